This is an optimization exercise on Yosys and OpenROAD, whose aim is a short achievable clock period and few clock cycles, not a production implementation. The RTL was checked by simulation tests, not by an equivalence proof against the original design. Order is by start time. A run may have started before the one above it ended, and the first run may already hold edits. Not every run is shown, and edits may drop behaviour that the tests do not exercise. No activity file was given, so power comes from the tool's default toggle rates.

==> flow/design.v <==
`default_nettype none
package dtq_pkg;
   localparam int unsigned HANDLE_W    = 8;
   localparam int unsigned DEADLINE_W  = 63;
   localparam int unsigned INTERVAL_W  = 48;
   localparam int unsigned REQ_TDATA_W = 184;
   localparam int unsigned RSP_TDATA_W = 80;
   localparam int unsigned MAX_RESULTS = 16;
   localparam int unsigned FIRE_IDX_W  = 4;
   localparam int unsigned FIRE_CNT_W  = 5;
   localparam logic ACTION_ADD  = 1'b0;
   localparam logic ACTION_TICK = 1'b1;
   localparam logic [DEADLINE_W-1:0] DEADLINE_MAX = {DEADLINE_W{1'b1}};
   typedef struct packed {
      logic [DEADLINE_W-1:0] deadline;
      logic [INTERVAL_W-1:0] interval;
      logic [HANDLE_W-1:0]   handle;
   } entry_type;
   localparam int unsigned ENTRY_W = DEADLINE_W + INTERVAL_W + HANDLE_W;
   typedef struct packed {
      logic [RSP_TDATA_W-HANDLE_W-DEADLINE_W-5:0] pad;
      logic                                       queue_empty;
      logic [DEADLINE_W-1:0]                      next_deadline;
      logic                                       dropped;
      logic                                       earliest_changed;
      logic                                       expired_valid;
      logic [HANDLE_W-1:0]                        expired_handle;
   } rsp_type;
endpackage
`default_nettype wire
`default_nettype none
module dtq_ram #(
   parameter int unsigned WIDTH = 8,
   parameter int unsigned DEPTH = 16
) (
   input  wire logic                                     clock,
   input  wire logic                                     wr_en,
   input  wire logic [((DEPTH > 1) ? $clog2(DEPTH) : 1)-1:0] wr_addr,
   input  wire logic [WIDTH-1:0]                         wr_data,
   input  wire logic [((DEPTH > 1) ? $clog2(DEPTH) : 1)-1:0] rd_addr,
   output logic      [WIDTH-1:0]                         rd_data
);
   logic [WIDTH-1:0] mem_ff [DEPTH];
   logic [WIDTH-1:0] rd_data_ff;
   always_ff @(posedge clock) begin
      if (wr_en) begin
         mem_ff[wr_addr] <= wr_data;
      end
      rd_data_ff <= mem_ff[rd_addr];
   end
   assign rd_data = rd_data_ff;
endmodule
`default_nettype wire
`default_nettype none
module deadline_timer_queue_top #(
   parameter int unsigned CAPACITY = 16
) (
   input  wire logic                              clock,
   input  wire logic                              reset,
   input  wire logic                              req_tvalid,
   output logic                                   req_tready,
   input  wire logic [dtq_pkg::REQ_TDATA_W-1:0]   req_tdata,
   input  wire logic                              req_tuser,
   output logic                                   rsp_tvalid,
   input  wire logic                              rsp_tready,
   output logic      [dtq_pkg::RSP_TDATA_W-1:0]   rsp_tdata,
   output logic                                   rsp_tlast
);
   localparam int unsigned PTR_W = (CAPACITY > 1) ? $clog2(CAPACITY) : 1;
   localparam int unsigned CNT_W = $clog2(CAPACITY + 1);
   localparam int unsigned SUM_W = CNT_W + 1;
   localparam logic [3:0] ST_IDLE      = 4'd0;
   localparam logic [3:0] ST_INS_CHK   = 4'd1;
   localparam logic [3:0] ST_INS_CMP   = 4'd2;
   localparam logic [3:0] ST_SCAN_CHK  = 4'd3;
   localparam logic [3:0] ST_SCAN_CMP  = 4'd4;
   localparam logic [3:0] ST_SCAN_DONE = 4'd5;
   localparam logic [3:0] ST_REARM     = 4'd6;
   localparam logic [3:0] ST_HEAD_RD   = 4'd7;
   localparam logic [3:0] ST_HEAD_WAIT = 4'd8;
   localparam logic [3:0] ST_EMIT      = 4'd9;
   function automatic logic [PTR_W-1:0] phys(input logic [PTR_W-1:0] head,
                                             input logic [CNT_W-1:0] idx);
      logic [SUM_W-1:0] sum;
      sum = SUM_W'(head) + SUM_W'(idx);
      if (sum >= SUM_W'(CAPACITY)) begin
         sum = sum - SUM_W'(CAPACITY);
      end
      phys = PTR_W'(sum);
   endfunction
   logic [3:0]                        state_ff, state_in;
   logic [CNT_W-1:0]                  count_ff, count_in;
   logic [PTR_W-1:0]                  head_ff, head_in;
   logic [CNT_W-1:0]                  pos_ff, pos_in;
   logic [dtq_pkg::FIRE_CNT_W-1:0]    n_ff, n_in;
   logic [dtq_pkg::FIRE_CNT_W-1:0]    k_ff, k_in;
   logic                              is_tick_ff, is_tick_in;
   logic                              early_ff, early_in;
   logic                              drop_ff, drop_in;
   logic [dtq_pkg::DEADLINE_W-1:0]    now_ff, now_in;
   logic [dtq_pkg::DEADLINE_W-1:0]    head_dl_ff, head_dl_in;
   dtq_pkg::entry_type                ins_ff, ins_in;
   logic                              rsp_valid_ff, rsp_valid_in;
   dtq_pkg::rsp_type                  rsp_data_ff, rsp_data_in;
   logic                              rsp_last_ff, rsp_last_in;
   logic [dtq_pkg::HANDLE_W-1:0]      fired_h_ff  [dtq_pkg::MAX_RESULTS];
   logic [dtq_pkg::INTERVAL_W-1:0]    fired_iv_ff [dtq_pkg::MAX_RESULTS];
   logic                              fire_wr;
   logic                              ram_wr_en;
   logic [PTR_W-1:0]                  ram_wr_addr;
   dtq_pkg::entry_type                ram_wr_data;
   logic [PTR_W-1:0]                  ram_rd_addr;
   dtq_pkg::entry_type                ram_rd_data;
   logic [dtq_pkg::ENTRY_W-1:0]       ram_rd_bits;
   logic                              accept;
   logic                              slot_free;
   logic [dtq_pkg::FIRE_IDX_W-1:0]    k_idx;
   logic [dtq_pkg::DEADLINE_W:0]      rearm_sum;
   logic [dtq_pkg::DEADLINE_W-1:0]    rearm_dl;
   logic [CNT_W-1:0]                  n_cnt;
   logic [CNT_W-1:0]                  pos_m1;
   logic                              fire_out;
   dtq_ram #(
      .WIDTH (dtq_pkg::ENTRY_W),
      .DEPTH (CAPACITY)
   ) u_entries (
      .clock   (clock),
      .wr_en   (ram_wr_en),
      .wr_addr (ram_wr_addr),
      .wr_data (ram_wr_data),
      .rd_addr (ram_rd_addr),
      .rd_data (ram_rd_bits)
   );
   assign ram_rd_data = dtq_pkg::entry_type'(ram_rd_bits);
   assign req_tready = (state_ff == ST_IDLE);
   assign accept     = req_tvalid && req_tready;
   assign slot_free  = !rsp_valid_ff || rsp_tready;
   assign k_idx      = k_ff[dtq_pkg::FIRE_IDX_W-1:0];
   assign n_cnt      = CNT_W'(n_ff);
   assign pos_m1     = pos_ff - CNT_W'(1);
   assign fire_out   = is_tick_ff && (n_ff != '0);
   assign rearm_sum  = {1'b0, now_ff} + (dtq_pkg::DEADLINE_W + 1)'(fired_iv_ff[k_idx]);
   assign rearm_dl   = rearm_sum[dtq_pkg::DEADLINE_W] ? dtq_pkg::DEADLINE_MAX
                                                      : rearm_sum[dtq_pkg::DEADLINE_W-1:0];
   always_comb begin
      state_in     = state_ff;
      count_in     = count_ff;
      head_in      = head_ff;
      pos_in       = pos_ff;
      n_in         = n_ff;
      k_in         = k_ff;
      is_tick_in   = is_tick_ff;
      early_in     = early_ff;
      drop_in      = drop_ff;
      now_in       = now_ff;
      head_dl_in   = head_dl_ff;
      ins_in       = ins_ff;
      rsp_valid_in = rsp_valid_ff && !rsp_tready;
      rsp_data_in  = rsp_data_ff;
      rsp_last_in  = rsp_last_ff;
      fire_wr      = 1'b0;
      ram_wr_en    = 1'b0;
      ram_wr_addr  = phys(head_ff, pos_ff);
      ram_wr_data  = ins_ff;
      ram_rd_addr  = phys(head_ff, pos_m1);
      unique case (state_ff)
         ST_IDLE: begin
            if (accept) begin
               ins_in.handle   = req_tdata[7:0];
               ins_in.deadline = req_tdata[70:8];
               ins_in.interval = req_tdata[118:71];
               now_in          = req_tdata[181:119];
               k_in            = '0;
               n_in            = '0;
               drop_in         = 1'b0;
               early_in        = 1'b0;
               pos_in          = count_ff;
               if (req_tuser == dtq_pkg::ACTION_TICK) begin
                  is_tick_in = 1'b1;
                  state_in   = ST_SCAN_CHK;
               end else begin
                  is_tick_in = 1'b0;
                  if (count_ff == CNT_W'(CAPACITY)) begin
                     drop_in  = 1'b1;
                     state_in = ST_EMIT;
                  end else begin
                     early_in = (count_ff == '0) || (req_tdata[70:8] < head_dl_ff);
                     state_in = ST_INS_CHK;
                  end
               end
            end
         end
         ST_INS_CHK: begin
            if (pos_ff == '0) begin
               ram_wr_en = 1'b1;
               count_in  = count_ff + CNT_W'(1);
               state_in  = is_tick_ff ? ST_REARM : ST_HEAD_RD;
            end else begin
               state_in = ST_INS_CMP;
            end
         end
         ST_INS_CMP: begin
            ram_wr_en = 1'b1;
            if (ram_rd_data.deadline > ins_ff.deadline) begin
               ram_wr_data = ram_rd_data;
               pos_in      = pos_m1;
               ram_rd_addr = phys(head_ff, pos_m1 - CNT_W'(1));
               if (pos_m1 == '0) begin
                  state_in = ST_INS_CHK;
               end
            end else begin
               count_in = count_ff + CNT_W'(1);
               state_in = is_tick_ff ? ST_REARM : ST_HEAD_RD;
            end
         end
         ST_SCAN_CHK: begin
            ram_rd_addr = phys(head_ff, n_cnt);
            if ((n_cnt < count_ff) && (n_ff < dtq_pkg::FIRE_CNT_W'(dtq_pkg::MAX_RESULTS))) begin
               state_in = ST_SCAN_CMP;
            end else begin
               state_in = ST_SCAN_DONE;
            end
         end
         ST_SCAN_CMP: begin
            if (ram_rd_data.deadline <= now_ff) begin
               fire_wr  = 1'b1;
               n_in     = n_ff + dtq_pkg::FIRE_CNT_W'(1);
               state_in = ST_SCAN_CHK;
            end else begin
               state_in = ST_SCAN_DONE;
            end
         end
         ST_SCAN_DONE: begin
            head_in  = phys(head_ff, n_cnt);
            count_in = count_ff - n_cnt;
            k_in     = '0;
            state_in = ST_REARM;
         end
         ST_REARM: begin
            if (k_ff == n_ff) begin
               state_in = ST_HEAD_RD;
            end else begin
               k_in = k_ff + dtq_pkg::FIRE_CNT_W'(1);
               if (fired_iv_ff[k_idx] != '0) begin
                  ins_in.handle   = fired_h_ff[k_idx];
                  ins_in.interval = fired_iv_ff[k_idx];
                  ins_in.deadline = rearm_dl;
                  pos_in          = count_ff;
                  state_in        = ST_INS_CHK;
               end
            end
         end
         ST_HEAD_RD: begin
            ram_rd_addr = head_ff;
            state_in    = ST_HEAD_WAIT;
         end
         ST_HEAD_WAIT: begin
            head_dl_in = ram_rd_data.deadline;
            k_in       = '0;
            state_in   = ST_EMIT;
         end
         ST_EMIT: begin
            if (slot_free) begin
               rsp_valid_in                 = 1'b1;
               rsp_data_in.pad              = '0;
               rsp_data_in.queue_empty      = (count_ff == '0);
               rsp_data_in.next_deadline    = (count_ff == '0) ? '0 : head_dl_ff;
               rsp_data_in.dropped          = drop_ff;
               rsp_data_in.earliest_changed = early_ff;
               rsp_data_in.expired_valid    = fire_out;
               rsp_data_in.expired_handle   = fire_out ? fired_h_ff[k_idx] : '0;
               rsp_last_in = !fire_out || (k_ff + dtq_pkg::FIRE_CNT_W'(1) == n_ff);
               k_in        = k_ff + dtq_pkg::FIRE_CNT_W'(1);
               if (rsp_last_in) begin
                  state_in = ST_IDLE;
               end
            end
         end
         default: begin
            state_in = ST_IDLE;
         end
      endcase
   end
   always_ff @(posedge clock) begin
      if (reset) begin
         state_ff     <= ST_IDLE;
         count_ff     <= '0;
         head_ff      <= '0;
         rsp_valid_ff <= 1'b0;
      end else begin
         state_ff     <= state_in;
         count_ff     <= count_in;
         head_ff      <= head_in;
         rsp_valid_ff <= rsp_valid_in;
      end
   end
   always_ff @(posedge clock) begin
      pos_ff      <= pos_in;
      n_ff        <= n_in;
      k_ff        <= k_in;
      is_tick_ff  <= is_tick_in;
      early_ff    <= early_in;
      drop_ff     <= drop_in;
      now_ff      <= now_in;
      head_dl_ff  <= head_dl_in;
      ins_ff      <= ins_in;
      rsp_data_ff <= rsp_data_in;
      rsp_last_ff <= rsp_last_in;
      if (fire_wr) begin
         fired_h_ff[n_ff[dtq_pkg::FIRE_IDX_W-1:0]]  <= ram_rd_data.handle;
         fired_iv_ff[n_ff[dtq_pkg::FIRE_IDX_W-1:0]] <= ram_rd_data.interval;
      end
   end
   assign rsp_tvalid = rsp_valid_ff;
   assign rsp_tdata  = rsp_data_ff;
   assign rsp_tlast  = rsp_last_ff;
endmodule
`default_nettype wire
==> flow/run.sh <==
#!/bin/bash
# synth_recipe.tcl (not shown) runs the flow's synth.tcl, then flattens the netlist and writes it again
# the make line also repeats each setting of config.mk as NAME=value (left out here)
make -C /OpenROAD-flow-scripts/flow DESIGN_CONFIG=/design/flow/config.mk WORK_HOME=/design/flow/orfs CLKGATE_MAP_FILE= SYNTH_SCRIPT=/design/flow/synth_recipe.tcl finish
==> flow/config.mk <==
export PLATFORM = sky130hd
export DESIGN_NAME = deadline_timer_queue_top
export DESIGN_NICKNAME = deadline_timer_queue_top
export VERILOG_FILES = /design/flow/design.v
export SDC_FILE = /design/flow/constraint.sdc
export NUM_CORES = 4
export LEC_CHECK = 0
export CAP_MARGIN = 20
export CORE_MARGIN = 2
export CORE_UTILIZATION = 40
export SLEW_MARGIN = 20
==> flow/constraint.sdc <==
create_clock -name core_clock -period 9.0 [get_ports {clock}]
set_input_delay 1.8000 -clock core_clock [delete_from_list [all_inputs] [get_ports {clock}]]
set_output_delay 1.8000 -clock core_clock [all_outputs]
set_load 0.01 [all_outputs]
==> results.txt, run 1 <==
status timing/DRC/antenna clean; CTS tree done; Cell Chain, Critical Path buf_12 > mux4_2 > mux4_2 > ha_1 > a21o_1 > a21o_1 > a211oi_1 > a211oi_1 > buf_4 > o211ai_1 > or3b_1 > a221o_1 > and2_1 > a31oi_4 > buf_4 > a21oi_1; max_cap viols 0; clk slew on worst S/H paths approximately 60 ps; Hold Crit Class reg2reg; routability congestion estimate from global placement between 0.8 and 0.9; fraction of registers with async set/reset 0%; dpl hpwl around 220 mm; Netlist cell types 79; pre-CTS setup slack slightly above 2000 ps; core area about 330000 sq um; DRC violations left 0; Main synth FF type edfxtp_1; htree depth 5; Max Fclk 142 MHz; pwr dens between 400 and 500 nW/um^2; leakage between 50 and 60 nW; I/O pin cnt approximately 270; Area Overhead vs Synth 15.0%; Rows roughly 210; largest net degree at the start of global routing between 100 and 150; CP Capture Type flip-flop; Post-Route Setup TNS 0 ps; CTS buffer count ~340; maximum root-to-sink buffer count 4; minimum clock period between 7000 and 8000 ps; WL/cell around 31 microns; Post-CTS Setup Inserts 0; share of layout cells above drive strength 1 20.3%; initial cell density of the core 40.2%; I/O Buffers approximately 260; IR drop worst, VDD 0.551 mV; Setup Skew 58.0 ps; vias in the first global route approximately 72000; EDFF count, synth around 3100; Vias roughly 73000; fillers 27800; slowest library cell on the worst path dfxtp_4; syn_area_per_cell between 15 and 20 sq um; # clock sinks approximately 3300; Synth Warn # 2; Clock Root Buffer clkbuf_16; GRT Total Usage 22.5%; Post-CTS Resized 0; commonest non-fill, non-tap cells in the layout 3139 x edfxtp_1, 537 x mux2_2, 479 x mux2i_1; global-route wire length before repair 542 mm; Synth Register Bits roughly 3300; Vert. Die Dim ~580 microns; Final Hold Fails 0; Routed Antenna Nets 0; clock latency on the worst-skew pair approximately 940 ps; final clock period utilization by the worst path between 70% and 80%; Synth area leader edfxtp_1; antenna violations before repair 22; worst setup margin 1960 ps; Pre-antenna DRT Iters 6; CP Launch Type flip-flop; Req. time, crit path between 9000 and 10000 ps; CP Max Fanout 50; hold_buf cts 0; top-area cell type share of the netlist area between 70% and 80%; CP peak stage delay around 750 ps; initial drt markers around 8300; number of nets in the layout approximately 8400; final WL a little under 400 mm; Seq/Total Area, Yosys between 70% and 80%; Worst Max-Slew Pin Slew 1120 ps; synth top area cells edfxtp_1 71%, mux4_2 4.7%, mux2_2 4.6%; die area ~340000 sq um; slew margin rel. between 20% and 30%; Critical Path AT roughly 7700 ps; Max Slew Vio Count 0; Avg Vias per Cell 5.82; Final setup violation count 0; Netlist Area Pre-Place between 100000 and 150000 sq um; commonest non-fill, non-tap cell in the layout edfxtp_1; global route overflow 0; Horiz. Die Dim 580 microns; Post-Syn Instances around 7500; unrepaired setup endpoints after global routing no; CP Class reg2reg
per-layer routing:
layer / global-route usage [%] / part of all wire [%] / up-vias
met2: 36.0 / 47 / 3195
met5: 0 / 0.0062 / -
met1: 31.7 / 42 / 38600
met4: 6.92 / 3.3 / 4
li1: - / - / 30800
met3: 3.49 / 7.8 / 595
critical path, delay by kind of cell, from the launching register on:
family,cells,cell delay (ps)
AOI/OAI and AO/OA,8,2100
adders and majority gates,1,430
buffers and inverters,3,1230
DFF,1,750
muxes,2,1240
and+or+nand+nor,2,850
final cells by class:
cell class / instances / area [sq um] / area share [%]
diodes: 10 / 25.0 / 0.0164
clock buffers: 451 / 9310 / 6.09
clock inverters: 184 / 2030 / 1.33
inverters: 224 / 841 / 0.550
multi-input cells: 3587 / 33500 / 21.9
flip-flops and latches: 3276 / 97000 / 63.5
well taps: 4366 / 5460 / 3.58
repair buffers: 473 / 4570 / 2.99
registers in the layout (all words and copies together) (netlist names), 4 cells and up, named ones only:
signal / cells
now_ff: 63
n_ff: 5
head_ff: 4
u_entries.rd_data_ff: 119
head_dl_ff: 63
count_ff: 5
state_ff: 4
fired_iv_ff: 768
fired_h_ff: 128
k_ff: 5
ins_ff: 119
rsp_data_ff: 75
u_entries.mem_ff: 1904
pos_ff: 5
power by group:
group          switching, mW  internal [mW]  total, mW
Clock                   5.99           8.20       14.2
Combinational           16.1           9.81       25.9
Sequential              1.49           20.3       21.8
path summary, 6_finish.rpt:
kind / to / cells past startpoint / slack [ps] / startpoint
max: ins_ff[63]$_DFFE_PP_ / 16 / 1960 / flip-flop
min: rsp_data_ff[10]$_DFFE_PP_ / 0 / 420 / drop_ff$_SDFFCE_PP0P_
max reg2reg: ins_ff[63]$_DFFE_PP_ / 16 / 1960 / flip-flop
min reg2reg: rsp_data_ff[10]$_DFFE_PP_ / 0 / 420 / drop_ff$_SDFFCE_PP0P_
per-stage QoR:
step | hold slack [ps] | utilization (%) | power, mW | instance area [sq um] | instances
global route | 434 | 46.2 | 64.2 | 153000 | 12600
CTS | 431 | 46.2 | 61.9 | 153000 | 12600
floorplan | 400 | - | 38.5 | 133000 | 7457
detailed placement | 413 | 42.8 | 47.7 | 141000 | 11900
finish | 425 | 46.2 | 61.9 | 153000 | 12600
global placement | 406 | 42.8 | 47.4 | 141000 | 11900
cells in the mapped netlist (129+ instances only):
| library cell | count |
|---|---|
| nor2_1 | 222 |
| nand2_1 | 325 |
| inv_1 | 223 |
| a21oi_1 | 161 |
| ha_1 | 261 |
| edfxtp_1 | 3139 |
| clkbuf_1 | 206 |
| o21ai_0 | 129 |
| dfxtp_1 | 137 |
| mux4_2 | 280 |
| o22ai_1 | 241 |
| mux2i_1 | 479 |
| mux2_2 | 537 |
cell families after synthesis:
kind of cell,after synthesis,synth area share (%)
XOR/XNOR,89,0.587
other,1,0.00282
flip-flops,3276,73.0
AND/OR/NAND/NOR,804,2.71
buffers and inverters,594,2.05
AO/OA/AOI/OAI,1126,6.18
adder cells (fa/ha/maj),267,2.55
multiplexers,1296,12.9
Testbench counts, summed over its fixed seeds: cycles 197,742.
==> inputs of run 2 (changes only) <==
==> flow/design.v (replaced) <==
`default_nettype none
package dtq_pkg;
   localparam int unsigned HANDLE_W    = 8;
   localparam int unsigned DEADLINE_W  = 63;
   localparam int unsigned INTERVAL_W  = 48;
   localparam int unsigned REQ_TDATA_W = 184;
   localparam int unsigned RSP_TDATA_W = 80;
   localparam int unsigned MAX_RESULTS = 16;
   localparam int unsigned FIRE_IDX_W  = 4;
   localparam int unsigned FIRE_CNT_W  = 5;
   localparam logic ACTION_ADD  = 1'b0;
   localparam logic ACTION_TICK = 1'b1;
   localparam logic [DEADLINE_W-1:0] DEADLINE_MAX = {DEADLINE_W{1'b1}};
   typedef struct packed {
      logic [DEADLINE_W-1:0] deadline;
      logic [INTERVAL_W-1:0] interval;
      logic [HANDLE_W-1:0]   handle;
   } entry_type;
   localparam int unsigned ENTRY_W = DEADLINE_W + INTERVAL_W + HANDLE_W;
   typedef struct packed {
      logic [RSP_TDATA_W-HANDLE_W-DEADLINE_W-5:0] pad;
      logic                                       queue_empty;
      logic [DEADLINE_W-1:0]                      next_deadline;
      logic                                       dropped;
      logic                                       earliest_changed;
      logic                                       expired_valid;
      logic [HANDLE_W-1:0]                        expired_handle;
   } rsp_type;
endpackage
`default_nettype wire
`default_nettype none
module dtq_ram #(
   parameter int unsigned WIDTH = 8,
   parameter int unsigned DEPTH = 16
) (
   input  wire logic                                     clock,
   input  wire logic                                     wr_en,
   input  wire logic [((DEPTH > 1) ? $clog2(DEPTH) : 1)-1:0] wr_addr,
   input  wire logic [WIDTH-1:0]                         wr_data,
   input  wire logic [((DEPTH > 1) ? $clog2(DEPTH) : 1)-1:0] rd_addr,
   output logic      [WIDTH-1:0]                         rd_data
);
   logic [WIDTH-1:0] mem_ff [DEPTH];
   logic [WIDTH-1:0] rd_data_ff;
   always_ff @(posedge clock) begin
      if (wr_en) begin
         mem_ff[wr_addr] <= wr_data;
      end
      rd_data_ff <= mem_ff[rd_addr];
   end
   assign rd_data = rd_data_ff;
endmodule
`default_nettype wire
`default_nettype none
module deadline_timer_queue_top #(
   parameter int unsigned CAPACITY = 16
) (
   input  wire logic                              clock,
   input  wire logic                              reset,
   input  wire logic                              req_tvalid,
   output logic                                   req_tready,
   input  wire logic [dtq_pkg::REQ_TDATA_W-1:0]   req_tdata,
   input  wire logic                              req_tuser,
   output logic                                   rsp_tvalid,
   input  wire logic                              rsp_tready,
   output logic      [dtq_pkg::RSP_TDATA_W-1:0]   rsp_tdata,
   output logic                                   rsp_tlast
);
   localparam int N   = CAPACITY;
   localparam int DW  = dtq_pkg::DEADLINE_W;
   localparam int IW  = dtq_pkg::INTERVAL_W;
   localparam int HW  = dtq_pkg::HANDLE_W;
   localparam int CW  = $clog2(N + 1);
   localparam int QD  = 4;      
   localparam int BPW = 5;      
   localparam int BD  = 1 << BPW;
   localparam logic [DW-1:0] DL_MAX = {DW{1'b1}};
   function automatic logic [DW-1:0] sat_add(input logic [DW-1:0] a, input logic [IW-1:0] b);
      logic [DW:0] s;
      s = {1'b0, a} + {{(DW + 1 - IW){1'b0}}, b};
      sat_add = s[DW] ? DL_MAX : s[DW-1:0];
   endfunction
   logic [N-1:0][DW-1:0] e_dl;
   logic [N-1:0][IW-1:0] e_iv;
   logic [N-1:0][HW-1:0] e_h;
   logic [N-1:0]         e_nz;      
   logic [N-1:0]         v;         
   logic [CW-1:0]        cnt;
   logic [QD-1:0]          q_v;
   logic [QD-1:0]          q_tick;
   logic [QD-1:0][HW-1:0]  q_h;
   logic [QD-1:0][DW-1:0]  q_key;   
   logic [QD-1:0][IW-1:0]  q_iv;
   logic [QD-1:0]          q_nz;
   logic                   rdy_ff;
   logic          in_tick;      
   logic [CW-1:0] rem;          
   logic          h_valid;      
   logic [DW-1:0] h_ff;
   logic          done_d;       
   logic [BD-1:0][HW+3:0] b_mem;    
   logic [BPW:0]          b_wr, b_rd;
   logic [BD-1:0][DW:0]   i_mem;    
   logic [BPW:0]          i_wr, i_rd;
   logic                   out_v;
   logic [HW+3+DW:0]       out_d;
   logic                   out_last;
   logic [N-1:0] ge;    
   logic [N-1:0] g;     
   always_comb begin
      for (int i = 0; i < N; i++) begin
         ge[i] = v[i] && (e_dl[i] <= q_key[0]);
         g[i]  = (i == 0) ? 1'b1 : ((v[i] && (e_dl[i] <= h_ff)) || !e_nz[0]);
      end
   end
   logic [BPW:0] b_cnt, i_cnt;
   assign b_cnt = b_wr - b_rd;
   assign i_cnt = i_wr - i_rd;
   logic room, full, first, x0, x1, prep, step;
   logic op_add, op_drop, op_pop, complete;
   assign room     = (b_cnt < (BPW + 1)'(BD)) && (i_cnt < (BPW + 1)'(BD - 2));
   assign full     = v[N-1];
   assign first    = !in_tick;
   assign x0       = first ? ge[0] : 1'b1;
   assign x1       = ge[1] && (first || (rem >= CW'(2)));
   assign prep     = q_v[0] && q_tick[0] && !h_valid;
   assign step     = q_v[0] && room && (!q_tick[0] || h_valid);
   assign op_add   = step && !q_tick[0] && !full;
   assign op_drop  = step && !q_tick[0] && full;
   assign op_pop   = step && q_tick[0] && x0;
   assign complete = step && (!q_tick[0] || !x0 || !x1);
   logic [DW-1:0] s_cur, s_n0, s_n1, s_na;
   assign s_cur = sat_add(q_key[0], h_valid ? e_iv[1] : e_iv[0]);
   assign s_n0  = sat_add(q_key[1], e_iv[0]);
   assign s_n1  = sat_add(q_key[1], e_iv[1]);
   assign s_na  = sat_add(q_key[1], q_iv[0]);
   logic [N-1:0][DW-1:0] e_dl_n;
   logic [N-1:0][IW-1:0] e_iv_n;
   logic [N-1:0][HW-1:0] e_h_n;
   logic [N-1:0]         e_nz_n;
   logic [N-1:0]         v_n;
   always_comb begin
      for (int i = 0; i < N; i++) begin
         logic s_up, s_r, s_a, s_dn;
         logic gi1, gprev, geprev;
         gi1    = (i == N - 1) ? 1'b0 : g[i + 1];
         gprev  = (i == 0) ? 1'b1 : g[i];
         geprev = (i == 0) ? 1'b1 : ge[i - 1];
         s_up = op_pop && gi1;
         s_r  = op_pop && !gi1 && gprev;
         s_a  = op_add && !ge[i] && geprev;
         s_dn = op_add && !ge[i] && !geprev;
         e_dl_n[i] = e_dl[i];
         e_iv_n[i] = e_iv[i];
         e_h_n[i]  = e_h[i];
         e_nz_n[i] = e_nz[i];
         if (s_up) begin
            e_dl_n[i] = e_dl[(i == N - 1) ? i : i + 1];
            e_iv_n[i] = e_iv[(i == N - 1) ? i : i + 1];
            e_h_n[i]  = e_h[(i == N - 1) ? i : i + 1];
            e_nz_n[i] = e_nz[(i == N - 1) ? i : i + 1];
         end
         if (s_r) begin
            e_dl_n[i] = h_ff;
            e_iv_n[i] = e_iv[0];
            e_h_n[i]  = e_h[0];
            e_nz_n[i] = 1'b1;
         end
         if (s_a) begin
            e_dl_n[i] = q_key[0];
            e_iv_n[i] = q_iv[0];
            e_h_n[i]  = q_h[0];
            e_nz_n[i] = q_nz[0];
         end
         if (s_dn) begin
            e_dl_n[i] = e_dl[(i == 0) ? 0 : i - 1];
            e_iv_n[i] = e_iv[(i == 0) ? 0 : i - 1];
            e_h_n[i]  = e_h[(i == 0) ? 0 : i - 1];
            e_nz_n[i] = e_nz[(i == 0) ? 0 : i - 1];
         end
         if (op_add) begin
            v_n[i] = (i == 0) ? 1'b1 : v[i - 1];
         end else if (op_pop && !e_nz[0]) begin
            v_n[i] = (i == N - 1) ? 1'b0 : v[i + 1];
         end else begin
            v_n[i] = v[i];
         end
      end
   end
   logic [DW-1:0] h_n;
   logic          h_valid_n;
   always_comb begin
      h_n       = h_ff;
      h_valid_n = h_valid;
      if (!q_v[0]) begin
         h_valid_n = 1'b0;
      end else if (prep) begin
         h_n       = s_cur;
         h_valid_n = 1'b1;
      end else if (step) begin
         if (!complete) begin
            h_n = s_cur;
         end else begin
            h_valid_n = q_v[1];
            if (op_add && !ge[0]) begin
               h_n = s_na;
            end else if (op_pop && !(e_nz[0] && !g[1])) begin
               h_n = s_n1;
            end else begin
               h_n = s_n0;
            end
         end
      end
   end
   logic                   enq;
   logic [QD-1:0]          sv;
   logic [QD-1:0]          q_v_n;
   logic [DW-1:0]          in_key;
   assign enq    = req_tvalid && rdy_ff;
   assign in_key = req_tuser ? req_tdata[181:119] : req_tdata[70:8];
   always_comb begin
      for (int i = 0; i < QD; i++) begin
         sv[i] = complete ? ((i == QD - 1) ? 1'b0 : q_v[i + 1]) : q_v[i];
      end
      for (int i = 0; i < QD; i++) begin
         q_v_n[i] = sv[i] || (enq && ((i == 0) || sv[i - 1]));
      end
   end
   always_ff @(posedge clock) begin
      if (reset) begin
         v       <= '0;
         cnt     <= '0;
         q_v     <= '0;
         rdy_ff  <= 1'b1;
         in_tick <= 1'b0;
         h_valid <= 1'b0;
         done_d  <= 1'b0;
         b_wr    <= '0;
         b_rd    <= '0;
         i_wr    <= '0;
         i_rd    <= '0;
         out_v   <= 1'b0;
      end else begin
         v       <= v_n;
         if (op_add) begin
            cnt <= cnt + CW'(1);
         end else if (op_pop && !e_nz[0]) begin
            cnt <= cnt - CW'(1);
         end
         q_v     <= q_v_n;
         rdy_ff  <= !q_v_n[QD-1];
         if (step) begin
            in_tick <= q_tick[0] && !complete;
         end
         h_valid <= h_valid_n;
         done_d  <= complete;
         if (step) begin
            b_wr <= b_wr + 1'b1;
         end
         if (done_d) begin
            i_wr <= i_wr + 1'b1;
         end
         if ((!out_v || rsp_tready) && (b_cnt != '0) && (i_cnt != '0)) begin
            out_v <= 1'b1;
            b_rd  <= b_rd + 1'b1;
            if (b_mem[b_rd[BPW-1:0]][HW+3]) begin
               i_rd <= i_rd + 1'b1;
            end
         end else if (rsp_tready) begin
            out_v <= 1'b0;
         end
      end
   end
   always_ff @(posedge clock) begin
      e_dl <= e_dl_n;
      e_iv <= e_iv_n;
      e_h  <= e_h_n;
      e_nz <= e_nz_n;
      h_ff <= h_n;
      if (op_pop) begin
         rem <= (first ? cnt : rem) - CW'(1);
      end
      for (int i = 0; i < QD; i++) begin
         if (enq && !sv[i] && ((i == 0) || sv[i - 1])) begin
            q_tick[i] <= req_tuser;
            q_h[i]    <= req_tdata[7:0];
            q_key[i]  <= in_key;
            q_iv[i]   <= req_tdata[118:71];
            q_nz[i]   <= (req_tdata[118:71] != '0);
         end else if (complete && (i != QD - 1)) begin
            q_tick[i] <= q_tick[i + 1];
            q_h[i]    <= q_h[i + 1];
            q_key[i]  <= q_key[i + 1];
            q_iv[i]   <= q_iv[i + 1];
            q_nz[i]   <= q_nz[i + 1];
         end
      end
      if (step) begin
         b_mem[b_wr[BPW-1:0]] <= {!(op_pop && x1), op_drop, op_add && !ge[0], op_pop,
                                  op_pop ? e_h[0] : {HW{1'b0}}};
      end
      if (done_d) begin
         i_mem[i_wr[BPW-1:0]] <= {(cnt == '0), (cnt == '0) ? {DW{1'b0}} : e_dl[0]};
      end
      if ((!out_v || rsp_tready) && (b_cnt != '0) && (i_cnt != '0)) begin
         out_d    <= {i_mem[i_rd[BPW-1:0]], b_mem[b_rd[BPW-1:0]][HW+2:0]};
         out_last <= b_mem[b_rd[BPW-1:0]][HW+3];
      end
   end
   assign req_tready = rdy_ff;
   assign rsp_tvalid = out_v;
   assign rsp_tdata  = {{(dtq_pkg::RSP_TDATA_W - (HW + 4 + DW)){1'b0}}, out_d};
   assign rsp_tlast  = out_last;
endmodule
`default_nettype wire
==> results.txt, run 2 <==
routability congestion estimate from global placement around 1.0; syn_area_per_cell between 10 and 15 sq um; global route overflow 0; Req. time, crit path just under 10000 ps; I/O pin cnt 272; Horiz. Die Dim around 880 microns; unrepaired setup endpoints after global routing no; slew margin rel. 14.4%; DRC violations left 0; top-area cell type share of the netlist area ~49%; post-synthesis adder-cell area fraction around 8.7%; status timing/DRC/antenna clean; switch share about two fifths; clock share of power between 20 and 30%; CTS tree done; share of layout cells above drive strength 1 a little under an eighth; Synth Register Bits about 5000; Final setup violation count 0; dpl hpwl 853 mm; Rows between 300 and 400; vias in the first global route roughly 240k; Psw 33.8 mW; Setup Skew approximately 97 ps; EDFF count, synth between 4000 and 5000; leakage roughly 130 nW; clk slew on worst S/H paths 60 ps; Critical Path AT 8840 ps; Main synth FF type edfxtp_1; commonest non-fill, non-tap cell in the layout edfxtp_1; antenna violations before repair 95; Avg Vias per Cell roughly 6.5; Vias ~240k; Clock Root Buffer clkbuf_16; largest family of logic cells by synthesized area compound AO/OA/AOI/OAI gates; Vert. Die Dim between 800 and 900 microns; CP Launch Type flip-flop; Compound-Gate Fraction of Synth Area 16.7%; sequential power share ~37%; Design Power 88.2 mW; most frequent cells after synthesis 4980 x edfxtp_1, 3900 x nand2_1, 3114 x o21ai_0; final clock period utilization by the worst path between 80% and 90%; die area 771000 sq um; max_cap viols 0; reg2reg start q_key[58]$_DFFE_PP_; initial drt markers ~32000; area share of xor/xnor cells in the synthesized design less than 1%; synth top area cells edfxtp_1 49%, ha_1 8.6%, mux4_2 5.6%; Worst Max-Slew Pin Slew ~1300 ps; Post-Syn Instances 27500; global-route wire length before repair ~1700 mm; CP peak stage delay between 1000 and 1500 ps; pwr dens roughly 260 nW/um^2; slowest library cell on the worst path edfxtp_1; IR drop worst, VDD around 0.28 mV; critical path's most frequent cell buf_4; hold_buf cts 0; # clock sinks 5034; post-synthesis simple-gate area fraction a little under a tenth; Pre-antenna DRT Iters 7; CP Class reg2reg; maximum root-to-sink buffer count 4; number of nets in the layout a little under 30000; Cell Chain, Critical Path inv_1 > buf_4 > ha_1 > nand4_1 > nor3_1 > buf_4 > nand3_1 > or3_1 > a31oi_1 > nor4b_1 > nor3_2 > buf_4 > nand2_4 > buf_12 > o22ai_1 > a21oi_1; Routed Antenna Nets 0; fraction of registers with async set/reset 0%; Critical Path Start q_key[58]$_DFFE_PP_; CP Capture Type flip-flop; core area approximately 760000 sq um; Max Slew Vio Count 0; Final Hold Fails 0; Placed Instances approximately 37000; HP Start q_iv[51]$_DFFE_PP_; clock latency on the worst-skew pair approximately 1200 ps; Post-CTS Resized 0; CP Max Fanout between 50 and 60; max reg flops 2048; Post-Layout Cell Count between 30000 and 40000; Synth Warn # 8; Area Overhead vs Synth 11.5%; GRT Total Usage around 30%; Synth area leader edfxtp_1; minimum clock period about 8000 ps; largest net degree at the start of global routing between 200 and 250; commonest non-fill, non-tap cells in the layout 4980 x edfxtp_1, 3842 x nand2_1, 3102 x o21ai_0; initial cell density of the core between 40% and 50%; placed cell area ~320000 sq um; Final Cell Area about 340000 sq um; top-count cell post-synth edfxtp_1; Seq/Total Area, Yosys about half; WL/cell 32.7 microns; Post-Route Setup TNS 0 ps; Max Fclk between 100 and 150 MHz; CTS buffer count about 600; mux contribution to synthesized area between 10% and 20%; Internal Dissipation around 54 mW; Netlist Area Pre-Place between 300000 and 400000 sq um; I/O Buffers approximately 260; Netlist cell types around 100; Logic pwr share between 30% and 40%; final WL 1230 mm; Hold Crit Class reg2reg; Post-CTS Setup Inserts 0; htree depth 6
run 2: kinds of logic (layout without fill, tap and decap cells):
family	Yosys count	count (layout)
compound gates	8373	8373
xor+xnor	249	249
fa+ha+maj	2117	2117
buf+inv	2512	2509
flops	5034	5034
mux	2700	2700
other cells	1	42
simple gates	6470	6470
run 2: power by group through the flow:
stage	clock network, mW	registers [mW]	logic (mW)
4_1_cts	24.4	32.8	30.2
5_1_grt	25.2	33.1	32.9
3_3_place_gp	0	33.2	29.6
2_1_floorplan	0	33.1	18.0
3_5_place_dp	0	33.3	30.1
6_report	24.1	33.0	31.0
run 2: worst paths after layout:
check / endpoint / slack (ps) / cells past startpoint
setup reg to reg: e_iv[365]$_DFFE_PP_ / 1020 / 16
setup / recovery: e_iv[365]$_DFFE_PP_ / 1020 / 16
hold / removal: q_iv[3]$_DFFE_PP_ / 500 / 1
hold reg to reg: q_iv[3]$_DFFE_PP_ / 500 / 1
run 2: area by class of cell:
cell class | count | area (sq um)
Fill cell | 70100 | 422000
Sequential cell | 5034 | 151000
Multi-Input combinational cell | 19900 | 146000
Clock buffer | 745 | 15400
Tap cell | 10200 | 12700
Timing Repair Buffer | 1147 | 11000
Clock inverter | 315 | 3500
Inverter | 302 | 1160
Antenna cell | 37 | 92.6
run 2: critical path, delay by kind of cell, from the launching register on:
kind / cells / cell delay (ps)
and+or+nand+nor: 7 / 2640
buffers and inverters: 5 / 2250
adders and majority gates: 1 / 300
AOI/OAI and AO/OA: 3 / 1250
DFF: 1 / 1030
run 2: metrics by stage:
stage          hold WS (ps)  setup WS [ps]  utilization, %
2_1_floorplan           468          -7430               -
3_3_place_gp            487           1280            42.1
3_5_place_dp            496           1450            42.2
4_1_cts                 489           1430            44.6
5_1_grt                 509           1100            44.7
6_report                502           1020            44.7
run 2: layer usage:
metal | vias to the layer above | global-route usage [%] | wire (microns)
met1 | 121000 | 39.4 | 470000
li1 | 105000 | - | -
met3 | 3076 | 7.71 | 137000
met5 | - | 0 | 241
met2 | 14500 | 47.3 | 542000
met4 | 38 | 17.2 | 83300
Testbench counts for the RTL of run 2, summed over its fixed seeds: cycles 19,781.
==> inputs of run 3 (changes only) <==
==> flow/design.v (replaced) <==
`default_nettype none
package dtq_pkg;
   localparam int unsigned HANDLE_W    = 8;
   localparam int unsigned DEADLINE_W  = 63;
   localparam int unsigned INTERVAL_W  = 48;
   localparam int unsigned REQ_TDATA_W = 184;
   localparam int unsigned RSP_TDATA_W = 80;
   localparam int unsigned MAX_RESULTS = 16;
   localparam int unsigned FIRE_IDX_W  = 4;
   localparam int unsigned FIRE_CNT_W  = 5;
   localparam logic ACTION_ADD  = 1'b0;
   localparam logic ACTION_TICK = 1'b1;
   localparam logic [DEADLINE_W-1:0] DEADLINE_MAX = {DEADLINE_W{1'b1}};
   typedef struct packed {
      logic [DEADLINE_W-1:0] deadline;
      logic [INTERVAL_W-1:0] interval;
      logic [HANDLE_W-1:0]   handle;
   } entry_type;
   localparam int unsigned ENTRY_W = DEADLINE_W + INTERVAL_W + HANDLE_W;
   typedef struct packed {
      logic [RSP_TDATA_W-HANDLE_W-DEADLINE_W-5:0] pad;
      logic                                       queue_empty;
      logic [DEADLINE_W-1:0]                      next_deadline;
      logic                                       dropped;
      logic                                       earliest_changed;
      logic                                       expired_valid;
      logic [HANDLE_W-1:0]                        expired_handle;
   } rsp_type;
endpackage
`default_nettype wire
`default_nettype none
module dtq_ram #(
   parameter int unsigned WIDTH = 8,
   parameter int unsigned DEPTH = 16
) (
   input  wire logic                                     clock,
   input  wire logic                                     wr_en,
   input  wire logic [((DEPTH > 1) ? $clog2(DEPTH) : 1)-1:0] wr_addr,
   input  wire logic [WIDTH-1:0]                         wr_data,
   input  wire logic [((DEPTH > 1) ? $clog2(DEPTH) : 1)-1:0] rd_addr,
   output logic      [WIDTH-1:0]                         rd_data
);
   logic [WIDTH-1:0] mem_ff [DEPTH];
   logic [WIDTH-1:0] rd_data_ff;
   always_ff @(posedge clock) begin
      if (wr_en) begin
         mem_ff[wr_addr] <= wr_data;
      end
      rd_data_ff <= mem_ff[rd_addr];
   end
   assign rd_data = rd_data_ff;
endmodule
`default_nettype wire
`default_nettype none
module dtq_le #(
   parameter int unsigned WIDTH = 63
) (
   input  wire logic [WIDTH-1:0] a,
   input  wire logic [WIDTH-1:0] b,
   output logic                  le
);
   assign le = (a <= b);
endmodule
`default_nettype wire
`default_nettype none
module dtq_sat_add #(
   parameter int unsigned AW = 63,
   parameter int unsigned BW = 48
) (
   input  wire logic [AW-1:0] a,
   input  wire logic [BW-1:0] b,
   output logic      [AW-1:0] s
);
   logic [AW:0] sum;
   assign sum = {1'b0, a} + {{(AW + 1 - BW){1'b0}}, b};
   assign s   = sum[AW] ? {AW{1'b1}} : sum[AW-1:0];
endmodule
`default_nettype wire
`default_nettype none
module deadline_timer_queue_top #(
   parameter int unsigned CAPACITY = 16
) (
   input  wire logic                              clock,
   input  wire logic                              reset,
   input  wire logic                              req_tvalid,
   output logic                                   req_tready,
   input  wire logic [dtq_pkg::REQ_TDATA_W-1:0]   req_tdata,
   input  wire logic                              req_tuser,
   output logic                                   rsp_tvalid,
   input  wire logic                              rsp_tready,
   output logic      [dtq_pkg::RSP_TDATA_W-1:0]   rsp_tdata,
   output logic                                   rsp_tlast
);
   localparam int N   = CAPACITY;
   localparam int DW  = dtq_pkg::DEADLINE_W;
   localparam int IW  = dtq_pkg::INTERVAL_W;
   localparam int HW  = dtq_pkg::HANDLE_W;
   localparam int CW  = $clog2(N + 1);
   localparam int QD  = 4;      
   localparam int BPW = 5;      
   localparam int BD  = 1 << BPW;
   localparam int IPW = 4;      
   localparam int ID  = 1 << IPW;
   localparam logic [DW-1:0] DL_MAX = {DW{1'b1}};
   logic [N-1:0][DW-1:0] e_dl;
   logic [N-1:0][IW-1:0] e_iv;
   logic [N-1:0][HW-1:0] e_h;
   logic [N-1:0]         e_nz;      
   logic [N-1:0]         v;         
   logic [CW-1:0]        cnt;
   logic                 rp_v;
   logic [DW-1:0]        rp_dl;
   logic [IW-1:0]        rp_iv;
   logic [HW-1:0]        rp_h;
   logic [QD-1:0]          q_v;
   logic [QD-1:0]          q_tick;
   logic [QD-1:0][HW-1:0]  q_h;
   logic [QD-1:0][DW-1:0]  q_key;   
   logic [QD-1:0][IW-1:0]  q_iv;
   logic [QD-1:0]          q_nz;
   logic                   rdy_ff;
   logic          cmp_ok;       
   logic [N-1:0]  ge;           
   logic [N-1:0]  gr;           
   logic          rle;          
   logic [DW-1:0] hh;           
   logic          in_tick;      
   logic [CW-1:0] rem;          
   logic          done_d;       
   logic [BD-1:0][HW+3:0] b_mem;    
   logic [BPW:0]          b_wr, b_rd;
   logic [ID-1:0][DW:0]   i_mem;    
   logic [IPW:0]          i_wr, i_rd;
   logic                   out_v;
   logic [HW+3+DW:0]       out_d;
   logic                   out_last;
   logic [BPW:0] b_cnt;           
   logic [IPW:0] i_cnt;
   logic         room;            
   logic         b_ne, i_ne;      
   logic wempty, rhead, w_le, full, first, v1_le, x0, x1;
   logic go, go2, fl2, refresh, stall, idle;
   logic op_add, op_drop, op_pop, op_none, pope, complete, keep;
   logic ins_a1, ins_r1, ins_2;
   logic [CW-1:0] wcnt;
   assign wempty   = !v[0] && !rp_v;
   assign rhead    = rp_v && !gr[0];
   assign w_le     = rhead ? rle : ge[0];
   assign full     = v[N-1] || (v[N-2] && rp_v);
   assign first    = !in_tick;
   assign v1_le    = rhead ? ge[0] : ((rp_v && !gr[1]) ? rle : ge[1]);
   assign x0       = first ? w_le : 1'b1;
   assign x1       = v1_le && (first || (rem >= CW'(2)));
   assign wcnt     = cnt + CW'(rp_v);
   assign go       = q_v[0] && cmp_ok && room;
   assign refresh  = q_v[0] && !cmp_ok;
   assign stall    = q_v[0] && cmp_ok && !room;
   assign idle     = !q_v[0];
   assign fl2      = go && q_tick[0] && first && rhead && rle;
   assign go2      = go && !fl2;
   assign op_add   = go2 && !q_tick[0] && !full;
   assign op_drop  = go2 && !q_tick[0] && full;
   assign op_pop   = go2 && q_tick[0] && x0;
   assign op_none  = go2 && q_tick[0] && !x0;
   assign pope     = op_pop;
   assign complete = go2 && (!q_tick[0] || !x0 || !x1);
   assign keep     = go2 && !complete;
   assign ins_a1   = op_add && !rp_v;
   assign ins_2    = op_add && rp_v;
   assign ins_r1   = rp_v && (op_drop || op_none || refresh || idle || fl2);
   logic [N-1:0] s_h, s_m1, s_m2, s_p1, s_a, s_r;
   logic [N+1:0] gex, grx;    
   assign gex = {1'b0, ge, 1'b1};
   assign grx = {1'b0, gr, 1'b1};
   always_comb begin
      for (int j = 0; j < N; j++) begin
         logic tf_j, tf_jm1, ts_jm1, ts_jm2;
         s_h[j] = 1'b0; s_m1[j] = 1'b0; s_m2[j] = 1'b0;
         s_p1[j] = 1'b0; s_a[j] = 1'b0; s_r[j] = 1'b0;
         tf_j   = rle ? grx[j + 1] : gex[j + 1];
         tf_jm1 = rle ? grx[j] : gex[j];
         ts_jm1 = rle ? gex[j] : grx[j];
         ts_jm2 = (j == 0) ? 1'b0 : ((j == 1) ? 1'b1 : (rle ? gex[j - 1] : grx[j - 1]));
         if (pope) begin
            if (rp_v) begin
               if (grx[j + 2])      s_p1[j] = 1'b1;
               else if (grx[j + 1] || j == 0) s_r[j] = 1'b1;
               else                 s_h[j] = 1'b1;
            end else begin
               s_p1[j] = 1'b1;
            end
         end else if (ins_a1) begin
            if (gex[j + 1])         s_h[j] = 1'b1;
            else if (gex[j])        s_a[j] = 1'b1;
            else                    s_m1[j] = 1'b1;
         end else if (ins_r1) begin
            if (grx[j + 1])         s_h[j] = 1'b1;
            else if (grx[j])        s_r[j] = 1'b1;
            else                    s_m1[j] = 1'b1;
         end else if (ins_2) begin
            if (tf_j)               s_h[j] = 1'b1;
            else if (tf_jm1) begin
               if (rle) s_r[j] = 1'b1; else s_a[j] = 1'b1;
            end else if (ts_jm1)    s_m1[j] = 1'b1;
            else if (ts_jm2) begin
               if (rle) s_a[j] = 1'b1; else s_r[j] = 1'b1;
            end else                s_m2[j] = 1'b1;
         end else begin
            s_h[j] = 1'b1;
         end
      end
   end
   logic [CW-1:0] cnt_n;
   logic [N-1:0]  v_n;
   always_comb begin
      cnt_n = cnt;
      if (op_add && rp_v)                  cnt_n = cnt + CW'(2);
      else if (op_add || ins_r1)           cnt_n = cnt + CW'(1);
      else if (pope && !rp_v)              cnt_n = cnt - CW'(1);
      for (int j = 0; j < N; j++) v_n[j] = (cnt_n > CW'(j));
   end
   logic [N-1:0][DW-1:0] e_dl_n;
   logic [N-1:0][IW-1:0] e_iv_n;
   logic [N-1:0][HW-1:0] e_h_n;
   logic [N-1:0]         e_nz_n;
   always_comb begin
      for (int j = 0; j < N; j++) begin
         e_dl_n[j] = ({DW{s_h[j]}} & e_dl[j])
                   | ({DW{s_m1[j]}} & e_dl[(j >= 1) ? j - 1 : 0])
                   | ({DW{s_m2[j]}} & e_dl[(j >= 2) ? j - 2 : 0])
                   | ({DW{s_p1[j]}} & e_dl[(j <= N - 2) ? j + 1 : N - 1])
                   | ({DW{s_a[j]}}  & q_key[0])
                   | ({DW{s_r[j]}}  & rp_dl);
         e_iv_n[j] = ({IW{s_h[j]}} & e_iv[j])
                   | ({IW{s_m1[j]}} & e_iv[(j >= 1) ? j - 1 : 0])
                   | ({IW{s_m2[j]}} & e_iv[(j >= 2) ? j - 2 : 0])
                   | ({IW{s_p1[j]}} & e_iv[(j <= N - 2) ? j + 1 : N - 1])
                   | ({IW{s_a[j]}}  & q_iv[0])
                   | ({IW{s_r[j]}}  & rp_iv);
         e_h_n[j]  = ({HW{s_h[j]}} & e_h[j])
                   | ({HW{s_m1[j]}} & e_h[(j >= 1) ? j - 1 : 0])
                   | ({HW{s_m2[j]}} & e_h[(j >= 2) ? j - 2 : 0])
                   | ({HW{s_p1[j]}} & e_h[(j <= N - 2) ? j + 1 : N - 1])
                   | ({HW{s_a[j]}}  & q_h[0])
                   | ({HW{s_r[j]}}  & rp_h);
         e_nz_n[j] = (s_h[j] & e_nz[j])
                   | (s_m1[j] & e_nz[(j >= 1) ? j - 1 : 0])
                   | (s_m2[j] & e_nz[(j >= 2) ? j - 2 : 0])
                   | (s_p1[j] & e_nz[(j <= N - 2) ? j + 1 : N - 1])
                   | (s_a[j]  & q_nz[0])
                   | s_r[j];
      end
   end
   logic [DW-1:0] ks;           
   logic [N-1:0] c1, chh;
   logic         ca1, cr1, crh, hh_le0, hh_le1;
   for (genvar j = 0; j < N; j++) begin : g_cmp
      dtq_le #(.WIDTH(DW)) u_c1  (.a(e_dl[j]), .b(ks), .le(c1[j]));
      dtq_le #(.WIDTH(DW)) u_chh (.a(e_dl[j]), .b(hh), .le(chh[j]));
   end
   dtq_le #(.WIDTH(DW)) u_ca1 (.a(q_key[0]), .b(ks),       .le(ca1));
   dtq_le #(.WIDTH(DW)) u_cr1 (.a(rp_dl),    .b(ks),       .le(cr1));
   dtq_le #(.WIDTH(DW)) u_crh (.a(rp_dl),    .b(hh),       .le(crh));
   dtq_le #(.WIDTH(DW)) u_hl0 (.a(hh),       .b(q_key[0]), .le(hh_le0));
   dtq_le #(.WIDTH(DW)) u_hl1 (.a(hh),       .b(ks),       .le(hh_le1));
   logic [DW-1:0] a1, ar, b0, b1, ba, br;
   dtq_sat_add #(.AW(DW), .BW(IW)) u_a1 (.a(q_key[0]), .b(e_iv[1]), .s(a1));
   dtq_sat_add #(.AW(DW), .BW(IW)) u_ar (.a(q_key[0]), .b(rp_iv),   .s(ar));
   dtq_sat_add #(.AW(DW), .BW(IW)) u_b0 (.a(ks),       .b(e_iv[0]), .s(b0));
   dtq_sat_add #(.AW(DW), .BW(IW)) u_b1 (.a(ks),       .b(e_iv[1]), .s(b1));
   dtq_sat_add #(.AW(DW), .BW(IW)) u_ba (.a(ks),       .b(q_iv[0]), .s(ba));
   dtq_sat_add #(.AW(DW), .BW(IW)) u_br (.a(ks),       .b(rp_iv),   .s(br));
   logic [N+1:0] gek, c1x, chhx;    
   assign gek  = {1'b0, ge, 1'b0};
   assign c1x  = {1'b0, c1, 1'b0};
   assign chhx = {1'b0, chh, 1'b0};
   logic [N-1:0]  ge_n, gr_n;
   logic          rle_n, cmp_ok_n, rp_v_n;
   logic [DW-1:0] hh_n;
   always_comb begin
      for (int j = 0; j < N; j++) begin
         logic k_h, k_m1, k_m2, k_p1, k_r;
         k_h  = (keep || stall) ? gek[j + 1] : c1x[j + 1];
         k_m1 = keep ? gek[j]     : c1x[j];
         k_m2 = (j >= 1) ? c1x[j - 1] : 1'b0;
         k_p1 = keep ? gek[j + 2] : c1x[j + 2];
         k_r  = keep ? rle : cr1;
         ge_n[j] = v_n[j] && ((s_h[j] && k_h) || (s_m1[j] && k_m1) || (s_m2[j] && k_m2)
                              || (s_p1[j] && k_p1) || (s_a[j] && ca1) || (s_r[j] && k_r));
      end
      gr_n   = gr;
      rle_n  = rle;
      rp_v_n = rp_v && stall;
      if (pope) begin
         rp_v_n = e_nz[0];
         rle_n  = keep ? hh_le0 : hh_le1;
         for (int j = 0; j < N; j++) begin
            gr_n[j] = v_n[j] && ((s_p1[j] && chhx[j + 2]) || (s_r[j] && crh)
                                 || (s_h[j] && chhx[j + 1]));
         end
      end
      hh_n = hh;
      if (refresh) begin
         hh_n = s_r[0] ? br : b0;
      end else if (keep) begin
         hh_n = s_r[0] ? ar : a1;
      end else if (go2) begin
         hh_n = s_a[0] ? ba : s_r[0] ? br : s_p1[0] ? b1 : b0;
      end
      if (go2) begin
         cmp_ok_n = keep || q_v[1];
      end else if (fl2) begin
         cmp_ok_n = 1'b0;
      end else begin
         cmp_ok_n = q_v[0];
      end
   end
   logic          enq;
   logic [QD-1:0] sv;
   logic [QD-1:0] q_v_n;
   logic [DW-1:0] in_key;
   assign enq    = req_tvalid && rdy_ff;
   assign in_key = req_tuser ? req_tdata[181:119] : req_tdata[70:8];
   logic [QD-1:0]          q_wr;
   logic [1:0][DW-1:0]     q_key_n;
   always_comb begin
      for (int i = 0; i < QD; i++) begin
         sv[i] = complete ? ((i == QD - 1) ? 1'b0 : q_v[i + 1]) : q_v[i];
      end
      for (int i = 0; i < QD; i++) begin
         q_wr[i]  = enq && !sv[i] && ((i == 0) || sv[i - 1]);
         q_v_n[i] = sv[i] || q_wr[i];
      end
      for (int i = 0; i < 2; i++) begin
         q_key_n[i] = q_wr[i] ? in_key : (complete ? q_key[i + 1] : q_key[i]);
      end
   end
   logic ld;
   assign ld = (!out_v || rsp_tready) && b_ne && i_ne;
   logic         i_pop;
   logic [BPW:0] b_cnt_p, b_cnt_n;
   logic [IPW:0] i_cnt_p, i_cnt_n;
   assign i_pop   = ld && b_mem[b_rd[BPW-1:0]][HW+3];
   assign b_cnt_p = b_cnt + (BPW + 1)'(go2);
   assign i_cnt_p = i_cnt + (IPW + 1)'(done_d);
   assign b_cnt_n = ld ? b_cnt_p - (BPW + 1)'(1) : b_cnt_p;
   assign i_cnt_n = i_pop ? i_cnt_p - (IPW + 1)'(1) : i_cnt_p;
   always_ff @(posedge clock) begin
      if (reset) begin
         v       <= '0;
         cnt     <= '0;
         rp_v    <= 1'b0;
         cmp_ok  <= 1'b0;
         q_v     <= '0;
         rdy_ff  <= 1'b1;
         in_tick <= 1'b0;
         done_d  <= 1'b0;
         b_wr    <= '0;
         b_rd    <= '0;
         i_wr    <= '0;
         i_rd    <= '0;
         out_v   <= 1'b0;
         b_cnt   <= '0;
         i_cnt   <= '0;
         room    <= 1'b1;
         b_ne    <= 1'b0;
         i_ne    <= 1'b0;
      end else begin
         b_cnt   <= b_cnt_n;
         i_cnt   <= i_cnt_n;
         room    <= (b_cnt < (BPW + 1)'(BD - 2))
                    && ((IPW + 2)'(i_cnt) + (IPW + 2)'(done_d) + (IPW + 2)'(complete)
                        < (IPW + 2)'(ID - 1));
         b_ne    <= go2 || (b_cnt > (BPW + 1)'(1)) || ((b_cnt == (BPW + 1)'(1)) && !ld);
         i_ne    <= done_d || (i_cnt > (IPW + 1)'(1)) || ((i_cnt == (IPW + 1)'(1)) && !i_pop);
         v       <= v_n;
         cnt     <= cnt_n;
         rp_v    <= rp_v_n;
         cmp_ok  <= cmp_ok_n;
         q_v     <= q_v_n;
         rdy_ff  <= !q_v_n[QD-1];
         if (go2) begin
            in_tick <= keep;
         end
         done_d  <= complete;
         if (go2) begin
            b_wr <= b_wr + 1'b1;
         end
         if (done_d) begin
            i_wr <= i_wr + 1'b1;
         end
         if (ld) begin
            out_v <= 1'b1;
            b_rd  <= b_rd + 1'b1;
            if (i_pop) begin
               i_rd <= i_rd + 1'b1;
            end
         end else if (rsp_tready) begin
            out_v <= 1'b0;
         end
      end
   end
   always_ff @(posedge clock) begin
      e_dl <= e_dl_n;
      e_iv <= e_iv_n;
      e_h  <= e_h_n;
      e_nz <= e_nz_n;
      ge   <= ge_n;
      gr   <= gr_n;
      rle  <= rle_n;
      hh   <= hh_n;
      ks   <= (q_v_n[0] && !cmp_ok_n) ? q_key_n[0] : q_key_n[1];
      if (pope) begin
         rp_dl <= hh;
         rp_iv <= e_iv[0];
         rp_h  <= e_h[0];
      end
      if (op_pop) begin
         rem <= (first ? wcnt : rem) - CW'(1);
      end
      for (int i = 0; i < QD; i++) begin
         if (q_wr[i]) begin
            q_tick[i] <= req_tuser;
            q_h[i]    <= req_tdata[7:0];
            q_key[i]  <= in_key;
            q_iv[i]   <= req_tdata[118:71];
            q_nz[i]   <= (req_tdata[118:71] != '0);
         end else if (complete && (i != QD - 1)) begin
            q_tick[i] <= q_tick[i + 1];
            q_h[i]    <= q_h[i + 1];
            q_key[i]  <= q_key[i + 1];
            q_iv[i]   <= q_iv[i + 1];
            q_nz[i]   <= q_nz[i + 1];
         end
      end
      b_mem[b_wr[BPW-1:0]] <= {!(op_pop && x1), op_drop, op_add && !w_le, op_pop,
                               pope ? e_h[0] : {HW{1'b0}}};
      i_mem[i_wr[IPW-1:0]] <= {wempty, wempty ? {DW{1'b0}} : (rhead ? rp_dl : e_dl[0])};
      if (ld) begin
         out_d    <= {i_mem[i_rd[IPW-1:0]], b_mem[b_rd[BPW-1:0]][HW+2:0]};
         out_last <= b_mem[b_rd[BPW-1:0]][HW+3];
      end
   end
   assign req_tready = rdy_ff;
   assign rsp_tvalid = out_v;
   assign rsp_tdata  = {{(dtq_pkg::RSP_TDATA_W - (HW + 4 + DW)){1'b0}}, out_d};
   assign rsp_tlast  = out_last;
endmodule
`default_nettype wire
--- a/flow/config.mk
+++ b/flow/config.mk
@@ -9,3 +9,5 @@
 export CORE_MARGIN = 2
 export CORE_UTILIZATION = 40
 export SLEW_MARGIN = 20
+export SYNTH_HIERARCHICAL = 1
+export SYNTH_MINIMUM_KEEP_SIZE = 0
==> results.txt, run 3 <==
met2 Use GR 53.0%; Seq/Total Area, Yosys between 30% and 40%; Synth Register Bits between 4000 and 5000; Post-CTS Setup Inserts 0; critical path's most frequent cell a21oi_1; GRT Total Usage roughly 36%; die area 686000 sq um; minimum clock period approximately 6100 ps; CP Capture Type flip-flop; critical path's top delay family compound AO/OA/AOI/OAI gates; Max Fclk around 160 MHz; Area Overhead vs Synth 10.8%; Main synth FF type dfxtp_1; commonest non-fill, non-tap cells in the layout 5045 x nand2_1, 3568 x dfxtp_1, 2650 x ha_1; Synth Warn # 13; I/O pin cnt 272; I/O Buffers about 260; max_cap viols 0; largest net degree at the start of global routing ~130; Netlist cell types 114; Routed Antenna Nets 0; CTS tree done; DRC violations left 0; Logic pwr share approximately two fifths; Worst Max-Slew Pin Slew ~1400 ps; final clock period utilization by the worst path between 60 and 70%; Final setup violation count 0; unrepaired setup endpoints after global routing no; Pre-antenna DRT Iters 17; sequential power share between 30% and 40%; Rows between 300 and 400; Avg Vias per Cell about 6.9; Final Hold Fails 0; Max Slew Vio Count 0; synth top area cells dfxtp_1 26%, ha_1 12%, edfxtp_1 7.0%; Cell Chain, Critical Path ha_1 > a21oi_1 > o21ai_0 > or3_1 > a2111oi_2 > o21a_2 > nor3_2 > o211ai_1 > buf_4 > nand2_1 > mux2i_1 > a32o_1 > a21oi_1; CP Launch Type flip-flop; Horiz. Die Dim 828 microns; Psw around 35 mW; CP Class reg2reg; worst r2r path cells 13; global routing's busiest layer met2; CTS buffer count about 480; slew margin rel. under 10%; routability congestion estimate from global placement approximately 1; Netlist Area Pre-Place roughly 270000 sq um; pre-CTS setup slack around 3200 ps; top-area cell type share of the netlist area between 20% and 30%; Post-Layout Cell Count roughly 40000; fraction of registers with async set/reset 0%; core area slightly below 700000 sq um; worst hold margin 447 ps; number of nets in the layout between 30000 and 40000; dpl hpwl between 900 and 1000 mm; Hold Crit Class reg2reg; IR drop worst, VDD 0.231 mV; Post-Syn Instances slightly above 30000; pwr dens roughly 270 nW/um^2; global route overflow 0; CP Max Fanout 53; R2R setup slack 2930 ps; share of layout cells above drive strength 1 9.86%; placed cell area approximately 280000 sq um; Placed Instances 38500; reg2reg start rp_iv[16]$_DFFE_PP_; Synth area leader dfxtp_1; clock latency on the worst-skew pair about 1200 ps; Vert. Die Dim 828 microns; WP buf/inv 1; Post-Route Setup TNS 0 ps; met1 usage between 40 and 50%; syn_area_per_cell 8.77 sq um; Internal Dissipation roughly 45 mW; Design Power roughly 80 mW; Final Cell Area ~300000 sq um; max reg flops between 1000 and 1500; clock share of power roughly a quarter; initial cell density of the core 40.2%; Critical Path AT just under 7000 ps; hold_buf cts 0; vias in the first global route around 260k; WL/cell roughly 34 microns; commonest non-fill, non-tap cell in the layout nand2_1; hold-critical path depth 2; met3 Use GR under 10%; Critical Path Start rp_iv[16]$_DFFE_PP_; final WL about 1300 mm; antenna violations before repair 53; maximum root-to-sink buffer count 4; reg2reg end hh[36]$_DFFE_PP_; htree depth 5; Req. time, crit path just under 10000 ps; # clock sinks approximately 4200; fillers roughly 65000; worst setup margin roughly 2900 ps; most frequent cells after synthesis 5066 x nand2_1, 3583 x dfxtp_1, 2650 x ha_1; CP peak stage delay between 1000 and 1500 ps; global-route wire length before repair 1870 mm; top-count cell post-synth nand2_1; Worst Hold Endpoint b_mem[79]$_DFF_P_; Vias between 200k and 300k; utilization after layout between 40 and 50%; slowest library cell on the worst path edfxtp_1; HP Start b_mem[79]$_DFF_P_; clk slew on worst S/H paths 60 ps; Setup Skew 150 ps; Clock Root Buffer clkbuf_16; switch share between 40% and 50%; Post-CTS Resized 0; initial drt markers just under 50000; status timing/DRC/antenna clean; EDFF count, synth between 600 and 700; leakage 128 nW
-- run 3: power groups by stage --
| stage | Sequential [mW] | Combinational, mW | Clock [mW] |
|---|---|---|---|
| finish | 27.2 | 32.1 | 20.7 |
| global route | 27.3 | 34.8 | 21.5 |
| CTS | 26.8 | 31.0 | 20.8 |
| detailed placement | 27.2 | 30.8 | 0 |
| global placement | 27.2 | 30.0 | 0 |
| floorplan | 25.6 | 19.5 | 0 |
-- run 3: worst max path at each step --
| stage | to | depth (start not counted) | slack [ps] |
|---|---|---|---|
| floorplan | q_h[24]$_DFFE_PP_ | 9 | 550 |
| global placement | q_tick[1]$_DFFE_PP_ | 11 | 3260 |
| detailed placement | q_tick[1]$_DFFE_PP_ | 11 | 3250 |
| CTS | hh[61]$_DFFE_PP_ | 14 | 3180 |
| global route | q_h[12]$_DFFE_PP_ | 11 | 2980 |
| finish | hh[36]$_DFFE_PP_ | 13 | 2930 |
-- run 3: area by class of cell --
| class | instances | area [sq um] | area share (%) |
|---|---|---|---|
| multi-input combinational | 21700 | 163000 | 54.2 |
| sequential | 4221 | 90900 | 30.2 |
| clock buffer | 693 | 14100 | 4.69 |
| tap | 8968 | 11200 | 3.72 |
| timing repair buffer | 1076 | 9710 | 3.22 |
| inverter | 2517 | 9470 | 3.14 |
| clock inverter | 215 | 2290 | 0.761 |
| antenna | 52 | 130 | 0.0432 |
-- run 3: cells by family after synthesis --
group / count (synthesis) / synth area share, %
flip-flops: 4221 / 33.4
XOR/XNOR: 312 / 1.02
other: 1 / 0.00138
buffers and inverters: 5029 / 7.24
AND/OR/NAND/NOR: 8643 / 14.4
multiplexers: 1401 / 6.59
adder cells (fa/ha/maj): 2658 / 12.3
AO/OA/AOI/OAI: 8712 / 25.1
-- run 3: worst reg2reg max path, cell delays in order (launching register included) --
cell and delay (ps):
edfxtp_1 1150, ha_1 500, a21oi_1 300, o21ai_0 190, or3_1 390, a2111oi_2 660
o21a_2 350, nor3_2 110, o211ai_1 460, buf_4 620, nand2_1 250, mux2i_1 310
a32o_1 180, a21oi_1 120
-- run 3: metal layers --
layer / vias to the layer above / part of all wire, %
met3: 4265 / 13
met2: 20200 / 41
met4: 31 / 8.1
li1: 116000 / -
met5: - / 0.027
met1: 133000 / 38
Testbench counts for the RTL of run 3, summed over its fixed seeds: cycles 19,789.
==> inputs of run 4 (changes only) <==
--- a/flow/config.mk
+++ b/flow/config.mk
@@ -8,6 +8,8 @@
 export CAP_MARGIN = 20
 export CORE_MARGIN = 2
 export CORE_UTILIZATION = 40
+export PLACE_DENSITY = 0.5
+export SETUP_SLACK_MARGIN = 4
 export SLEW_MARGIN = 20
 export SYNTH_HIERARCHICAL = 1
 export SYNTH_MINIMUM_KEEP_SIZE = 0
==> results.txt, run 4 <==
leakage between 100 and 150 nW; I/O Buffers about 260; CTS tree done; fillers around 65000; Synth area leader dfxtp_1; WL/cell 35.8 microns; reg2reg end gr[6]$_DFFE_PP_; share of layout cells above drive strength 1 a little over a tenth; Horiz. Die Dim around 830 microns; slew margin rel. approximately 11%; Vias approximately 270k; global route overflow 0; unrepaired setup endpoints after global routing yes; Max Slew Vio Count 0; top-count cell post-synth nand2_1; Worst Hold Endpoint b_mem[168]$_DFF_P_; status timing/DRC/antenna clean; top-area cell type share of the netlist area a little over a quarter; Pre-antenna DRT Iters 15; core area 677000 sq um; most frequent cells after synthesis 5066 x nand2_1, 3583 x dfxtp_1, 2650 x ha_1; largest net degree at the start of global routing about 130; initial drt markers around 48000; IR drop worst, VDD 0.229 mV; Vert. Die Dim about 830 microns; Critical Path AT about 6000 ps; commonest non-fill, non-tap cells in the layout 5044 x nand2_1, 3540 x dfxtp_1, 2648 x ha_1; GRT Total Usage roughly 39%; Final Cell Area 303000 sq um; DRC violations left 0; fraction of registers with async set/reset 0%; HP Start b_mem[168]$_DFF_P_; Avg Vias per Cell 6.89; Main synth FF type dfxtp_1; Synth Register Bits ~4200; global-route wire length before repair around 2000 mm; Routed Antenna Nets 0; placed cell area between 200000 and 300000 sq um; Worst Max-Slew Pin Slew between 1000 and 1500 ps; Clock Root Buffer clkbuf_16; reg2reg start hh[56]$_DFFE_PP_; Rows about 300; Area Overhead vs Synth 11.6%; Synth Warn # 13; maximum root-to-sink buffer count 4; number of nets in the layout between 30000 and 40000; R2R setup slack ~3800 ps; antenna violations before repair a little over 70; die area around 700000 sq um; initial cell density of the core ~40%; Hold Crit Class reg2reg; synth top area cells dfxtp_1 26%, ha_1 12%, edfxtp_1 7.0%; CP Max Fanout 7; # clock sinks 4221; Req. time, crit path 9860 ps; routability congestion estimate from global placement ~1.0; Seq/Total Area, Yosys roughly a third; Netlist Area Pre-Place about 270000 sq um; syn_area_per_cell ~8.8 sq um; worst r2r path cells 11; clk slew on worst S/H paths roughly 60 ps; max_cap viols 0; dpl hpwl 998 mm; commonest non-fill, non-tap cell in the layout nand2_1; Setup Skew a little under 80 ps; max reg flops roughly 1000; final clock period utilization by the worst path 57.4%; Max Fclk 194 MHz; CTS buffer count between 500 and 600; clock latency on the worst-skew pair around 1100 ps; Final setup violation count 0; CP Class reg2reg; Post-Syn Instances 31000; Final Hold Fails 0; worst hold margin 446 ps; htree depth 6; EDFF count, synth between 600 and 700; pwr dens approximately 270 nW/um^2; Netlist cell types ~110; Post-Route Setup TNS 0 ps; CP Launch Type flip-flop; I/O pin cnt 272; vias in the first global route about 260k; hold-critical path depth 2; final WL ~1400 mm; minimum clock period just over 5000 ps; CP Capture Type flip-flop
==> run 4: changes by cell type in the layout (fill, tap and decap cells not counted), moves of 16 or more <==
cell       previous run  this run
clkbuf_16           497       532
clkinv_2             96        73
dfxtp_2               9        33
buf_4               719       863
dfxtp_1            3568      3540
clkinv_1             38        22
clkbuf_1            101       143
==> run 4: cell families after synthesis <==
family                   Yosys count  share of synthesized area (%)
AO/OA/AOI/OAI                   8712                           25.1
AND/OR/NAND/NOR                 8643                           14.4
buffers and inverters           5029                           7.24
flip-flops                      4221                           33.4
adder cells (fa/ha/maj)         2658                           12.3
multiplexers                    1401                           6.59
XOR/XNOR                         312                           1.02
other                              1                        0.00138
==> run 4: cell type report <==
| type | count | area (sq um) | share of cell area (%) |
|---|---|---|---|
| Multi-Input combinational cell | 21700 | 164000 | 53.9 |
| Sequential cell | 4221 | 91000 | 30.0 |
| Clock buffer | 764 | 15100 | 4.97 |
| Tap cell | 8968 | 11200 | 3.70 |
| Timing Repair Buffer | 1234 | 10900 | 3.60 |
| Inverter | 2517 | 9480 | 3.12 |
| Clock inverter | 178 | 2100 | 0.692 |
| Antenna cell | 41 | 103 | 0.0338 |
==> run 4: through the flow <==
| step | total power [mW] | utilization, % | worst slack [ps] | cells |
|---|---|---|---|---|
| floorplan | 45.1 | - | 4440 | 31000 |
| global placement | 58.0 | 42.1 | 3040 | 38600 |
| detailed placement | 58.6 | 42.1 | 2950 | 38600 |
| CTS | 80.3 | 44.7 | 4010 | 39600 |
| global route | 85.5 | 44.8 | 3890 | 39600 |
| finish | 81.7 | 44.8 | 3840 | 39700 |
==> run 4: what timing repair did <==
item | CTS | global route
resized for setup | 77 | 53
hold buffers | 0 | 0
setup buffers | 45 | 14
endpoints found under the setup margin | 855 | 383
cloned | 1 | 2
pin swaps | 20 | 8
==> run 4: how the worst max path moves through the flow <==
stage	from	end	cells after the start
after floorplan	gr[0]$_DFFE_PP_	q_h[24]$_DFFE_PP_	9
final	hh[56]$_DFFE_PP_	gr[6]$_DFFE_PP_	11
after global placement	b_wr[2]$_SDFFE_PP0P_	b_mem[10]$_DFF_P_	12
after detailed placement	b_wr[2]$_SDFFE_PP0P_	b_mem[8]$_DFF_P_	12
after CTS	q_iv[1]$_DFFE_PP_	hh[7]$_DFFE_PP_	14
after global routing	gr[0]$_DFFE_PP_	hh[36]$_DFFE_PP_	11
==> run 4: metal layers <==
metal  wire length (microns)  track usage [%]  up-vias
li1                        -                -   116000
met2                  571000             56.0    18400
met4                  108000             24.7       14
met1                  568000             52.1   135000
met3                  171000             10.2     3587
met5                     117            0.125        -
==> run 4: power by group <==
part           switching, mW  internal (mW)  total (mW)
Combinational           21.2           11.5        32.7
Clock                   9.34           12.4        21.7
Sequential              5.23           22.1        27.3
==> run 4: critical path: stages (launching register included) <==
cell	delay (ps)
edfxtp_1	950
buf_4	320
inv_1	60
ha_1	280
nand4_1	130
nor4_1	730
nand4_1	780
a2111oi_2	460
nor4_1	220
a31o_1	380
a222oi_1	490
nor2_1	80

[what the ideal ports hide]
In the flow no input, the clock included, has a driving cell. The finished layouts below were timed again as built, in two steps.
Step 1 (the two cells are an assumption about what drives the block):
set clk [get_ports {clock}]
set_driving_cell -lib_cell sky130_fd_sc_hd__clkbuf_16 $clk
set_driving_cell -lib_cell sky130_fd_sc_hd__buf_2 [delete_from_list [all_inputs] $clk]
Step 2 times the ports against the registers' clock, not the clock port: input delays grow and output delays shrink by t, the midpoint of the rising clock arrivals with the driver on.
Three values: ideal, step 1, step 2; two values: the first two.
| run | shift t [ns] | setup slack, ns | worst hold slack (ns) | worst register clock-pin slew, ns | worst data-port slew with drivers (ns) |
|---|---|---|---|---|---|
| run 1 | 1.006 | 1.964 / 1.964 / 1.964 | 0.425 / 0.425 / 0.425 | 0.06 / 0.06 | 0.12 |
| run 2 | 1.272 | 1.015 / 1.015 / 1.015 | 0.502 / 0.502 / 0.502 | 0.08 / 0.08 | 0.06 |
| run 3 | 1.250 | 2.931 / 2.931 / 2.931 | 0.447 / 0.447 / 0.447 | 0.08 / 0.08 | 0.08 |
| run 4 | 1.246 | 3.835 / 3.835 / 3.375 | 0.446 / 0.446 / 0.446 | 0.07 / 0.07 | 0.17 |
After both steps every run listed still meets setup and hold. For run 4, which loses most, drivers alone change the setup slack by 0.000 ns; drivers and shift together by -0.460 ns.
